From an optimization exercise on the open Yosys and OpenROAD flow, aimed at small area, a short achievable clock period and few clock cycles per item; shortcuts taken in it are not production practice. Where RTL was checked, it was by simulation tests only, not by an equivalence proof against the original. Order is by start time. A run may have started before the one above it ended, and the first run may already hold edits. The series may have gaps, and a smaller design here may also do less where the tests do not look. For run 2, only the layout was checked, not whether the RTL still works. Power and IR drop assume default switching activity.

$ cat flow/run.sh
#!/bin/bash
# synth_recipe.tcl (not shown) runs the flow's synth.tcl, then flattens the netlist and writes it again
# the make line also repeats each setting of config.mk as NAME=value (left out here)
make -C /OpenROAD-flow-scripts/flow DESIGN_CONFIG=/design/flow/config.mk WORK_HOME=/design/flow/orfs CLKGATE_MAP_FILE= SYNTH_SCRIPT=/design/flow/synth_recipe.tcl finish
$ cat flow/design.v
`timescale 1ns / 1ps
`default_nettype none
package tre_pkg;
    localparam int MAX_GATES  = 64;
    localparam int TERM_TRITS = 9;
    localparam int TERM_W     = 2 * TERM_TRITS;
    localparam int IDX_W      = $clog2(MAX_GATES);
    localparam int CNT_W      = $clog2(MAX_GATES + 1);
    localparam int TGT_W      = 4;
    localparam int OP_W       = 3;
    typedef enum logic {
        FUNC_LOAD = 1'b0,
        FUNC_EVAL = 1'b1
    } t_func;
    typedef enum logic [OP_W-1:0] {
        OP_MINUS1 = 3'd0,
        OP_MINUS2 = 3'd1,
        OP_SWAP01 = 3'd2,
        OP_SWAP02 = 3'd3,
        OP_SWAP12 = 3'd4
    } t_op;
    typedef struct packed {
        logic [TERM_W-1:0] control;
        logic [TGT_W-1:0]  target;
        logic [OP_W-1:0]   op;
    } t_gate;
    function automatic logic [1:0] perm_trit(input logic [OP_W-1:0] op,
                                             input logic [1:0] trit);
        logic [1:0] res;
        res = trit;
        if (trit != 2'd3) begin
            case (op)
                3'd0: res = (trit == 2'd0) ? 2'd2 : ((trit == 2'd1) ? 2'd0 : 2'd1);
                3'd1: res = (trit == 2'd0) ? 2'd1 : ((trit == 2'd1) ? 2'd2 : 2'd0);
                3'd2: res = (trit == 2'd0) ? 2'd1 : ((trit == 2'd1) ? 2'd0 : 2'd2);
                3'd3: res = (trit == 2'd0) ? 2'd2 : ((trit == 2'd1) ? 2'd1 : 2'd0);
                3'd4: res = (trit == 2'd0) ? 2'd0 : ((trit == 2'd1) ? 2'd2 : 2'd1);
                default:   res = trit;
            endcase
        end
        perm_trit = res;
    endfunction
endpackage
`default_nettype wire
`timescale 1ns / 1ps
`default_nettype none
module tre_cell (
    input  wire logic                      i_clk,
    input  wire logic                      i_rst_n,
    input  wire logic                      i_adv,
    input  wire logic                      i_wr,
    input  wire tre_pkg::t_gate            i_gate,
    input  wire logic                      i_active,
    input  wire logic                      i_valid,
    input  wire logic [tre_pkg::TERM_W-1:0] i_term,
    output logic                           o_valid,
    output logic [tre_pkg::TERM_W-1:0]     o_term
);
    tre_pkg::t_gate             r_gate;
    logic              r_valid;
    logic [tre_pkg::TERM_W-1:0] r_term;
    logic [tre_pkg::TERM_W-1:0] n_term;
    logic [tre_pkg::TERM_W-1:0] w_mask;
    logic [1:0]        w_trit;
    logic [1:0]        w_new;
    logic              w_hit;
    logic              w_fire;
    logic [tre_pkg::TERM_W-1:0] w_placed;
    always_comb begin
        w_mask = '0;
        w_trit = 2'd0;
        for (int k = 0; k < tre_pkg::TERM_TRITS; k++) begin
            if (r_gate.target == tre_pkg::TGT_W'(k)) begin
                w_mask[2*k +: 2] = 2'b11;
                w_trit           = i_term[2*k +: 2];
            end
        end
        w_hit  = |w_mask;
        w_new  = tre_pkg::perm_trit(r_gate.op, w_trit);
        w_fire = i_active && w_hit && ((i_term & ~w_mask) == r_gate.control);
        w_placed = i_term & ~w_mask;
        for (int k = 0; k < tre_pkg::TERM_TRITS; k++) begin
            if (r_gate.target == tre_pkg::TGT_W'(k)) begin
                w_placed[2*k +: 2] = w_new;
            end
        end
        n_term = w_fire ? w_placed : i_term;
    end
    always_ff @(posedge i_clk) begin
        if (i_wr) begin
            r_gate <= i_gate;
        end
    end
    always_ff @(posedge i_clk) begin
        if (!i_rst_n) begin
            r_valid <= 1'b0;
        end else if (i_adv) begin
            r_valid <= i_valid;
        end
    end
    always_ff @(posedge i_clk) begin
        if (i_adv) begin
            r_term <= n_term;
        end
    end
    assign o_valid = r_valid;
    assign o_term  = r_term;
endmodule
`default_nettype wire
`timescale 1ns / 1ps
`default_nettype none
module ternary_reversible_cascade_eval (
    input  wire logic                        i_clk,
    input  wire logic                        i_rst_n,
    input  wire logic                        i_cfg_we,
    input  wire logic [tre_pkg::CNT_W-1:0]   i_cfg_data,
    input  wire logic                        i_valid,
    output logic                             o_stall,
    input  wire logic                        i_func,
    input  wire logic [tre_pkg::IDX_W-1:0]   i_gate_index,
    input  wire logic [tre_pkg::TERM_W-1:0]  i_gate_control,
    input  wire logic [tre_pkg::TGT_W-1:0]   i_gate_target,
    input  wire logic [tre_pkg::OP_W-1:0]    i_gate_op,
    input  wire logic [tre_pkg::TERM_W-1:0]  i_term,
    output logic                             o_valid,
    input  wire logic                        i_stall,
    output logic [tre_pkg::TERM_W-1:0]       o_result_term
);
    logic [tre_pkg::CNT_W-1:0]  r_gate_count;
    logic              r_out_valid;
    logic [tre_pkg::TERM_W-1:0] r_out_term;
    logic              w_adv;
    logic              w_busy;
    logic              w_accept;
    logic              w_load;
    tre_pkg::t_gate             w_gate;
    logic [tre_pkg::MAX_GATES:0] w_valid;
    logic [tre_pkg::TERM_W-1:0]  w_term [tre_pkg::MAX_GATES+1];
    assign w_adv    = !r_out_valid || !i_stall;
    assign w_busy   = |w_valid[tre_pkg::MAX_GATES:1];
    assign o_stall  = !w_adv || ((i_func == tre_pkg::FUNC_LOAD) && w_busy);
    assign w_accept = i_valid && !o_stall;
    assign w_load   = w_accept && (i_func == tre_pkg::FUNC_LOAD);
    assign w_gate.control = i_gate_control;
    assign w_gate.target  = i_gate_target;
    assign w_gate.op      = i_gate_op;
    assign w_valid[0] = w_accept && (i_func == tre_pkg::FUNC_EVAL);
    assign w_term[0]  = i_term;
    for (genvar k = 0; k < tre_pkg::MAX_GATES; k++) begin : g_cell
        tre_cell u_cell (
            .i_clk    (i_clk),
            .i_rst_n  (i_rst_n),
            .i_adv    (w_adv),
            .i_wr     (w_load && (i_gate_index == tre_pkg::IDX_W'(k))),
            .i_gate   (w_gate),
            .i_active (tre_pkg::CNT_W'(k) < r_gate_count),
            .i_valid  (w_valid[k]),
            .i_term   (w_term[k]),
            .o_valid  (w_valid[k+1]),
            .o_term   (w_term[k+1])
        );
    end
    always_ff @(posedge i_clk) begin
        if (!i_rst_n) begin
            r_gate_count <= '0;
        end else if (i_cfg_we) begin
            r_gate_count <= i_cfg_data;
        end
    end
    always_ff @(posedge i_clk) begin
        if (!i_rst_n) begin
            r_out_valid <= 1'b0;
        end else if (w_adv) begin
            r_out_valid <= w_valid[tre_pkg::MAX_GATES];
        end
    end
    always_ff @(posedge i_clk) begin
        if (w_adv) begin
            r_out_term <= w_term[tre_pkg::MAX_GATES];
        end
    end
    assign o_valid       = r_out_valid;
    assign o_result_term = r_out_term;
endmodule
`default_nettype wire
$ cat flow/config.mk
export PLATFORM = sky130hd
export DESIGN_NAME = ternary_reversible_cascade_eval
export DESIGN_NICKNAME = ternary_reversible_cascade_eval
export VERILOG_FILES = /design/flow/design.v
export SDC_FILE = /design/flow/constraint.sdc
export NUM_CORES = 4
export LEC_CHECK = 0
export CAP_MARGIN = 20
export CORE_MARGIN = 2
export CORE_UTILIZATION = 40
export SLEW_MARGIN = 20
$ cat flow/constraint.sdc
create_clock -name core_clock -period 5.0 [get_ports {i_clk}]
set_input_delay 1.0000 -clock core_clock [delete_from_list [all_inputs] [get_ports {i_clk}]]
set_output_delay 1.0000 -clock core_clock [all_outputs]
set_load 0.01 [all_outputs]
==> flow_metrics.tcl, run 1 <==
set metrics [dict create \
    status "no timing/DRC/antenna violations" \
    die_area_um2 381000 \
    cap_viol_max_count 0 \
    cts_buffers 324 \
    tightest_slew_ns 1.49 \
    setup_viol 0 \
    ios 82 \
    cts_root_buf "clkbuf_16" \
    worst_setup_path_start_kind "flop" \
    cts_max_level 5 \
    synth_cells 12800 \
    dp_hpwl_mm 290 \
    arrival_ns 4.95 \
    clk_pin_slew_ns 0.06 \
    overflow 0 \
    slew_violations 0 \
    synth_top_flop_cell "edfxtp_1" \
    synth_area_leader_cell "edfxtp_1" \
    grt_max_degree 163 \
    path_max_fanout 24 \
    first_pass_iters 13 \
    required_ns 5.70 \
    antenna_found_initial 54 \
    synth_top_area_share_pct 55.3 \
    syn_area_um2 150000 \
    multiInputGateArea_um2 63200 \
    syn2layout_area_growth_pct 12.3 \
    maxSlewHeadroom_pct 0.611 \
    vias 109000 \
    via_per_inst 6.00 \
    rsz0062_at_grt "false" \
    post-route-min-period_ns 4.25 \
    drtIter0Drc 14200 \
    grt_pass1_wl_mm 664 \
    ctsHoldBuffers 0 \
    synth_nets 12800 \
    cts_tree "done" \
    clock_latency_ns 0.96 \
    syn_area_per_cell_um2 11.8 \
    fin_hold_ws_ns 0.416 \
    dp.cells 17500 \
    fin_setup_tns_ns 0 \
    die_w_um 617 \
    grt_pass1_vias 99700 \
    crit_slowest_cell "a221oi_1" \
    fin_nets 12900 \
    power_density_nw_per_um2 319 \
    rows 225 \
    drc 0 \
    ir_drop_mv 0.266 \
    nFillCells 34000 \
    crit_path_cell_trace "or4_1 -> a221oi_1 -> nand2_1 -> or3_1 -> nor4b_1 -> mux2_2" \
    track_usage_pct 23.1 \
    synth_edf_count 2770 \
    start_util_pct 40.1 \
    synth.area.top_cells "edfxtp_1, mux2_2, nor2_1, nand2_1, xnor2_1" \
    cts_resized 0 \
    synth-seq-cells 2842 \
    slowest_delay_ns 0.91 \
    place.gp.congestion 0.897 \
    fin_worst_skew_ns 0.0851 \
    power_leakage_uw 0.0553 \
    ys.warnings.count 4 \
    coreArea_um2 375000 \
    layout.cells.non_filler 18100 \
    period_share_pct 84.9 \
    hold_viol 0 \
    synth_seq_area_share_pct 56.3 \
    cts.sinks 2842 \
    fmax_ghz 0.235 \
    drive_gt1_share_pct 16.8 \
    io_buffers 81 \
    hold_class "flop to flop" \
    synth_cell_type_count 96 \
    wl_mm 455 \
    seq_area_um2 84600 \
    ant_nets 0 \
    post-cts-setup-buffers 0 \
    endpoint_kind "flop" \
    async_flop_share_pct 0 \
    clk_path_buf_depth 4 \
    wl_per_cell_um 25.1 \
    path_class "flop to flop" \
    die_height_um 617 \
]
-- layer usage --
| layer | share of wire [%] | wire length [um] | global-route usage [%] |
|---|---|---|---|
| met4 | 4.0 | 18000 | 8.49 |
| met3 | 8.7 | 39700 | 3.40 |
| met1 | 42 | 190000 | 32.0 |
| met2 | 46 | 207000 | 36.6 |
| met5 | 0.015 | 68 | 0 |
-- report_power, final --
part / switching (uW) / internal (uW)
clock: 9930 / 14400
combinational: 1490 / 873
sequential: 712 / 26500
-- synthesized netlist by cell type, drive strengths merged, types with 114 or more instances --
master,n
edfxtp,2770
nor2,1375
nand2,1332
mux2,1186
nor3,577
xnor2,481
a31oi,415
clkbuf,377
o32ai,348
nand3,263
o21ai,261
inv,241
a21oi,227
xor2,224
nand2b,176
nor4,157
nor2b,150
nand4,148
mux2i,121
buf,114
-- worst paths after layout --
kind              cells past startpoint  slack (ns)                   startpoint                          end
hold / removal                        0        0.42  g_cell[63].u_cell.r_term[6]                r_out_term[6]
hold reg to reg                       0        0.42  g_cell[63].u_cell.r_term[6]                r_out_term[6]
setup reg to reg                      6        0.75  g_cell[38].u_cell.r_gate[4]  g_cell[38].u_cell.r_term[0]
setup / recovery                      6        0.75  g_cell[38].u_cell.r_gate[4]  g_cell[38].u_cell.r_term[0]
-- stage by stage --
stage | total power [uW] | utilization, % | setup WS, ns | area, um^2
2_1_floorplan | 28500 | - | -0.418 | 150000
3_3_place_gp | 30100 | 42.1 | 0.673 | 158000
3_5_place_dp | 30100 | 42.1 | 0.705 | 158000
4_1_cts | 54400 | 45.0 | 0.712 | 169000
5_1_grt | 55400 | 45.0 | 0.703 | 169000
6_report | 53900 | 45.0 | 0.754 | 169000
-- cell families (layout without fill, tap and decap cells) --
family | count (synthesis) | count (layout) | share of synthesized area, %
simple gates | 4903 | 4903 | 16.2
flops | 2842 | 2842 | 56.3
compound gates | 2123 | 2123 | 10.1
mux | 1412 | 1412 | 11.3
buf+inv | 733 | 1105 | 1.89
xor+xnor | 705 | 705 | 4.10
fa+ha+maj | 34 | 34 | 0.226
other cells | 0 | 14 | 0
-- layout by cell type, fill, tap and decap left out, drive strengths merged, types with 60 or more instances in the layout --
cell / instances
xnor2: 481
o21ai: 261
nand3: 263
o32ai: 348
o22ai: 75
o31ai: 73
nor4: 157
dfxtp: 72
nor4bb: 69
mux4: 105
mux2: 1186
nor2: 1375
a31oi: 415
nor4b: 112
nand2: 1332
clkbuf: 384
clkinv: 128
nor3: 577
nor2b: 150
nand3b: 108
a22oi: 96
or3: 68
a21boi: 72
mux2i: 121
a21oi: 227
nand4: 148
edfxtp: 2770
a22o: 79
xor2: 224
nand2b: 176
nor3b: 60
inv: 257
buf: 224
-- registers in the layout, summed over array words and instances, names as in the netlist --
register / flops
g_cell.u_cell.r_gate: 1600
g_cell.u_cell.r_term: 1152
g_cell.u_cell.r_valid: 64
r_gate_count: 7
r_out_term: 18
r_out_valid: 1
-- cell type report --
class | count | share of cell area, %
inverter | 242 | 0.548
clock inverter | 200 | 1.32
clock buffer | 383 | 5.03
tap | 4994 | 3.70
antenna | 14 | 0.0207
timing repair buffer | 280 | 1.82
sequential | 2842 | 50.1
multi-input combinational | 9177 | 37.5
-- worst max-delay path: cells and delay by family (launching register included) --
family,cells,cell delay (ns)
AND/OR/NAND/NOR,4,1.98
multiplexers,1,0.39
AO/OA/AOI/OAI,1,0.91
flip-flops,1,0.70
Testbench counts, summed over its fixed seeds: cycles 16,449, items 12,800.
==> inputs of run 2 (changes only) <==
==> flow/design.v (replaced) <==
`timescale 1ns / 1ps
`default_nettype none
package tre_pkg;
    localparam int MAX_GATES  = 64;
    localparam int TERM_TRITS = 9;
    localparam int TERM_W     = 2 * TERM_TRITS;
    localparam int IDX_W      = $clog2(MAX_GATES);
    localparam int CNT_W      = $clog2(MAX_GATES + 1);
    localparam int TGT_W      = 4;
    localparam int OP_W       = 3;
    localparam int GPS        = 2;
    localparam int STAGES     = (MAX_GATES + GPS - 1) / GPS;
    typedef enum logic {
        FUNC_LOAD = 1'b0,
        FUNC_EVAL = 1'b1
    } t_func;
    typedef enum logic [OP_W-1:0] {
        OP_MINUS1 = 3'd0,
        OP_MINUS2 = 3'd1,
        OP_SWAP01 = 3'd2,
        OP_SWAP02 = 3'd3,
        OP_SWAP12 = 3'd4
    } t_op;
    typedef struct packed {
        logic [TERM_W-1:0] control;
        logic [TGT_W-1:0]  target;
        logic [OP_W-1:0]   op;
    } t_gate;
    localparam logic [OP_W-1:0] SOP_IDENT  = 3'b000;
    function automatic logic [OP_W-1:0] enc_op(input logic [TERM_W-1:0] control,
                                                input logic [TGT_W-1:0]  target,
                                                input logic [OP_W-1:0]   op);
        logic [OP_W-1:0] res;
        logic            ok;
        ok = 1'b0;
        for (int k = 0; k < TERM_TRITS; k++) begin
            if (target == TGT_W'(k) && control[2*k +: 2] == 2'd0)
                ok = 1'b1;
        end
        case (op)
            3'd0:    res = 3'b110;
            3'd1:    res = 3'b101;
            3'd2:    res = 3'b100;
            3'd3:    res = 3'b010;
            3'd4:    res = 3'b001;
            default: res = SOP_IDENT;
        endcase
        if (!ok)
            res = SOP_IDENT;
        enc_op = res;
    endfunction
    function automatic logic [1:0] perm_trit(input logic [OP_W-1:0] op,
                                             input logic [1:0] trit);
        logic h, l, x, nh, nl;
        h  = trit[1];
        l  = trit[0];
        x  = ~(h ^ l);
        case (op[1:0])
            2'd0:    nh = h;
            2'd1:    nh = l;
            default: nh = x;
        endcase
        case (op[1:0])
            2'd0:    nl = op[2] ? x : l;
            2'd1:    nl = op[2] ? x : h;
            default: nl = op[2] ? h : l;
        endcase
        perm_trit = {nh, nl};
    endfunction
endpackage
`default_nettype wire
`timescale 1ns / 1ps
`default_nettype none
module tre_cell (
    input  wire logic [tre_pkg::TERM_W-1:0] i_control,
    input  wire logic [tre_pkg::TGT_W-1:0]  i_target,
    input  wire logic [tre_pkg::OP_W-1:0]   i_op,
    input  wire logic                       i_active,
    input  wire logic [tre_pkg::TERM_W-1:0] i_term,
    output logic [tre_pkg::TERM_W-1:0]      o_term
);
    logic [tre_pkg::TERM_TRITS-1:0] w_dec;
    logic [tre_pkg::TERM_TRITS-1:0] w_eq;
    logic [1:0]                     w_trit;
    logic [1:0]                     w_new;
    logic                           w_fire;
    always_comb begin
        w_trit = 2'd0;
        for (int k = 0; k < tre_pkg::TERM_TRITS; k++) begin
            w_dec[k] = (i_target == tre_pkg::TGT_W'(k));
            w_eq[k]  = w_dec[k] || (i_term[2*k +: 2] == i_control[2*k +: 2]);
            w_trit   = w_trit | (w_dec[k] ? i_term[2*k +: 2] : 2'd0);
        end
        w_fire = i_active && (&w_eq);
        w_new  = tre_pkg::perm_trit(i_op, w_trit);
        for (int k = 0; k < tre_pkg::TERM_TRITS; k++) begin
            o_term[2*k +: 2] = (w_fire && w_dec[k]) ? w_new : i_term[2*k +: 2];
        end
    end
endmodule
`default_nettype wire
`timescale 1ns / 1ps
`default_nettype none
module ternary_reversible_cascade_eval (
    input  wire logic                        i_clk,
    input  wire logic                        i_rst_n,
    input  wire logic                        i_cfg_we,
    input  wire logic [tre_pkg::CNT_W-1:0]   i_cfg_data,
    input  wire logic                        i_valid,
    output logic                             o_stall,
    input  wire logic                        i_func,
    input  wire logic [tre_pkg::IDX_W-1:0]   i_gate_index,
    input  wire logic [tre_pkg::TERM_W-1:0]  i_gate_control,
    input  wire logic [tre_pkg::TGT_W-1:0]   i_gate_target,
    input  wire logic [tre_pkg::OP_W-1:0]    i_gate_op,
    input  wire logic [tre_pkg::TERM_W-1:0]  i_term,
    output logic                             o_valid,
    input  wire logic                        i_stall,
    output logic [tre_pkg::TERM_W-1:0]       o_result_term
);
    localparam int NG = tre_pkg::MAX_GATES;
    localparam int NS = tre_pkg::STAGES;
    localparam int G  = tre_pkg::GPS;
    localparam int TW = tre_pkg::TERM_W;
    logic [tre_pkg::CNT_W-1:0] r_gate_count;
    always_ff @(posedge i_clk) begin
        if (!i_rst_n) begin
            r_gate_count <= '0;
        end else if (i_cfg_we) begin
            r_gate_count <= i_cfg_data;
        end
    end
    logic                        r_stall;
    logic                        r_in_valid;
    logic                        r_in_load;
    logic [TW-1:0]               r_in_data;    
    logic [tre_pkg::IDX_W-1:0]   r_in_index;
    logic [tre_pkg::TGT_W-1:0]   r_in_target;
    logic [tre_pkg::OP_W-1:0]    r_in_op;
    logic                        w_accept;
    logic                        w_adv;        
    logic                        w_busy;       
    logic                        w_in_leave;
    logic                        w_write;
    logic [NS-1:0]               r_valid;      
    logic [TW-1:0]               r_term [NS];
    logic [TW-1:0]               w_next [NS+1];
    logic                        r_out_valid;
    logic [TW-1:0]               r_out_term;
    logic                        r_skid_valid;
    logic [TW-1:0]               r_skid_term;
    assign w_accept   = i_valid && !r_stall;
    assign w_adv      = !r_skid_valid;
    assign w_busy     = |r_valid[NS-1:1];
    assign w_in_leave = r_in_valid && (r_in_load ? !w_busy : w_adv);
    assign w_write    = r_in_valid && r_in_load && !w_busy;
    logic          n_in_valid;
    logic          n_in_load;
    logic          n_skid_valid;
    logic [NS-1:0] n_valid;
    logic          w_take;
    assign w_take     = r_out_valid && !i_stall;
    assign n_in_valid = w_accept || (r_in_valid && !w_in_leave);
    assign n_in_load  = w_accept ? (i_func == tre_pkg::FUNC_LOAD) : r_in_load;
    always_comb begin
        n_valid = r_valid;
        if (w_adv) begin
            n_valid[1] = r_in_valid && !r_in_load;
            for (int s = 2; s < NS; s++)
                n_valid[s] = r_valid[s-1];
        end
        n_valid[0] = 1'b0;
        if (r_skid_valid)
            n_skid_valid = !w_take;
        else
            n_skid_valid = r_out_valid && !w_take && r_valid[NS-1];
    end
    always_ff @(posedge i_clk) begin
        if (!i_rst_n) begin
            r_in_valid <= 1'b0;
            r_stall    <= 1'b0;
        end else begin
            r_in_valid <= n_in_valid;
            r_stall    <= n_in_valid &&
                          (n_in_load ? (|n_valid[NS-1:1]) : n_skid_valid);
        end
    end
    always_ff @(posedge i_clk) begin
        if (!r_stall) begin
            r_in_load   <= (i_func == tre_pkg::FUNC_LOAD);
            r_in_data   <= (i_func == tre_pkg::FUNC_LOAD) ? i_gate_control : i_term;
            r_in_index  <= i_gate_index;
            r_in_target <= i_gate_target;
            r_in_op     <= tre_pkg::enc_op(i_gate_control, i_gate_target, i_gate_op);
        end
    end
    logic [TW-1:0]               g_control [NG];
    logic [tre_pkg::TGT_W-1:0]   g_target  [NG];
    logic [tre_pkg::OP_W-1:0]    g_op      [NG];
    for (genvar g = 0; g < NG; g++) begin : g_store
        always_ff @(posedge i_clk) begin
            if (w_write && r_in_index == tre_pkg::IDX_W'(g)) begin
                g_control[g] <= r_in_data;
                g_target[g]  <= r_in_target;
                g_op[g]      <= r_in_op;
            end
        end
    end
    for (genvar s = 1; s <= NS; s++) begin : g_stage
        logic [TW-1:0] w_t [G+1];
        if (s == 1) begin : g_first
            assign w_t[0] = r_in_data;
        end else begin : g_rest
            assign w_t[0] = r_term[s-1];
        end
        for (genvar j = 0; j < G; j++) begin : g_gate
            localparam int GI = (s - 1) * G + j;
            if (GI < NG) begin : g_on
                tre_cell u_cell (
                    .i_control (g_control[GI]),
                    .i_target  (g_target[GI]),
                    .i_op      (g_op[GI]),
                    .i_active  (tre_pkg::CNT_W'(GI) < r_gate_count),
                    .i_term    (w_t[j]),
                    .o_term    (w_t[j+1])
                );
            end else begin : g_off
                assign w_t[j+1] = w_t[j];
            end
        end
        assign w_next[s] = w_t[G];
    end
    assign w_next[0] = '0;
    always_ff @(posedge i_clk) begin
        if (!i_rst_n) begin
            r_valid <= '0;
        end else begin
            r_valid <= n_valid;
        end
    end
    for (genvar s = 1; s < NS; s++) begin : g_treg
        always_ff @(posedge i_clk) begin
            if (w_adv) begin
                r_term[s] <= w_next[s];
            end
        end
    end
    assign r_term[0] = '0;
    always_ff @(posedge i_clk) begin
        if (!i_rst_n) begin
            r_out_valid  <= 1'b0;
            r_skid_valid <= 1'b0;
        end else begin
            r_skid_valid <= n_skid_valid;
            if (r_skid_valid) begin
                if (w_take)
                    r_out_valid <= 1'b1;
            end else if (!r_out_valid || w_take) begin
                r_out_valid <= r_valid[NS-1];
            end
        end
    end
    always_ff @(posedge i_clk) begin
        if (r_skid_valid) begin
            if (w_take)
                r_out_term <= r_skid_term;
        end else if (!r_out_valid || w_take) begin
            r_out_term <= w_next[NS];
        end
    end
    always_ff @(posedge i_clk) begin
        if (!r_skid_valid) begin
            r_skid_term <= w_next[NS];
        end
    end
    assign o_stall       = r_stall;
    assign o_valid       = r_out_valid;
    assign o_result_term = r_out_term;
endmodule
`default_nettype wire
==> flow_metrics.tcl, run 2 <==
set metrics [dict create \
    status "no timing/DRC/antenna violations" \
    p_comb_share_pct 9.6 \
    grt_max_degree 116 \
    cts.sinks 2268 \
    track_usage_pct 26.3 \
    rows 207 \
    drc 0 \
    final_common_cell "edfxtp_1" \
    tightest_slew_ns 1.35 \
    place.gp.congestion 0.944 \
    seqPwrFrac_pct 48.0 \
    cap_viol_max_count 0 \
    clock_latency_ns 0.93 \
    synth_top_area_share_pct 52.5 \
    hold_viol 0 \
    synth_area_leader_cell "edfxtp_1" \
    synth.area.top_cells "edfxtp_1, mux2i_1, xnor2_1, xor2_1, nand2_1" \
    overflow 0 \
    largest_register_ffs 1152 \
    crit_slowest_cell "edfxtp_1" \
    drtIter0Drc 11400 \
    nFillCells 28700 \
    switching_share_pct 25.8 \
    synth_common_cells "edfxtp_1, mux2i_1, xnor2_1" \
    synthMostInstantiatedCell "edfxtp_1" \
    antenna_found_initial 34 \
    wl_per_cell_um 27.8 \
    multiInputGateArea_um2 58200 \
    cp_num_buf_inv 2 \
    via_per_inst 6.11 \
    synth-seq-cells 2268 \
    first_pass_iters 8 \
    crit_path_cell_trace "or2_2 -> o311ai_0 -> and4_1 -> and4_1 -> mux2_2 -> a22o_1 -> nor4_1 -> buf_4 -> nor2b_1 -> a211oi_1 -> a211oi_1 -> buf_4 -> mux2i_1" \
    worst_setup_path_start_kind "flop" \
    die_area_um2 323000 \
    fin_util_pct 46.1 \
    async_flop_share_pct 0 \
    ys.warnings.count 78 \
    start_util_pct 40.1 \
    vias 97000 \
    cts_max_level 5 \
    clockPowerShare_pct 42.5 \
    syn_area_per_cell_um2 11.7 \
    grt_pass1_wl_mm 640 \
    cts_buffers 267 \
    seq_area_um2 67700 \
    clk_path_buf_depth 4 \
    clk_pin_slew_ns 0.07 \
    synth_top_flop_cell "edfxtp_1" \
    wl_mm 442 \
    ios 82 \
    top_regs "g_control (1152), r_term (558), g_target (256)" \
    synth_edf_count 2226 \
    slew_violations 0 \
    power_leakage_uw 0.0498 \
    setup_viol 0 \
    grt_pass1_vias 93600 \
    power_density_nw_per_um2 320 \
    maxSlewHeadroom_pct 9.52 \
    die_height_um 568 \
    synth_cell_type_count 110 \
    slowest_delay_ns 0.59 \
    cts_root_buf "clkbuf_16" \
    path_max_fanout 14 \
    ant_nets 0 \
    die_w_um 568 \
    required_ns 5.61 \
    fin_hold_ws_ns 0.526 \
    post-route-min-period_ns 4.84 \
    fin_worst_skew_ns 0.0604 \
    hold_class "flop to flop" \
    p_int_uw 34800 \
    fin_nets 11500 \
    synth_cells 10900 \
    endpoint_kind "flop" \
    fin_setup_tns_ns 0 \
    fmax_ghz 0.207 \
    period_share_pct 96.7 \
    syn_area_um2 127000 \
    ir_drop_mv 0.277 \
    coreArea_um2 318000 \
    dp_hpwl_mm 294 \
    regMostFlops "g_control" \
    ctsHoldBuffers 0 \
    path_class "flop to flop" \
    cts_tree "done" \
    synth_seq_area_share_pct 53.1 \
    synth_nets 10900 \
    arrival_ns 5.45 \
    switchingPower_uw 12100 \
    syn2layout_area_growth_pct 14.9 \
    io_buffers 81 \
    cp_top_family "simple AND/OR/NAND/NOR gates" \
    drive_gt1_share_pct 13.6 \
    final_cell_mix "edfxtp_1, mux2i_1, xnor2_1, nand2_1, buf_4" \
]
-- run 2: cell types whose count changed after synthesis, sizes merged, moves of 97 or more --
cell	change
nor2b	+97
nand3	+97
nand2	-626
o32ai	-323
xor2	+166
nor2	-754
xnor2	+248
a31oi	-323
mux2i	+1038
a21oi	+120
nor3	-282
mux2	-1026
edfxtp	-544
-- run 2: worst paths after layout --
path              startpoint           end  slack (ns)  cells past startpoint
min              r_valid[23]   r_valid[24]        0.53                      2
max reg2reg  g_target[14][2]  r_term[8][7]        0.16                     13
max          g_target[14][2]  r_term[8][7]        0.16                     13
min reg2reg      r_valid[23]   r_valid[24]        0.53                      2
-- run 2: metrics by stage --
step           std cells  setup slack [ns]  area [um^2]  total power [uW]
2_1_floorplan      10900             0.471       127000             24800
3_3_place_gp       15300            -0.205       137000             27200
3_5_place_dp       15300            -0.198       137000             27300
4_1_cts            15800            0.0322       146000             47200
5_1_grt            15900           -0.0362       146000             48300
6_report           15900             0.163       146000             46900
-- run 2: worst register-to-register path: stages, from the launching register on --
cell,delay (ns)
edfxtp_1,0.59
or2_2,0.41
o311ai_0,0.59
and4_1,0.43
and4_1,0.29
mux2_2,0.42
a22o_1,0.27
nor4_1,0.55
buf_4,0.24
nor2b_1,0.13
a211oi_1,0.06
a211oi_1,0.24
buf_4,0.21
mux2i_1,0.12
-- run 2: routing by layer --
| metal | track usage, % | up-vias | wire length (um) |
|---|---|---|---|
| met5 | 0 | - | 14 |
| met4 | 10.7 | 2 | 19400 |
| met3 | 3.50 | 902 | 32000 |
| met2 | 42.7 | 4242 | 206000 |
| met1 | 35.5 | 48400 | 184000 |
| li1 | - | 43500 | - |
-- run 2: cells by family after synthesis --
group	after synthesis	share of synthesized area [%]
buffers and inverters	563	1.77
XOR/XNOR	1119	7.69
multiplexers	1339	10.9
AND/OR/NAND/NOR	3754	16.3
flip-flops	2268	53.1
AO/OA/AOI/OAI	1840	10.2
-- run 2: cell type report --
type,count,share of cell area [%]
Clock inverter,176,1.31
Inverter,163,0.423
Clock buffer,302,4.73
Multi-Input combinational cell,8052,39.7
Antenna cell,15,0.0256
Sequential cell,2268,46.2
Timing Repair Buffer,727,3.98
Tap cell,4180,3.57
-- run 2: power groups by stage --
stage,sequential [uW],combinational (uW),clock (uW)
2_1_floorplan,22500,2250,0
3_3_place_gp,22900,4380,0
5_1_grt,22500,4740,21000
3_5_place_dp,22900,4410,0
4_1_cts,22500,4440,20300
6_report,22500,4490,19900
-- run 2: timing repair --
action,in CTS,in global routing
resized for setup,7,96
setup buffers,0,49
pin swaps,0,9
endpoints found under the setup margin,59,357
==> inputs of run 3 (changes only) <==
--- a/flow/design.v
+++ b/flow/design.v
@@ -8,7 +8,7 @@
     localparam int CNT_W      = $clog2(MAX_GATES + 1);
     localparam int TGT_W      = 4;
     localparam int OP_W       = 3;
-    localparam int GPS        = 2;
+    localparam int GPS        = 1;
     localparam int STAGES     = (MAX_GATES + GPS - 1) / GPS;
     typedef enum logic {
         FUNC_LOAD = 1'b0,
@@ -122,6 +122,8 @@
     localparam int NS = tre_pkg::STAGES;
     localparam int G  = tre_pkg::GPS;
     localparam int TW = tre_pkg::TERM_W;
+    localparam int EXW = 8;            
+    localparam int NX  = NS / EXW;     
     logic [tre_pkg::CNT_W-1:0] r_gate_count;
     always_ff @(posedge i_clk) begin
         if (!i_rst_n) begin
@@ -130,35 +132,63 @@
             r_gate_count <= i_cfg_data;
         end
     end
+    logic [NG-1:0]             r_active;
+    always_ff @(posedge i_clk) begin
+        for (int g = 0; g < NG; g++)
+            r_active[g] <= (tre_pkg::CNT_W'(g) < r_gate_count);
+    end
+    logic [NX-1:0]             r_exit;
+    always_ff @(posedge i_clk) begin
+        for (int j = 0; j < NX; j++) begin
+            if (j == NX - 1)
+                r_exit[j] <= (r_gate_count > tre_pkg::CNT_W'(EXW * j * G));
+            else if (j == 0)
+                r_exit[j] <= (r_gate_count <= tre_pkg::CNT_W'(EXW * G));
+            else
+                r_exit[j] <= (r_gate_count <= tre_pkg::CNT_W'(EXW * (j + 1) * G)) &&
+                             (r_gate_count >  tre_pkg::CNT_W'(EXW * j * G));
+        end
+    end
     logic                        r_stall;
     logic                        r_in_valid;
     logic                        r_in_load;
     logic [TW-1:0]               r_in_data;    
-    logic [tre_pkg::IDX_W-1:0]   r_in_index;
+    logic [7:0]                  r_in_sel_hi;  
+    logic [7:0]                  r_in_sel_lo;
     logic [tre_pkg::TGT_W-1:0]   r_in_target;
     logic [tre_pkg::OP_W-1:0]    r_in_op;
     logic                        w_accept;
     logic                        w_adv;        
-    logic                        w_busy;       
+    logic                        r_busy;       
     logic                        w_in_leave;
     logic                        w_write;
-    logic [NS-1:0]               r_valid;      
-    logic [TW-1:0]               r_term [NS];
+    logic [NS:0]                 r_valid;      
+    logic [TW-1:0]               r_term [NS+1];
     logic [TW-1:0]               w_next [NS+1];
+    logic                        w_chain_valid;
+    logic [TW-1:0]               w_chain_term;
+    always_comb begin
+        w_chain_valid = 1'b0;
+        w_chain_term  = '0;
+        for (int j = 0; j < NX; j++) begin
+            w_chain_valid = w_chain_valid | (r_exit[j] & r_valid[EXW*(j+1)]);
+            w_chain_term  = w_chain_term  | (r_exit[j] ? r_term[EXW*(j+1)] : '0);
+        end
+    end
     logic                        r_out_valid;
     logic [TW-1:0]               r_out_term;
     logic                        r_skid_valid;
     logic [TW-1:0]               r_skid_term;
     assign w_accept   = i_valid && !r_stall;
     assign w_adv      = !r_skid_valid;
-    assign w_busy     = |r_valid[NS-1:1];
-    assign w_in_leave = r_in_valid && (r_in_load ? !w_busy : w_adv);
-    assign w_write    = r_in_valid && r_in_load && !w_busy;
+    assign w_in_leave = r_in_valid && (r_in_load ? !r_busy : w_adv);
+    assign w_write    = r_in_valid && r_in_load && !r_busy;
     logic          n_in_valid;
     logic          n_in_load;
     logic          n_skid_valid;
-    logic [NS-1:0] n_valid;
+    logic [NS:0]   n_valid;
     logic          w_take;
+    logic          n_busy;
     assign w_take     = r_out_valid && !i_stall;
     assign n_in_valid = w_accept || (r_in_valid && !w_in_leave);
     assign n_in_load  = w_accept ? (i_func == tre_pkg::FUNC_LOAD) : r_in_load;
@@ -166,30 +196,37 @@
         n_valid = r_valid;
         if (w_adv) begin
             n_valid[1] = r_in_valid && !r_in_load;
-            for (int s = 2; s < NS; s++)
+            for (int s = 2; s <= NS; s++)
                 n_valid[s] = r_valid[s-1];
+            for (int j = 0; j < NX - 1; j++)
+                n_valid[EXW*(j+1)+1] = r_valid[EXW*(j+1)] && !r_exit[j];
         end
         n_valid[0] = 1'b0;
+        n_busy     = |n_valid[NS:1];
         if (r_skid_valid)
             n_skid_valid = !w_take;
         else
-            n_skid_valid = r_out_valid && !w_take && r_valid[NS-1];
+            n_skid_valid = r_out_valid && !w_take && w_chain_valid;
     end
     always_ff @(posedge i_clk) begin
         if (!i_rst_n) begin
             r_in_valid <= 1'b0;
             r_stall    <= 1'b0;
+            r_busy     <= 1'b0;
         end else begin
             r_in_valid <= n_in_valid;
-            r_stall    <= n_in_valid &&
-                          (n_in_load ? (|n_valid[NS-1:1]) : n_skid_valid);
+            r_busy     <= n_busy;
+            r_stall    <= n_in_valid && (n_in_load ? n_busy : n_skid_valid);
         end
     end
     always_ff @(posedge i_clk) begin
         if (!r_stall) begin
             r_in_load   <= (i_func == tre_pkg::FUNC_LOAD);
             r_in_data   <= (i_func == tre_pkg::FUNC_LOAD) ? i_gate_control : i_term;
-            r_in_index  <= i_gate_index;
+            for (int j = 0; j < 8; j++) begin
+                r_in_sel_hi[j] <= (i_gate_index[5:3] == 3'(j));
+                r_in_sel_lo[j] <= (i_gate_index[2:0] == 3'(j));
+            end
             r_in_target <= i_gate_target;
             r_in_op     <= tre_pkg::enc_op(i_gate_control, i_gate_target, i_gate_op);
         end
@@ -199,7 +236,7 @@
     logic [tre_pkg::OP_W-1:0]    g_op      [NG];
     for (genvar g = 0; g < NG; g++) begin : g_store
         always_ff @(posedge i_clk) begin
-            if (w_write && r_in_index == tre_pkg::IDX_W'(g)) begin
+            if (w_write && r_in_sel_hi[g / 8] && r_in_sel_lo[g % 8]) begin
                 g_control[g] <= r_in_data;
                 g_target[g]  <= r_in_target;
                 g_op[g]      <= r_in_op;
@@ -220,7 +257,7 @@
                     .i_control (g_control[GI]),
                     .i_target  (g_target[GI]),
                     .i_op      (g_op[GI]),
-                    .i_active  (tre_pkg::CNT_W'(GI) < r_gate_count),
+                    .i_active  (r_active[GI]),
                     .i_term    (w_t[j]),
                     .o_term    (w_t[j+1])
                 );
@@ -238,7 +275,7 @@
             r_valid <= n_valid;
         end
     end
-    for (genvar s = 1; s < NS; s++) begin : g_treg
+    for (genvar s = 1; s <= NS; s++) begin : g_treg
         always_ff @(posedge i_clk) begin
             if (w_adv) begin
                 r_term[s] <= w_next[s];
@@ -256,7 +293,7 @@
                 if (w_take)
                     r_out_valid <= 1'b1;
             end else if (!r_out_valid || w_take) begin
-                r_out_valid <= r_valid[NS-1];
+                r_out_valid <= w_chain_valid;
             end
         end
     end
@@ -265,12 +302,12 @@
             if (w_take)
                 r_out_term <= r_skid_term;
         end else if (!r_out_valid || w_take) begin
-            r_out_term <= w_next[NS];
+            r_out_term <= w_chain_term;
         end
     end
     always_ff @(posedge i_clk) begin
         if (!r_skid_valid) begin
-            r_skid_term <= w_next[NS];
+            r_skid_term <= w_chain_term;
         end
     end
     assign o_stall       = r_stall;
==> flow/flow/run.sh (new file) <==
#!/bin/bash
# Standard ORFS layout (standard.sh, unchanged synthesis script), with slow
# multi-input OR/AND cells, 4-input NOR and mux4 added to the don't-use list so that
# ABC and the resizer build the gate logic from faster NAND/NOR/AOI cells. The
# platform's own don't-use cells are repeated first, since a make command-line
# variable replaces the platform's list. Registers are mapped exactly as in the
# standard synthesis (no flip-flop cell is affected).
set -euo pipefail
cd "$(dirname "$0")/.."
PLAT="sky130_fd_sc_hd__probe_p_8 sky130_fd_sc_hd__probec_p_8 sky130_fd_sc_hd__lpflow_bleeder_1 sky130_fd_sc_hd__lpflow_clkbufkapwr_1 sky130_fd_sc_hd__lpflow_clkbufkapwr_16 sky130_fd_sc_hd__lpflow_clkbufkapwr_2 sky130_fd_sc_hd__lpflow_clkbufkapwr_4 sky130_fd_sc_hd__lpflow_clkbufkapwr_8 sky130_fd_sc_hd__lpflow_clkinvkapwr_1 sky130_fd_sc_hd__lpflow_clkinvkapwr_16 sky130_fd_sc_hd__lpflow_clkinvkapwr_2 sky130_fd_sc_hd__lpflow_clkinvkapwr_4 sky130_fd_sc_hd__lpflow_clkinvkapwr_8 sky130_fd_sc_hd__lpflow_decapkapwr_12 sky130_fd_sc_hd__lpflow_decapkapwr_3 sky130_fd_sc_hd__lpflow_decapkapwr_4 sky130_fd_sc_hd__lpflow_decapkapwr_6 sky130_fd_sc_hd__lpflow_decapkapwr_8 sky130_fd_sc_hd__lpflow_inputiso0n_1 sky130_fd_sc_hd__lpflow_inputiso0p_1 sky130_fd_sc_hd__lpflow_inputiso1n_1 sky130_fd_sc_hd__lpflow_inputiso1p_1 sky130_fd_sc_hd__lpflow_inputisolatch_1 sky130_fd_sc_hd__lpflow_isobufsrc_1 sky130_fd_sc_hd__lpflow_isobufsrc_16 sky130_fd_sc_hd__lpflow_isobufsrc_2 sky130_fd_sc_hd__lpflow_isobufsrc_4 sky130_fd_sc_hd__lpflow_isobufsrc_8 sky130_fd_sc_hd__lpflow_isobufsrckapwr_16 sky130_fd_sc_hd__lpflow_lsbuf_lh_hl_isowell_tap_1 sky130_fd_sc_hd__lpflow_lsbuf_lh_hl_isowell_tap_2 sky130_fd_sc_hd__lpflow_lsbuf_lh_hl_isowell_tap_4 sky130_fd_sc_hd__lpflow_lsbuf_lh_isowell_4 sky130_fd_sc_hd__lpflow_lsbuf_lh_isowell_tap_1 sky130_fd_sc_hd__lpflow_lsbuf_lh_isowell_tap_2 sky130_fd_sc_hd__lpflow_lsbuf_lh_isowell_tap_4 "
EXTRA="sky130_fd_sc_hd__or2_0 sky130_fd_sc_hd__or2_1 sky130_fd_sc_hd__or2_2 sky130_fd_sc_hd__or2_4 sky130_fd_sc_hd__or3_0 sky130_fd_sc_hd__or3_1 sky130_fd_sc_hd__or3_2 sky130_fd_sc_hd__or3_4 sky130_fd_sc_hd__or4_0 sky130_fd_sc_hd__or4_1 sky130_fd_sc_hd__or4_2 sky130_fd_sc_hd__or4_4 sky130_fd_sc_hd__or3b_0 sky130_fd_sc_hd__or3b_1 sky130_fd_sc_hd__or3b_2 sky130_fd_sc_hd__or3b_4 sky130_fd_sc_hd__or4b_0 sky130_fd_sc_hd__or4b_1 sky130_fd_sc_hd__or4b_2 sky130_fd_sc_hd__or4b_4 sky130_fd_sc_hd__or4bb_0 sky130_fd_sc_hd__or4bb_1 sky130_fd_sc_hd__or4bb_2 sky130_fd_sc_hd__or4bb_4 sky130_fd_sc_hd__and3_0 sky130_fd_sc_hd__and3_1 sky130_fd_sc_hd__and3_2 sky130_fd_sc_hd__and3_4 sky130_fd_sc_hd__and4_0 sky130_fd_sc_hd__and4_1 sky130_fd_sc_hd__and4_2 sky130_fd_sc_hd__and4_4 sky130_fd_sc_hd__and3b_0 sky130_fd_sc_hd__and3b_1 sky130_fd_sc_hd__and3b_2 sky130_fd_sc_hd__and3b_4 sky130_fd_sc_hd__and4b_0 sky130_fd_sc_hd__and4b_1 sky130_fd_sc_hd__and4b_2 sky130_fd_sc_hd__and4b_4 sky130_fd_sc_hd__and4bb_0 sky130_fd_sc_hd__and4bb_1 sky130_fd_sc_hd__and4bb_2 sky130_fd_sc_hd__and4bb_4 sky130_fd_sc_hd__and2b_0 sky130_fd_sc_hd__and2b_1 sky130_fd_sc_hd__and2b_2 sky130_fd_sc_hd__and2b_4 sky130_fd_sc_hd__or2b_0 sky130_fd_sc_hd__or2b_1 sky130_fd_sc_hd__or2b_2 sky130_fd_sc_hd__or2b_4 sky130_fd_sc_hd__a2111o_0 sky130_fd_sc_hd__a2111o_1 sky130_fd_sc_hd__a2111o_2 sky130_fd_sc_hd__a2111o_4 sky130_fd_sc_hd__a211o_0 sky130_fd_sc_hd__a211o_1 sky130_fd_sc_hd__a211o_2 sky130_fd_sc_hd__a211o_4 sky130_fd_sc_hd__a311o_0 sky130_fd_sc_hd__a311o_1 sky130_fd_sc_hd__a311o_2 sky130_fd_sc_hd__a311o_4 sky130_fd_sc_hd__o2111a_0 sky130_fd_sc_hd__o2111a_1 sky130_fd_sc_hd__o2111a_2 sky130_fd_sc_hd__o2111a_4 sky130_fd_sc_hd__o211a_0 sky130_fd_sc_hd__o211a_1 sky130_fd_sc_hd__o211a_2 sky130_fd_sc_hd__o211a_4 sky130_fd_sc_hd__o311a_0 sky130_fd_sc_hd__o311a_1 sky130_fd_sc_hd__o311a_2 sky130_fd_sc_hd__o311a_4 sky130_fd_sc_hd__a41o_0 sky130_fd_sc_hd__a41o_1 sky130_fd_sc_hd__a41o_2 sky130_fd_sc_hd__a41o_4 sky130_fd_sc_hd__o41a_0 sky130_fd_sc_hd__o41a_1 sky130_fd_sc_hd__o41a_2 sky130_fd_sc_hd__o41a_4 sky130_fd_sc_hd__a32o_0 sky130_fd_sc_hd__a32o_1 sky130_fd_sc_hd__a32o_2 sky130_fd_sc_hd__a32o_4 sky130_fd_sc_hd__o32a_0 sky130_fd_sc_hd__o32a_1 sky130_fd_sc_hd__o32a_2 sky130_fd_sc_hd__o32a_4 sky130_fd_sc_hd__a31o_0 sky130_fd_sc_hd__a31o_1 sky130_fd_sc_hd__a31o_2 sky130_fd_sc_hd__a31o_4 sky130_fd_sc_hd__o31a_0 sky130_fd_sc_hd__o31a_1 sky130_fd_sc_hd__o31a_2 sky130_fd_sc_hd__o31a_4 sky130_fd_sc_hd__mux4_0 sky130_fd_sc_hd__mux4_1 sky130_fd_sc_hd__mux4_2 sky130_fd_sc_hd__mux4_4 sky130_fd_sc_hd__nor4_0 sky130_fd_sc_hd__nor4_1 sky130_fd_sc_hd__nor4_2 sky130_fd_sc_hd__nor4_4 sky130_fd_sc_hd__nor4b_0 sky130_fd_sc_hd__nor4b_1 sky130_fd_sc_hd__nor4b_2 sky130_fd_sc_hd__nor4b_4 sky130_fd_sc_hd__nor4bb_0 sky130_fd_sc_hd__nor4bb_1 sky130_fd_sc_hd__nor4bb_2 sky130_fd_sc_hd__nor4bb_4 sky130_fd_sc_hd__a2111oi_0 sky130_fd_sc_hd__a2111oi_1 sky130_fd_sc_hd__a2111oi_2 sky130_fd_sc_hd__a2111oi_4 sky130_fd_sc_hd__o2111ai_0 sky130_fd_sc_hd__o2111ai_1 sky130_fd_sc_hd__o2111ai_2 sky130_fd_sc_hd__o2111ai_4 "
bash standard.sh "DONT_USE_CELLS=$PLAT $EXTRA" finish > flow_standard.log 2>&1
==> flow/standard.sh (new file) <==
#!/bin/bash
# synth_recipe.tcl (not shown) runs the flow's synth.tcl, then flattens the netlist and writes it again
# the make line also repeats each setting of config.mk as NAME=value (left out here)
make -C /OpenROAD-flow-scripts/flow DESIGN_CONFIG=/design/flow/config.mk WORK_HOME=/design/flow/orfs CLKGATE_MAP_FILE= SYNTH_SCRIPT=/design/flow/synth_recipe.tcl "${@:-finish}"
--- a/flow/config.mk
+++ b/flow/config.mk
@@ -7,5 +7,6 @@
 export LEC_CHECK = 0
 export CAP_MARGIN = 20
 export CORE_MARGIN = 2
-export CORE_UTILIZATION = 40
+export CORE_UTILIZATION = 55
+export SETUP_SLACK_MARGIN = 2.2
 export SLEW_MARGIN = 20
removed: flow/run.sh
==> flow_metrics.tcl, run 3 <==
set metrics [dict create \
    synth_nets 11500 \
    nFillCells 20500 \
    async_flop_share_pct 0 \
    grt_pass1_wl_mm 671 \
    cp_num_buf_inv 0 \
    top_regs "g_control (1152), r_term (1152), g_target (256)" \
    cts_tree "done" \
    synth_mux_area_share_pct 12.3 \
    synth_top_flop_cell "edfxtp_1" \
    status "no timing/DRC/antenna violations" \
    top_layer_used "met5" \
    ios 82 \
    wl_per_cell_um 29.7 \
    die_area_um2 275000 \
    maxSlewHeadroom_pct 23.3 \
    post-route-min-period_ns 2.81 \
    power_leakage_uw 0.0581 \
    cts_buffers 325 \
    path_class "flop to flop" \
    ir_drop_mv 0.273 \
    power_density_nw_per_um2 345 \
    synth_top_area_share_pct 57.0 \
    syn2layout_area_growth_pct 14.4 \
    ctsHoldBuffers 0 \
    crit_slowest_cell "edfxtp_1" \
    routed-wl-met2_mm 219 \
    hold_viol 0 \
    hold_class "flop to flop" \
    fin_util_pct 63.1 \
    fin_setup_tns_ns 0 \
    fin_nets 12200 \
    place.gp.congestion 0.950 \
    synth_comb_area_leader "simple AND/OR/NAND/NOR gates" \
    synthAdderAreaFrac_pct 0 \
    ant_nets 0 \
    grt_pass1_vias 96600 \
    required_ns 5.64 \
    synth_compound_area_share_pct 6.89 \
    cts_root_buf "clkbuf_16" \
    cp_top_family "compound AO/OA/AOI/OAI gates" \
    die_height_um 524 \
    cap_viol_max_count 0 \
    fin_ws_ns 2.19 \
    syn_area_um2 149000 \
    startpoint "r_term[8][14]" \
    wl_mm 476 \
    path_max_fanout 4 \
    slew_violations 0 \
    syn_area_per_cell_um2 13.0 \
    rsz0062_at_grt "true" \
    cts.sinks 2977 \
    synthXorXnorAreaFrac_pct 6.80 \
    clock_latency_ns 0.92 \
    final_common_cell "edfxtp_1" \
    fin_worst_skew_ns 0.0394 \
    grt_max_degree 176 \
    drtIter0Drc 14300 \
    worst_setup_path_start_kind "flop" \
    setup_viol 0 \
    clk_pin_slew_ns 0.06 \
    die_w_um 524 \
    fin_hold_ws_ns 0.520 \
    final_cell_mix "edfxtp_1, mux2_2, xnor2_1, nand2_1, nor2_1" \
    drc 0 \
    vias 103000 \
    met3_length_mm 44.5 \
    synth_area_leader_cell "edfxtp_1" \
    crit_path_cell_trace "xor2_1 -> o41ai_1 -> nand3_1 -> a211oi_1 -> nand2_1 -> nor2_1 -> mux2_2" \
    tightest_slew_ns 1.15 \
    synth-simple-area-share_pct 13.3 \
    synth-seq-cells 2977 \
    reg2reg_from "r_term[8][14]" \
    arrival_ns 3.44 \
    drt-met1-wl_mm 191 \
    clk_path_buf_depth 4 \
    place_ws_ns 1.55 \
    io_buffers 81 \
    synth_edf_count 2830 \
    cts_max_level 5 \
    start_util_pct 55.2 \
    period_share_pct 56.1 \
    synth_cells 11400 \
    synthMostInstantiatedCell "edfxtp_1" \
    synth.area.top_cells "edfxtp_1, mux2_2, xnor2_1, xor2_1, mux2i_1" \
    antenna_found_initial 79 \
    fmax_ghz 0.356 \
    hold_path_startpoint "r_valid[1]" \
    ys.warnings.count 142 \
    overflow 0 \
    synth_cell_type_count 81 \
    dp_hpwl_mm 299 \
    track_usage_pct 33.3 \
    synth_common_cells "edfxtp_1, mux2_2, xnor2_1" \
    synth_seq_area_share_pct 59.0 \
    first_pass_iters 6 \
    coreArea_um2 270000 \
    via_per_inst 6.43 \
    slowest_delay_ns 0.55 \
    drive_gt1_share_pct 23.6 \
    endpoint_kind "flop" \
    rows 191 \
]
==> run 3: path summary, 6_finish.rpt <==
| kind | endpoint | slack, ns | depth (start not counted) |
|---|---|---|---|
| min | r_valid[2] | 0.52 | 2 |
| max reg2reg | r_term[9][15] | 2.19 | 7 |
| max | r_term[9][15] | 2.19 | 7 |
| min reg2reg | r_valid[2] | 0.52 | 2 |
==> run 3: report_power, final <==
group / switching, uW / leakage, uW / internal (uW)
Clock: 10000 / 0.00524 / 14400
Combinational: 2630 / 0.0237 / 1640
Sequential: 1610 / 0.0292 / 28500
Total: 14300 / 0.0581 / 44600
==> run 3: routing by layer <==
metal | global-route usage [%] | up-vias
met5 | 0 | -
met4 | 13.7 | 14
met3 | 4.52 | 1057
met2 | 52.4 | 5563
met1 | 46.7 | 51200
li1 | - | 45000
==> run 3: timing repair <==
action,4_1_cts,5_1_grt
pin swaps,13,37
setup buffers,194,353
resized for setup,232,248
setup endpoints to repair,2481,1259
cloned,2,7
==> run 3: cells by family after synthesis <==
| family | after synthesis |
|---|---|
| AOI/OAI and AO/OA | 1430 |
| xor gates and xnor gates | 1156 |
| buffers and inverters | 584 |
| DFF | 2977 |
| muxes | 1665 |
| and+or+nand+nor | 3608 |
==> run 3: per-stage QoR <==
stage | instances | area, um^2 | power, uW
2_1_floorplan | 11400 | 149000 | 31900
3_3_place_gp | 14800 | 154000 | 34700
3_5_place_dp | 14800 | 154000 | 34700
4_1_cts | 15600 | 166000 | 59000
5_1_grt | 16000 | 170000 | 60300
6_report | 16000 | 170000 | 58900
==> run 3: area by class of cell <==
class	instances	area (um^2)	area share (%)
diodes	39	97.6	0.0573
clock buffers	421	8920	5.24
clock inverters	175	1890	1.11
inverters	240	917	0.538
multi-input cells	7866	60300	35.4
flip-flops and latches	2977	87900	51.6
well taps	3570	4470	2.62
repair buffers	719	5880	3.45
==> run 3: worst register-to-register path: stages (launching register included) <==
cell and delay, ns:
edfxtp_1 0.55, xor2_1 0.23, o41ai_1 0.40, nand3_1 0.21
a211oi_1 0.33, nand2_1 0.19, nor2_1 0.21, mux2_2 0.39
Testbench counts for the RTL of run 3, summed over its fixed seeds: cycles 16,041, items 12,800.
==> inputs of run 4 (changes only) <==
--- a/flow/design.v
+++ b/flow/design.v
@@ -73,7 +73,7 @@
 `default_nettype none
 module tre_cell (
     input  wire logic [tre_pkg::TERM_W-1:0] i_control,
-    input  wire logic [tre_pkg::TGT_W-1:0]  i_target,
+    input  wire logic [tre_pkg::TERM_TRITS-1:0] i_tsel,
     input  wire logic [tre_pkg::OP_W-1:0]   i_op,
     input  wire logic                       i_active,
     input  wire logic [tre_pkg::TERM_W-1:0] i_term,
@@ -87,7 +87,7 @@
     always_comb begin
         w_trit = 2'd0;
         for (int k = 0; k < tre_pkg::TERM_TRITS; k++) begin
-            w_dec[k] = (i_target == tre_pkg::TGT_W'(k));
+            w_dec[k] = i_tsel[k];
             w_eq[k]  = w_dec[k] || (i_term[2*k +: 2] == i_control[2*k +: 2]);
             w_trit   = w_trit | (w_dec[k] ? i_term[2*k +: 2] : 2'd0);
         end
@@ -155,7 +155,7 @@
     logic [TW-1:0]               r_in_data;    
     logic [7:0]                  r_in_sel_hi;  
     logic [7:0]                  r_in_sel_lo;
-    logic [tre_pkg::TGT_W-1:0]   r_in_target;
+    logic [tre_pkg::TERM_TRITS-1:0] r_in_tsel;    
     logic [tre_pkg::OP_W-1:0]    r_in_op;
     logic                        w_accept;
     logic                        w_adv;        
@@ -227,18 +227,19 @@
                 r_in_sel_hi[j] <= (i_gate_index[5:3] == 3'(j));
                 r_in_sel_lo[j] <= (i_gate_index[2:0] == 3'(j));
             end
-            r_in_target <= i_gate_target;
+            for (int k = 0; k < tre_pkg::TERM_TRITS; k++)
+                r_in_tsel[k] <= (i_gate_target == tre_pkg::TGT_W'(k));
             r_in_op     <= tre_pkg::enc_op(i_gate_control, i_gate_target, i_gate_op);
         end
     end
     logic [TW-1:0]               g_control [NG];
-    logic [tre_pkg::TGT_W-1:0]   g_target  [NG];
+    logic [tre_pkg::TERM_TRITS-1:0] g_target [NG];
     logic [tre_pkg::OP_W-1:0]    g_op      [NG];
     for (genvar g = 0; g < NG; g++) begin : g_store
         always_ff @(posedge i_clk) begin
             if (w_write && r_in_sel_hi[g / 8] && r_in_sel_lo[g % 8]) begin
                 g_control[g] <= r_in_data;
-                g_target[g]  <= r_in_target;
+                g_target[g]  <= r_in_tsel;
                 g_op[g]      <= r_in_op;
             end
         end
@@ -255,7 +256,7 @@
             if (GI < NG) begin : g_on
                 tre_cell u_cell (
                     .i_control (g_control[GI]),
-                    .i_target  (g_target[GI]),
+                    .i_tsel    (g_target[GI]),
                     .i_op      (g_op[GI]),
                     .i_active  (r_active[GI]),
                     .i_term    (w_t[j]),
--- a/flow/config.mk
+++ b/flow/config.mk
@@ -8,5 +8,5 @@
 export CAP_MARGIN = 20
 export CORE_MARGIN = 2
 export CORE_UTILIZATION = 55
-export SETUP_SLACK_MARGIN = 2.2
+export SETUP_SLACK_MARGIN = 2.35
 export SLEW_MARGIN = 20
==> flow_metrics.tcl, run 4 <==
set metrics [dict create \
    crit_slowest_cell "edfxtp_1" \
    async_flop_share_pct 0 \
    slew_violations 0 \
    drive_gt1_share_pct 19.7 \
    required_ns 4.00 \
    clk_path_buf_depth 4 \
    hold_viol 0 \
    min_path_cells 2 \
    ys.warnings.count 142 \
    synth_top_flop_cell "edfxtp_1" \
    synth_area_leader_cell "edfxtp_1" \
    grt_max_degree 185 \
    fin_nets 9779 \
    synth_cells 9153 \
    final_common_cell "edfxtp_1" \
    rrSetupSlack_ns 2.37 \
    syn_area_um2 142000 \
    top_regs "g_control (1152), r_term (1152), g_target (576)" \
    period_share_pct 54.2 \
    cts_root_buf "clkbuf_16" \
    coreArea_um2 257000 \
    synth_compound_area_share_pct 7.03 \
    endpoint_kind "primary output" \
    fin_worst_skew_ns 0.0616 \
    grt_pass1_wl_mm 615 \
    layout.cells.non_filler 13400 \
    synth-simple-area-share_pct 6.63 \
    place.gp.congestion 0.946 \
    setup_viol 0 \
    rows 186 \
    via_per_inst 6.51 \
    maxSlewHeadroom_pct 19.3 \
    vias 87400 \
    drc 0 \
    fin_area_um2 161000 \
    rsz0062_at_grt "true" \
    start_util_pct 55.4 \
    reg2reg_from "r_gate_count[2]" \
    fin_setup_tns_ns 0 \
    status "no timing/DRC/antenna violations" \
    r2r_cells 5 \
    hold_class "flop to flop" \
    cts_tree "done" \
    crit_path_cell_trace "buf_6" \
    fin_util_pct 62.5 \
    synthMostInstantiatedCell "edfxtp_1" \
    synth_nets 9215 \
    path_class "flop to primary output" \
    clk_pin_slew_ns 0.06 \
    hold_path_startpoint "r_valid[38]" \
    dp_hpwl_mm 269 \
    syn2layout_area_growth_pct 12.8 \
    cp_num_buf_inv 1 \
    synth_comb_area_leader "multiplexers" \
    syn_area_per_cell_um2 15.6 \
    post-route-min-period_ns 2.71 \
    path_max_fanout 1 \
    hold_end "r_valid[39]" \
    antenna_found_initial 64 \
    cts_max_level 5 \
    tightest_slew_ns 1.21 \
    overflow 0 \
    ant_nets 0 \
    cp_top_family "flip-flops" \
    cts.sinks 3302 \
    wl_per_cell_um 32.7 \
    dp.cells 12700 \
    synth_seq_area_share_pct 68.6 \
    ir_drop_mv 0.383 \
    cap_viol_max_count 0 \
    synth_common_cells "edfxtp_1, mux2_2, xnor2_1" \
    synth.area.top_cells "edfxtp_1, mux2_2, xnor2_1, a22oi_1, dfxtp_1" \
    power_density_nw_per_um2 414 \
    synth-seq-cells 3302 \
    die_w_um 513 \
    ios 82 \
    worst_setup_path_start_kind "flop" \
    final_cell_mix "edfxtp_1, mux2_2, xnor2_1, nand2_1, a22oi_1" \
    arrival_ns 1.71 \
    die_height_um 513 \
    synthAdderAreaFrac_pct 0 \
    synth_cell_type_count 44 \
    slowest_delay_ns 0.55 \
    synth_mux_area_share_pct 10.3 \
    clock_latency_ns 0.97 \
    synth_edf_count 3155 \
    cts_buffers 356 \
    io_buffers 81 \
    fmax_ghz 0.369 \
    power_leakage_uw 0.0538 \
    place_area_um2 149000 \
    synth_top_area_share_pct 66.5 \
    wl_mm 439 \
    synthXorXnorAreaFrac_pct 7.10 \
    track_usage_pct 32.8 \
    grt_pass1_vias 83800 \
    drtIter0Drc 15100 \
    reg2reg_to "r_exit[6]" \
    die_area_um2 263000 \
    first_pass_iters 9 \
]
==> run 4: cell count changes after synthesis, moves of 194 or more <==
cell / delta
mux2i_1: -194
nand3b_1: -226
nand2b_1: -206
nor2_1: -492
a22oi_1: +332
nand3_1: -246
edfxtp_1: +325
==> run 4: metrics by stage <==
step	worst slack, ns	power, uW	hold WS [ns]
final	2.29	66500	0.490
after global routing	2.29	68200	0.529
after CTS	2.09	66600	0.488
after detailed placement	2.02	40900	0.505
after global placement	2.04	40900	0.485
after floorplan	1.13	37300	0.329
==> run 4: cell families after synthesis <==
| kind of cell | Yosys count |
|---|---|
| xor gates and xnor gates | 1154 |
| and+or+nand+nor | 1749 |
| AOI/OAI and AO/OA | 1494 |
| muxes | 1317 |
| DFF | 3302 |
| buffers and inverters | 137 |
==> run 4: routing by layer <==
| layer | vias to the layer above | global-route usage (%) | routed length (um) |
|---|---|---|---|
| met3 | 876 | 4.49 | 43600 |
| li1 | 37000 | - | - |
| met4 | 14 | 13.2 | 18100 |
| met5 | - | 0 | 103 |
| met1 | 44300 | 47.4 | 177000 |
| met2 | 5197 | 50.4 | 201000 |
==> run 4: timing repair <==
item	CTS	global route
setup buffers	6	17
pin swaps	1	8
hold buffers	0	0
gates resized for setup	93	40
endpoints found under the setup margin	176	261
cloned	2	1
==> run 4: worst max path at each step <==
| stage | start | to | depth (start not counted) |
|---|---|---|---|
| floorplan | r_skid_valid | r_out_term[10] | 3 |
| global placement | r_in_load | g_op[6][0] | 5 |
| detailed placement | r_in_load | g_control[5][5] | 6 |
| CTS | r_out_term[12] | o_result_term[12] | 1 |
| global route | r_out_term[8] | o_result_term[8] | 1 |
| finish | r_out_term[17] | o_result_term[17] | 1 |
==> run 4: report_power, final <==
group / internal [uW] / switching (uW) / total [uW]
clock: 15100 / 10700 / 25900
sequential: 32300 / 2340 / 34600
combinational: 2510 / 3470 / 5980
total: 49900 / 16500 / 66500
==> run 4: cell type report <==
type                            count  area [um^2]
Antenna cell                       48          120
Clock buffer                      449         9500
Clock inverter                    176         1820
Fill cell                       18800        96500
Inverter                           86          339
Multi-Input combinational cell   5714        44400
Sequential cell                  3302        97700
Tap cell                         3384         4230
Timing Repair Buffer              257         2500
Testbench counts for the RTL of run 4, summed over its fixed seeds: cycles 16,041, items 12,800.
==> inputs of run 5 (changes only) <==
--- a/flow/design.v
+++ b/flow/design.v
@@ -152,7 +152,8 @@
     logic                        r_stall;
     logic                        r_in_valid;
     logic                        r_in_load;
-    logic [TW-1:0]               r_in_data;    
+    logic [TW-1:0]               r_in_term;    
+    logic [TW-1:0]               r_in_ctl;     
     logic [7:0]                  r_in_sel_hi;  
     logic [7:0]                  r_in_sel_lo;
     logic [tre_pkg::TERM_TRITS-1:0] r_in_tsel;    
@@ -177,6 +178,7 @@
     end
     logic                        r_out_valid;
     logic [TW-1:0]               r_out_term;
+    logic [TW-1:0]               r_out_copy_n;  
     logic                        r_skid_valid;
     logic [TW-1:0]               r_skid_term;
     assign w_accept   = i_valid && !r_stall;
@@ -222,7 +224,8 @@
     always_ff @(posedge i_clk) begin
         if (!r_stall) begin
             r_in_load   <= (i_func == tre_pkg::FUNC_LOAD);
-            r_in_data   <= (i_func == tre_pkg::FUNC_LOAD) ? i_gate_control : i_term;
+            r_in_term   <= i_term;
+            r_in_ctl    <= i_gate_control;
             for (int j = 0; j < 8; j++) begin
                 r_in_sel_hi[j] <= (i_gate_index[5:3] == 3'(j));
                 r_in_sel_lo[j] <= (i_gate_index[2:0] == 3'(j));
@@ -238,7 +241,7 @@
     for (genvar g = 0; g < NG; g++) begin : g_store
         always_ff @(posedge i_clk) begin
             if (w_write && r_in_sel_hi[g / 8] && r_in_sel_lo[g % 8]) begin
-                g_control[g] <= r_in_data;
+                g_control[g] <= r_in_ctl;
                 g_target[g]  <= r_in_tsel;
                 g_op[g]      <= r_in_op;
             end
@@ -247,7 +250,7 @@
     for (genvar s = 1; s <= NS; s++) begin : g_stage
         logic [TW-1:0] w_t [G+1];
         if (s == 1) begin : g_first
-            assign w_t[0] = r_in_data;
+            assign w_t[0] = r_in_term;
         end else begin : g_rest
             assign w_t[0] = r_term[s-1];
         end
@@ -298,15 +301,19 @@
             end
         end
     end
+    logic          w_out_load;
+    logic [TW-1:0] w_out_new;
+    assign w_out_load = r_skid_valid ? w_take : (!r_out_valid || w_take);
+    assign w_out_new  = r_skid_valid ? r_skid_term : w_chain_term;
     always_ff @(posedge i_clk) begin
-        if (r_skid_valid) begin
-            if (w_take)
-                r_out_term <= r_skid_term;
-        end else if (!r_out_valid || w_take) begin
-            r_out_term <= w_chain_term;
+        if (w_out_load) begin
+            r_out_copy_n <= ~w_out_new;
         end
     end
     always_ff @(posedge i_clk) begin
+        r_out_term <= w_out_load ? w_out_new : ~r_out_copy_n;
+    end
+    always_ff @(posedge i_clk) begin
         if (!r_skid_valid) begin
             r_skid_term <= w_chain_term;
         end
--- a/flow/config.mk
+++ b/flow/config.mk
@@ -7,6 +7,6 @@
 export LEC_CHECK = 0
 export CAP_MARGIN = 20
 export CORE_MARGIN = 2
-export CORE_UTILIZATION = 55
-export SETUP_SLACK_MARGIN = 2.35
+export CORE_UTILIZATION = 50
+export SETUP_SLACK_MARGIN = 2.45
 export SLEW_MARGIN = 20
==> flow_metrics.tcl, run 5 <==
set metrics [dict create \
    clock_latency_ns 0.95 \
    cts.sinks 3338 \
    cts_tree "done" \
    track_usage_pct 29.7 \
    place_ws_ns 1.65 \
    path_class "flop to flop" \
    fin_util_pct 57.0 \
    status "no timing/DRC/antenna violations" \
    clk_pin_slew_ns 0.06 \
    syn_area_um2 143000 \
    wl_per_cell_um 31.7 \
    rsz0062_at_grt "false" \
    wl_mm 442 \
    via_per_inst 6.30 \
    fin_nets 9902 \
    drc 0 \
    path_max_fanout 9 \
    ir_drop_mv 0.351 \
    endpoint_kind "flop" \
    grt_max_degree 176 \
    syn_area_per_cell_um2 15.5 \
    cts_root_buf "clkbuf_16" \
    ctsHoldBuffers 0 \
    ios 82 \
    place_area_um2 150000 \
    synth_cell_type_count 46 \
    setup_viol 0 \
    fmax_ghz 0.390 \
    dp_hpwl_mm 270 \
    rows 196 \
    antenna_found_initial 62 \
    drtIter0Drc 14800 \
    synth_top_area_share_pct 66.2 \
    final_cell_mix "edfxtp_1, mux2_2, xnor2_1, nand2_1, a22oi_1" \
    maxSlewHeadroom_pct 19.3 \
    syn2layout_area_growth_pct 13.5 \
    cts_buffers 351 \
    vias 87700 \
    slew_violations 0 \
    overflow 0 \
    crit_path_cell_trace "a222oi_1 -> nand4_1 -> buf_4 -> nor3_1 -> a21oi_1 -> o21ai_1 -> mux2_2" \
    start_util_pct 50.3 \
    top_regs "g_control (1152), r_term (1152), g_target (576)" \
    slowest_delay_ns 0.54 \
    arrival_ns 3.31 \
    synth_edf_count 3155 \
    ant_nets 0 \
    grt_pass1_vias 84500 \
    power_density_nw_per_um2 404 \
    grt_pass1_wl_mm 621 \
    fin_worst_skew_ns 0.0535 \
    coreArea_um2 285000 \
    synth_common_cells "edfxtp_1, mux2_2, xnor2_1" \
    synth_area_leader_cell "edfxtp_1" \
    die_w_um 539 \
    power_leakage_uw 0.0546 \
    final_common_cell "edfxtp_1" \
    die_height_um 539 \
    cap_viol_max_count 0 \
    drive_gt1_share_pct 20.4 \
    place.gp.congestion 0.946 \
    dp.cells 13200 \
    hold_class "flop to flop" \
    fin_setup_tns_ns 0 \
    required_ns 5.75 \
    tightest_slew_ns 1.21 \
    clk_path_buf_depth 4 \
    synth-seq-cells 3338 \
    hold_viol 0 \
    synth.area.top_cells "edfxtp_1, mux2_2, xnor2_1, dfxtp_1, a22oi_1" \
    fin_ws_ns 2.43 \
    synthMostInstantiatedCell "edfxtp_1" \
    async_flop_share_pct 0 \
    first_pass_iters 9 \
    synth_seq_area_share_pct 68.7 \
    cts_max_level 5 \
    synth_top_flop_cell "edfxtp_1" \
    synth_cells 9238 \
    fin_area_um2 163000 \
    worst_setup_path_start_kind "flop" \
    period_share_pct 51.3 \
    synth_nets 9300 \
    ys.warnings.count 142 \
    die_area_um2 291000 \
    crit_slowest_cell "a222oi_1" \
    post-route-min-period_ns 2.57 \
    layout.cells.non_filler 13900 \
    io_buffers 81 \
]
[run 5: logic make-up (layout without fill, tap and decap cells)]
logic type | after synthesis | count (layout) | synth area share (%)
flip-flops | 3338 | 3338 | 68.7
multiplexers | 1298 | 1298 | 10.1
AND/OR/NAND/NOR | 1774 | 1774 | 6.66
buffers and inverters | 161 | 1056 | 0.429
XOR/XNOR | 1154 | 1154 | 7.06
other | 0 | 34 | 0
AO/OA/AOI/OAI | 1513 | 1513 | 7.06
[run 5: layer usage]
| metal | share of wire (%) | vias up | global-route usage [%] |
|---|---|---|---|
| met5 | 0.022 | - | 0 |
| met4 | 3.7 | 14 | 10.3 |
| met3 | 11 | 893 | 5.84 |
| met2 | 45 | 5288 | 45.5 |
| met1 | 40 | 44300 | 42.3 |
| li1 | - | 37300 | - |
[run 5: worst max-delay path: cells and delay by family, from the launching register on]
kind / cells / cell delay (ns)
compound gates: 3 / 0.95
buf+inv: 1 / 0.22
simple gates: 2 / 0.42
mux: 1 / 0.34
flops: 1 / 0.45
[run 5: timing repair]
action / 4_1_cts / 5_1_grt
setup buffers: 9 / 59
pin swaps: 0 / 33
setup endpoints to repair: 1749 / 896
resized for setup: 144 / 48
cloned: 1 / 1
[run 5: final cells by class]
class,count,area [um^2]
inverter,106,415
clock buffer,428,9250
multi-input combinational,5739,44500
timing repair buffer,304,2870
fill,22200,122000
sequential,3338,98500
antenna,34,85.1
tap,3762,4710
clock inverter,218,2220
[run 5: through the flow]
stage / power (uW) / hold WS [ns]
5_1_grt: 67500 / 0.416
3_5_place_dp: 39700 / 0.410
2_1_floorplan: 36600 / 0.329
3_3_place_gp: 39700 / 0.407
4_1_cts: 65800 / 0.409
6_report: 65700 / 0.405
[run 5: power breakdown]
| group | leakage, uW | switching, uW | internal [uW] |
|---|---|---|---|
| Combinational | 0.0167 | 3020 | 2200 |
| Clock | 0.00558 | 11100 | 15100 |
| Sequential | 0.0323 | 2030 | 32200 |
| Total | 0.0546 | 16100 | 49500 |
[run 5: worst paths after layout]
check	start	to	slack (ns)	depth (start not counted)
max	r_term[27][9]	r_term[28][7]	2.43	7
min	r_out_copy_n[12]	r_out_term[12]	0.40	1
max reg2reg	r_term[27][9]	r_term[28][7]	2.43	7
min reg2reg	r_out_copy_n[12]	r_out_term[12]	0.40	1
Testbench counts for the RTL of run 5, summed over its fixed seeds: cycles 16,041, items 12,800.
==> inputs of run 6 (changes only) <==
--- a/flow/config.mk
+++ b/flow/config.mk
@@ -8,5 +8,5 @@
 export CAP_MARGIN = 20
 export CORE_MARGIN = 2
 export CORE_UTILIZATION = 50
-export SETUP_SLACK_MARGIN = 2.45
+export SETUP_SLACK_MARGIN = 2.55
 export SLEW_MARGIN = 20
==> flow_metrics.tcl, run 6 <==
set metrics [dict create \
    maxSlewHeadroom_pct 15.5 \
    wl_mm 445 \
    io_buffers 81 \
    synth_top_flop_cell "edfxtp_1" \
    power_density_nw_per_um2 402 \
    hold_viol 0 \
    synth_top_area_share_pct 66.2 \
    start_util_pct 50.3 \
    fin_util_pct 57.5 \
    synth.area.top_cells "edfxtp_1, mux2_2, xnor2_1, dfxtp_1, a22oi_1" \
    synth_cells 9238 \
    fin_worst_skew_ns 0.0440 \
    crit_path_cell_trace "a222oi_1 -> nand3_1 -> a221oi_4 -> buf_6 -> mux2i_4 -> o21ai_4 -> mux2_2" \
    die_area_um2 291000 \
    dp_hpwl_mm 270 \
    path_class "flop to flop" \
    wl_per_cell_um 31.7 \
    cts_max_level 5 \
    synth_edf_count 3155 \
    via_per_inst 6.31 \
    fin_setup_tns_ns 0 \
    ant_nets 0 \
    antenna_found_initial 61 \
    cp_num_buf_inv 1 \
    drtIter0Drc 15100 \
    slowest_delay_ns 0.42 \
    syn2layout_area_growth_pct 14.4 \
    clk_path_buf_depth 4 \
    clock_latency_ns 0.94 \
    track_usage_pct 29.7 \
    grt_max_degree 176 \
    syn_area_um2 143000 \
    rows 196 \
    synth_common_cells "edfxtp_1, mux2_2, xnor2_1" \
    crit_slowest_cell "edfxtp_1" \
    setup_viol 0 \
    status "no timing/DRC/antenna violations" \
    cts_buffers 351 \
    cts_root_buf "clkbuf_16" \
    hold_class "flop to flop" \
    cts_tree "done" \
    synth_area_leader_cell "edfxtp_1" \
    drc 0 \
    first_pass_iters 9 \
    synth_nets 9300 \
    fmax_ghz 0.399 \
    synth-seq-cells 3338 \
    grt_pass1_wl_mm 623 \
    synth_seq_area_share_pct 68.7 \
    syn_area_per_cell_um2 15.5 \
    ios 82 \
    nFillCells 22200 \
    place.gp.congestion 0.946 \
    die_height_um 539 \
    grt_pass1_vias 84900 \
    clk_pin_slew_ns 0.06 \
    ys.warnings.count 142 \
    path_max_fanout 5 \
    synthMostInstantiatedCell "edfxtp_1" \
    slew_violations 0 \
    rsz0062_at_grt "true" \
    overflow 0 \
    die_w_um 539 \
    coreArea_um2 285000 \
    vias 88500 \
    top_regs "g_control (1152), r_term (1152), g_target (576)" \
    period_share_pct 50.2 \
    fin_nets 10000 \
    ir_drop_mv 0.346 \
    tightest_slew_ns 1.27 \
    final_cell_mix "edfxtp_1, mux2_2, xnor2_1, nand2_1, a22oi_1" \
    drive_gt1_share_pct 21.7 \
    cap_viol_max_count 0 \
    arrival_ns 3.17 \
    final_common_cell "edfxtp_1" \
    async_flop_share_pct 0 \
    power_leakage_uw 0.0553 \
    endpoint_kind "flop" \
    worst_setup_path_start_kind "flop" \
    required_ns 5.67 \
    synth_cell_type_count 46 \
    p_total_uw 65900 \
    cp_top_family "compound AO/OA/AOI/OAI gates" \
    post-route-min-period_ns 2.51 \
    cts.sinks 3338 \
]
-- run 6: changes by cell type in the layout (fill, tap and decap cells not counted), moves of 17 or more --
cell	previous run	this run
nor3_2	60	41
nand3_2	37	54
nor3_4	4	24
o21ai_2	4	32
buf_6	8	34
buf_4	192	272
-- run 6: final cells by class --
class / count / area (um^2) / share of cell area, %
Timing Repair inverter: 1 / 8.76 / 0.00535
Antenna cell: 31 / 77.6 / 0.0474
Clock buffer: 428 / 9250 / 5.64
Inverter: 106 / 415 / 0.254
Multi-Input combinational cell: 5749 / 45000 / 27.5
Tap cell: 3762 / 4710 / 2.87
Timing Repair Buffer: 398 / 3650 / 2.23
Sequential cell: 3338 / 98500 / 60.1
Clock inverter: 218 / 2220 / 1.36
-- run 6: metrics by stage --
| stage | hold WS (ns) | area (um^2) | std cells | worst slack [ns] |
|---|---|---|---|---|
| 4_1_cts | 0.409 | 162000 | 13900 | 2.46 |
| 2_1_floorplan | 0.329 | 143000 | 9238 | 0.994 |
| 5_1_grt | 0.416 | 164000 | 14000 | 2.41 |
| 6_report | 0.407 | 164000 | 14000 | 2.49 |
| 3_5_place_dp | 0.410 | 150000 | 13200 | 1.65 |
| 3_3_place_gp | 0.407 | 150000 | 13200 | 1.64 |
-- run 6: report_power, final --
group          leakage (uW)  switching, uW  internal, uW  total (uW)
Combinational        0.0175           3150          2330        5480
Clock               0.00558          11100         15100       26200
Sequential           0.0323           1980         32200       34200
Total                0.0553          16200         49700       65900
-- run 6: worst paths after layout --
path	startpoint	cells past startpoint	slack [ns]	to
max	r_term[60][5]	7	2.49	r_term[61][17]
min	r_out_copy_n[3]	1	0.41	r_out_term[3]
max reg2reg	r_term[60][5]	7	2.49	r_term[61][17]
min reg2reg	r_out_copy_n[3]	1	0.41	r_out_term[3]
-- run 6: metal layers --
metal	wire, um	global-route usage (%)	vias up	share of wire [%]
li1	-	-	37500	-
met2	201000	45.5	5526	45
met3	48300	5.70	870	11
met4	16900	10.6	14	3.8
met1	179000	42.4	44500	40
met5	100	0	-	0.022
-- run 6: kinds of logic after synthesis --
| kind of cell | after synthesis | share of synthesized area (%) |
|---|---|---|
| flops | 3338 | 68.7 |
| simple gates | 1774 | 6.66 |
| compound gates | 1513 | 7.06 |
| buf+inv | 161 | 0.429 |
| xor+xnor | 1154 | 7.06 |
| mux | 1298 | 10.1 |
-- run 6: what timing repair did --
action	CTS	global route
hold buffers	0	0
setup endpoints to repair	2281	1103
setup buffers	41	122
pin swaps	14	87
gates cloned	3	9
hold endpoints to repair	0	0
resized for setup	185	146

-- what the ideal ports hide --
No port has a modelled driver above. Below, the same layouts with a new extraction and two added sets of constraints.
Step 1: set_driving_cell puts a clkbuf_16 on i_clk and a buf_2 on each other input, an assumption about the parent block.
Step 2 adds t to the input delays and takes it off the output delays; t is the mean of the earliest and latest rising clock arrival at the registers after step 1. Input paths then give back, and output paths get back, about the clock's delay inside the block.
Slacks: ideal ports / drivers / drivers and shift; pairs: ideal ports / drivers.
run	shift t [ns]	setup WS [ns]	worst slew at a driven data input, ns
run 1	1.032	0.754 / 0.754 / 0.754	0.23
run 2	0.994	0.163 / 0.163 / 0.163	0.22
run 3	1.013	2.194 / 2.152 / 2.165	0.22
run 4	1.047	2.289 / 2.183 / 2.105	0.17
run 5	1.047	2.434 / 2.379 / 1.950	0.11
run 6	1.019	2.492 / 2.402 / 1.967	0.12
After both steps setup and hold are still met in every run listed. For run 6, which loses most, drivers alone change the setup slack by -0.090 ns; drivers and shift together by -0.525 ns.
